This is an optimization exercise on Yosys and OpenROAD, whose aim is small area and a short achievable clock period, not a production implementation.
Function was checked by simulation only, so behaviour that the tests miss may differ from the original.
Runs are listed by start time; runs that overlapped did not see each other's results, and the first one shown may already differ from the original design.
The series may have gaps, and a smaller design here may also do less where the tests do not look.
The clock port is modelled as an ideal driver; clocking choices that lean on that would not hold on a real chip.

$ cat design/flow/design.v
module spu_wb_collector #(
  parameter int DATA_W   = 128,
  parameter int DEPTH    = 16,
  parameter int STALL_TH = 4,
  localparam int RECW    = DATA_W + 8,
  localparam int AW      = $clog2(DEPTH),
  localparam int CW      = $clog2(DEPTH) + 1
) (
  input  logic              clk,
  input  logic              rst,
  input  logic              wb_valid_ep,
  input  logic [6:0]        wb_rt_addr_ep,
  input  logic [DATA_W-1:0] wb_data_ep,
  input  logic              wb_valid_op,
  input  logic [6:0]        wb_rt_addr_op,
  input  logic [DATA_W-1:0] wb_data_op,
  output logic              out_valid,
  input  logic              out_ready,
  output logic [RECW-1:0]   out_rec,
  output logic [CW-1:0]     count,
  output logic              stall_issue,
  output logic              overflow,
  output logic [15:0]       drop_cnt
);
  logic [AW-1:0]   wr_ptr_q, wr_ptr_d;
  logic [AW-1:0]   rd_ptr_q, rd_ptr_d;
  logic [CW-1:0]   count_q, count_d;
  logic            overflow_q, overflow_d;
  logic [15:0]     drop_cnt_q, drop_cnt_d;
  logic [RECW-1:0] mem_q [DEPTH];
  logic            pop;
  logic [CW-1:0]   space;
  logic            acc_ep, acc_op;
  logic [1:0]      n_push, n_drop;
  logic [16:0]     drop_sum;
  logic [AW-1:0]   wr_ptr_op;
  logic [RECW-1:0] rec_ep, rec_op;
  always_comb begin
    pop        = (count_q != '0) & out_ready;
    space      = CW'(DEPTH) - count_q + CW'(pop);
    acc_ep     = wb_valid_ep & (space >= CW'(1));
    acc_op     = wb_valid_op & (space >= (acc_ep ? CW'(2) : CW'(1)));
    n_push     = {1'b0, acc_ep} + {1'b0, acc_op};
    n_drop     = {1'b0, wb_valid_ep & ~acc_ep} + {1'b0, wb_valid_op & ~acc_op};
    wr_ptr_op  = wr_ptr_q + AW'(acc_ep);
    wr_ptr_d   = wr_ptr_q + AW'(n_push);
    rd_ptr_d   = rd_ptr_q + AW'(pop);
    count_d    = count_q + CW'(n_push) - CW'(pop);
    overflow_d = overflow_q | (n_drop != 2'd0);
    drop_sum   = {1'b0, drop_cnt_q} + 17'(n_drop);
    drop_cnt_d = drop_sum[16] ? 16'hFFFF : drop_sum[15:0];
    rec_ep     = {1'b0, wb_rt_addr_ep, wb_data_ep};
    rec_op     = {1'b1, wb_rt_addr_op, wb_data_op};
  end
  always_ff @(posedge clk or negedge rst) begin
    if (!rst) begin
      wr_ptr_q   <= '0;
      rd_ptr_q   <= '0;
      count_q    <= '0;
      overflow_q <= 1'b0;
      drop_cnt_q <= '0;
    end else begin
      wr_ptr_q   <= wr_ptr_d;
      rd_ptr_q   <= rd_ptr_d;
      count_q    <= count_d;
      overflow_q <= overflow_d;
      drop_cnt_q <= drop_cnt_d;
    end
  end
  always_ff @(posedge clk) begin
    if (acc_ep) mem_q[wr_ptr_q]  <= rec_ep;
    if (acc_op) mem_q[wr_ptr_op] <= rec_op;
  end
  assign out_valid   = (count_q != '0);
  assign out_rec     = mem_q[rd_ptr_q];
  assign count       = count_q;
  assign stall_issue = (CW'(DEPTH) - count_q) <= CW'(STALL_TH);
  assign overflow    = overflow_q;
  assign drop_cnt    = drop_cnt_q;
endmodule
$ cat design/flow/run.sh
#!/bin/bash
# synth_recipe.tcl (not shown) runs the flow's synth.tcl, then flattens the netlist and writes it again
# the make line also repeats each setting of config.mk as NAME=value (left out here)
make -C /OpenROAD-flow-scripts/flow DESIGN_CONFIG=/design/flow/config.mk WORK_HOME=/design/flow/orfs CLKGATE_MAP_FILE= SYNTH_SCRIPT=/design/flow/synth_recipe.tcl finish
$ cat design/flow/config.mk
export PLATFORM = sky130hd
export DESIGN_NAME = spu_wb_collector
export DESIGN_NICKNAME = spu_wb_collector
export VERILOG_FILES = /design/flow/design.v
export SDC_FILE = /design/flow/constraint.sdc
export NUM_CORES = 4
export LEC_CHECK = 0
export CAP_MARGIN = 20
export CORE_MARGIN = 2
export CORE_UTILIZATION = 30
export SLEW_MARGIN = 20
$ cat design/flow/constraint.sdc
create_clock -name core_clock -period 5.5 [get_ports {clk}]
set_input_delay 1.1000 -clock core_clock [delete_from_list [all_inputs] [get_ports {clk}]]
set_output_delay 1.1000 -clock core_clock [all_outputs]
set_load 0.01 [all_outputs]
==> flow_metrics.tcl, run 1 <==
set metrics [dict create \
    clkSlewWorstSetupHoldPaths_ps 50 \
    synth_comb_area_leader "multiplexers" \
    critPathMaxStageDelay_ps 970 \
    path_depth 5 \
    critical_path_class "reg2out" \
    cts_hold_repair.buffers 0 \
    hold_class "reg2reg" \
    yosys-top-cells-count "a21oi_1, nand3_1, edfxtp_1" \
    timing.hold.worst_path_depth 2 \
    cts_setup_buffers 0 \
    timing.max_slew.rel_slack_pct 13.9 \
    initial_core_util_pct 30.1 \
    final_layout_size_suffix_gt1_share_pct 33.6 \
    grt_setup_unrepaired "false" \
    buffers_from_clock_root_to_sink_at_most 4 \
    result_of_the_run "complete, no violations" \
    synth_simple_gate_area_share_pct 8.39 \
    clock_sink_total 2206 \
    die_height_um 684 \
    met1_usage_pct 28.6 \
    cts_tree "done" \
    finalSetupTns_ps 0 \
    post-synth-top-count-cell "a21oi_1" \
    synth_seq_area_share_pct 47.6 \
    globalRouteMet3Util_pct 4.10 \
    routed_via_density 6.05 \
    reg2regPathDepth 22 \
    grt.met2_usage_pct 33.2 \
    crit_path_start_kind "flop" \
    yosys-top-cells-area "edfxtp_1, mux2_2, mux4_2" \
    route.antenna.remaining_nets 0 \
    routed_length_per_placed_instance_um 30.0 \
    postSynthAreaPerCell_sq_um 12.1 \
    cts_buffers 263 \
    final_net_count 11300 \
    worst_clock_skew_ps 72.8 \
    core_region_area_sq_um 460000 \
    std_cell_rows 249 \
    die_width_um 684 \
    synth_top_flop_cell "edfxtp_1" \
    synth_async_sr_flop_share_pct 1.36 \
    worst-endpoint-arrival_ps 4270 \
    synth.cell_area_sq_um 139000 \
    io_pins 435 \
    antenna_found_initial 115 \
    yosysTopAreaCellShare_pct 46.8 \
    timing.final.max_slew_violations 0 \
    die_area_sq_um 467000 \
    ys_seq_elements 2206 \
    setup_viol_count_final 0 \
    crit_path_top_delay_cell "dfrtp_4" \
    synth.lib_cells_used.distinct 48 \
    critPathTopFamily "buffers and inverters" \
    timing.final.crit_share_pct 97.6 \
    cts_resized 0 \
    reg2reg_slack_ps 350 \
    vias 105000 \
    critical_path_required_ps 4400 \
    globalRouteOverflowTotal 0 \
    critPathBufInv 2 \
    global_route.peak_usage_layer "met2" \
    worst_skew_pair.late_latency_ps 940 \
    post_synth_xor_area_fraction_pct 0.120 \
    synth_nets 11800 \
    drv_cap 0 \
    synthDominantAreaCellType "edfxtp_1" \
    clock_tree.htree_level_count 5 \
    synth_cells 11500 \
    syn2layout_area_growth_pct 14.5 \
    cts-root-buf "clkbuf_16" \
    global_route_wire_length_before_repair_um 755000 \
    dp.final_hpwl_um 306000 \
    timing.final.crit_period_ps 5370 \
    synth-warning-count 1 \
    drt_first_iter_violations 16000 \
    routed_wl_um 522000 \
    number_of_synthesized_flops_with_an_enable_pin 2160 \
    grt_usage_pct 21.3 \
    endpoint_kind "output pin" \
    crit_fanout 33 \
    length_of_the_first_detailed_routing_pass_in_iterations 6 \
    first_global_vias 102000 \
    synth-compound-area-share_pct 8.27 \
    worst_slew_pin_slew_ps 1290 \
    grt_start_max_net_pins 211 \
    synth-adder-area-share_pct 0.269 \
    cp_cell_sequence "buf_4, mux4_2, mux2i_1, a21oi_1, clkdlybuf4s50_1" \
    io_buffer_count 434 \
    gpl.final_weighted_congestion 0.811 \
    hold_viol_final 0 \
    synthMuxAreaShare_pct 28.8 \
    max_freq_mhz 186 \
    drc 0 \
]
-- per-stage QoR --
step,util [%],setup slack [ps],hold slack (ps),cells,cell area (sq um)
finish,34.5,134,464,17400,159000
global route,34.5,111,484,17400,159000
CTS,34.4,108,466,17400,158000
detailed placement,32.7,-137,454,16900,150000
global placement,32.7,-420,456,16900,150000
floorplan,-,-42.2,438,11500,139000
-- registers in the layout, summed over array words and instances (netlist names) --
register    flops
overflow_q      1
count_q         5
rd_ptr_q        4
drop_cnt_q     16
mem_q        2176
wr_ptr_q        4
-- final cells by class --
cell class | instances | area [sq um]
clock buffers | 316 | 6930
inverters | 34 | 128
fillers | 44500 | 302000
flip-flops and latches | 2206 | 65900
repair buffers | 1046 | 12600
clock inverters | 149 | 1210
diodes | 62 | 155
multi-input cells | 7460 | 63900
well taps | 6149 | 7690
-- kinds of logic (layout without fill, tap and decap cells) --
group           Yosys count  count (layout)
compound gates         2270            2270
xor+xnor                 19              19
fa+ha+maj                28              28
buf+inv                1811            1545
flops                  2206            2206
mux                    2843            2843
other cells               0              62
simple gates           2300            2300
-- worst register-to-register path, stage by stage, from the launching register on --
cell       delay, ps
dfrtp_2          460
inv_1             90
ha_1             230
and2_1           140
ha_1             220
nor2b_4          170
ha_4             180
ha_4             130
a21boi_1         180
mux2i_1          150
o2bb2ai_4        170
nand2_2           90
nand2_2          100
ha_4             200
nand2b_4         140
a21o_1           180
or4b_1           610
buf_4            260
buf_12           160
nand4_4          100
buf_12           260
buf_4            320
mux2_2           370
-- final timing paths --
kind                                       startpoint                         end
max in group asynchronous                         rst       rd_ptr_q[2]$_DFF_PN0_
max reg2reg                      count_q[0]$_DFF_PN0_     mem_q[2][132]$_DFFE_PP_
max                             rd_ptr_q[1]$_DFF_PN0_                 out_rec[87]
min in group asynchronous                         rst       rd_ptr_q[0]$_DFF_PN0_
min reg2reg                mem_q[3][135]$_SDFFE_PP1P_  mem_q[3][135]$_SDFFE_PP1P_
min                        mem_q[3][135]$_SDFFE_PP1P_  mem_q[3][135]$_SDFFE_PP1P_
-- metal layers --
metal,part of all wire [%],up-vias
met1,39,54100
met2,46,6771
met5,0.069,-
met4,4.7,62
met3,10,1085
li1,-,43400
-- placed cells by master, fill, tap and decap left out, types with 7 or more instances in the layout --
cell type,count
clkbuf_1,44
clkdlybuf4s50_1,434
buf_12,296
nand4_1,8
a21oi_1,2201
o21ai_0,18
a211oi_1,18
inv_1,34
dfxtp_1,16
diode_2,62
clkinv_2,39
xnor2_1,9
nor2_1,13
mux4_2,662
buf_4,315
edfxtp_1,2160
mux2_4,110
xor2_1,10
dfrtp_1,25
o21ai_4,16
mux2_1,79
ha_1,20
nor2b_1,24
inv_6,7
nand3_1,2187
mux2_2,1972
nand2_1,21
bufinv_16,11
inv_16,7
nand4_4,10
mux2i_1,20
clkbuf_16,268
clkinv_1,72
Power of run 1 is not shown: the default activity estimate is doubtful for this run.
==> inputs of run 2 (changes only) <==
==> design/flow/design.v (replaced) <==
module spu_wb_collector #(
  parameter int DATA_W   = 128,
  parameter int DEPTH    = 16,
  parameter int STALL_TH = 4,
  localparam int RECW    = DATA_W + 8,
  localparam int AW      = $clog2(DEPTH),
  localparam int CW      = $clog2(DEPTH) + 1
) (
  input  logic              clk,
  input  logic              rst,
  input  logic              wb_valid_ep,
  input  logic [6:0]        wb_rt_addr_ep,
  input  logic [DATA_W-1:0] wb_data_ep,
  input  logic              wb_valid_op,
  input  logic [6:0]        wb_rt_addr_op,
  input  logic [DATA_W-1:0] wb_data_op,
  output logic              out_valid,
  input  logic              out_ready,
  output logic [RECW-1:0]   out_rec,
  output logic [CW-1:0]     count,
  output logic              stall_issue,
  output logic              overflow,
  output logic [15:0]       drop_cnt
);
  logic [DEPTH-1:0] wr_oh_q, rd_oh_q;
  logic [CW-1:0]    count_q;
  logic             overflow_q;
  logic [15:0]      drop_cnt_q;
  logic [RECW-1:0]  mem_q [DEPTH];
  logic             nonempty, full, c15, pop;
  logic             ok_wr, ok_wr1;
  logic             acc_ep, acc_op;
  logic [1:0]       n_drop;
  logic [16:0]      drop_sum;
  logic             wr_odd;
  logic [RECW-1:0]  rec_ep, rec_op;
  logic [RECW-1:0]  bank_d [2];
  logic [DEPTH-1:0] we;
  logic [RECW-1:0]  rd_or [DEPTH];
  assign rec_ep = {1'b0, wb_rt_addr_ep, wb_data_ep};
  assign rec_op = {1'b1, wb_rt_addr_op, wb_data_op};
  always_comb begin
    nonempty = (count_q != '0);
    full     = count_q[AW];                        
    c15      = (count_q == CW'(DEPTH - 1));
    pop      = nonempty & out_ready;
    ok_wr    = ~full | out_ready;                  
    ok_wr1   = ~(full | c15) | (c15 & out_ready);  
    acc_ep   = wb_valid_ep & ok_wr;
    acc_op   = wb_valid_op & (wb_valid_ep ? ok_wr1 : ok_wr);
    n_drop   = {1'b0, wb_valid_ep & ~acc_ep} + {1'b0, wb_valid_op & ~acc_op};
    drop_sum = {1'b0, drop_cnt_q} + 17'(n_drop);
    wr_odd   = |(wr_oh_q & {(DEPTH/2){2'b10}});
    bank_d[0] = (~wr_odd & wb_valid_ep) ? rec_ep : rec_op;
    bank_d[1] = ( wr_odd & wb_valid_ep) ? rec_ep : rec_op;
    for (int e = 0; e < DEPTH; e++)
      we[e] = (wr_oh_q[e] & ok_wr) | (wr_oh_q[(e + DEPTH - 1) % DEPTH] & ok_wr1);
  end
  always_ff @(posedge clk or negedge rst) begin
    if (!rst) begin
      wr_oh_q    <= DEPTH'(1);
      rd_oh_q    <= DEPTH'(1);
      count_q    <= '0;
      overflow_q <= 1'b0;
      drop_cnt_q <= '0;
    end else begin
      case ({acc_ep, acc_op})
        2'b00:          wr_oh_q <= wr_oh_q;
        2'b11:          wr_oh_q <= {wr_oh_q[DEPTH-3:0], wr_oh_q[DEPTH-1:DEPTH-2]};
        default:        wr_oh_q <= {wr_oh_q[DEPTH-2:0], wr_oh_q[DEPTH-1]};
      endcase
      if (pop) rd_oh_q <= {rd_oh_q[DEPTH-2:0], rd_oh_q[DEPTH-1]};
      count_q    <= count_q + CW'(acc_ep) + CW'(acc_op) - CW'(pop);
      overflow_q <= overflow_q | (n_drop != 2'd0);
      drop_cnt_q <= drop_sum[16] ? 16'hFFFF : drop_sum[15:0];
    end
  end
  for (genvar e = 0; e < DEPTH; e++) begin : g_slot
    always_ff @(posedge clk) begin
      if (we[e]) mem_q[e] <= bank_d[e % 2];
    end
  end
  always_comb begin
    out_rec = '0;
    for (int e = 0; e < DEPTH; e++)
      out_rec = out_rec | (mem_q[e] & {RECW{rd_oh_q[e]}});
  end
  assign out_valid   = nonempty;
  assign count       = count_q;
  assign stall_issue = (CW'(DEPTH) - count_q) <= CW'(STALL_TH);
  assign overflow    = overflow_q;
  assign drop_cnt    = drop_cnt_q;
endmodule
==> run 2 against run 1 <==
Net effect:
- first-iteration DRC count shrank 63%
- synthesized cell count down 63%
- fmax rose by 11%
- clock-buffer cell count down 44
- setup slack gained 540 ps
- design area down 37%
- critical endpoint is now out_rec[40]
==> flow_metrics.tcl, run 2 <==
set metrics [dict create \
    result_of_the_run "complete, no violations" \
    gpl.final_weighted_congestion 0.776 \
    post-synth-top-count-cell "edfxtp_1" \
    hold_class "in2async" \
    clock_sink_total 2230 \
    buffers_from_clock_root_to_sink_at_most 3 \
    mostFrequentLayoutCell "edfxtp_1" \
    setup_viol_count_final 0 \
    synth_seq_area_share_pct 80.5 \
    core_region_area_sq_um 274000 \
    io_buffer_count 434 \
    crit_fanout 40 \
    timing.final.crit_share_pct 87.8 \
    timing.max_slew.rel_slack_pct 26.5 \
    synth_cells 4209 \
    initial_core_util_pct 30.2 \
    yosys-top-cells-area "edfxtp_1, a22o_1, a221oi_1" \
    drt_first_iter_violations 5958 \
    worst_skew_pair.late_latency_ps 880 \
    grt_setup_unrepaired "false" \
    timing.final.crit_period_ps 4830 \
    number_of_synthesized_flops_with_an_enable_pin 2176 \
    clkSlewWorstSetupHoldPaths_ps 60 \
    final_layout_size_suffix_gt1_share_pct 16.9 \
    cts-root-buf "clkbuf_16" \
    grt_start_max_net_pins 81 \
    synthDominantAreaCellType "edfxtp_1" \
    cts_buffers 224 \
    regMostFlops "mem_q" \
    timing.final.max_slew_violations 0 \
    first_global_vias 48300 \
    global_route_wire_length_before_repair_um 374000 \
    mostFrequentLayoutCells "edfxtp_1, a22o_1, a221oi_1" \
    postSynthAreaPerCell_sq_um 19.7 \
    length_of_the_first_detailed_routing_pass_in_iterations 5 \
    finalSetupTns_ps 0 \
    io_pins 435 \
    crit_path_start_kind "flop" \
    die_width_um 529 \
    route.antenna.remaining_nets 0 \
    grt_usage_pct 18.7 \
    dp.final_hpwl_um 149000 \
    worst_slew_pin_slew_ps 1100 \
    hold_slack_final_ps 351 \
    syn2layout_area_growth_pct 21.5 \
    antenna_found_initial 22 \
    synth_top_flop_cell "edfxtp_1" \
    worst-endpoint-arrival_ps 3730 \
    ys_seq_elements 2230 \
    cts_setup_buffers 0 \
    synth-warning-count 3 \
    vias 48500 \
    yosysTopAreaCellShare_pct 78.9 \
    drc 0 \
    globalRouteOverflowTotal 0 \
    die_height_um 529 \
    critical_path_required_ps 4400 \
    synth.cell_area_sq_um 82800 \
    drv_cap 0 \
    largest_reg_flops 2176 \
    routed_wl_um 270000 \
    cts_resized 0 \
    endpoint_kind "output pin" \
    synth_async_sr_flop_share_pct 2.42 \
    max_freq_mhz 207 \
    cts_hold_repair.buffers 0 \
    critical_path_class "reg2out" \
    cts_tree "done" \
    routed_via_density 5.59 \
    routed_length_per_placed_instance_um 31.1 \
    worst_clock_skew_ps 64.1 \
    std_cell_rows 192 \
    synth_nets 4499 \
    die_area_sq_um 280000 \
    yosys-top-cells-count "edfxtp_1, a22o_1, a221oi_1" \
    hold_viol_final 0 \
    synth.lib_cells_used.distinct 42 \
    final_net_count 5069 \
    clock_tree.htree_level_count 4 \
]
==> run 2: final cells by class <==
class                           count  area [sq um]
Fill cell                       25000        173000
Sequential cell                  2230         66800
Multi-Input combinational cell   1681         15100
Timing Repair Buffer              626          6760
Clock buffer                      272          5800
Tap cell                         3686          4610
Clock inverter                    152          1560
Inverter                           16          60.1
Antenna cell                        7          17.5
==> run 2: logic make-up after synthesis <==
| family | count (synthesis) | synth area share, % |
|---|---|---|
| mux | 288 | 4.09 |
| buf+inv | 298 | 1.47 |
| flops | 2230 | 80.5 |
| xor+xnor | 13 | 0.138 |
| simple gates | 216 | 1.51 |
| compound gates | 1149 | 12.0 |
| fa+ha+maj | 15 | 0.254 |
==> run 2: worst max-delay path: stages (launching register included) <==
cell             delay [ps]
dfstp_4                1160
buf_12                  410
a22o_1                  200
a221oi_1                 50
nand4_1                 170
clkdlybuf4s50_1         770
==> run 2: through the flow <==
stage	std cells	instance area, sq um	setup slack [ps]	util, %
floorplan	4209	82800	279	-
global placement	8238	93200	630	34.0
detailed placement	8239	93200	643	34.0
CTS	8663	101000	591	36.7
global route	8664	101000	581	36.7
finish	8670	101000	672	36.7
==> run 2: final timing paths <==
kind                            depth (start not counted)  slack (ps)                        to                   start
worst max-delay path                                    5         670               out_rec[40]  rd_oh_q[0]$_DFFE_PN1N_
worst min-delay path                                    2         350  drop_cnt_q[12]$_DFF_PN0_                     rst
worst max register to register                         13        1760   drop_cnt_q[1]$_DFF_PN0_    count_q[2]$_DFF_PN0_
worst min register to register                          1         480      overflow_q$_DFF_PN0_    overflow_q$_DFF_PN0_
max in group asynchronous                               2        4540    rd_oh_q[5]$_DFFE_PN0N_                     rst
min in group core_clock                                 1         480      overflow_q$_DFF_PN0_    overflow_q$_DFF_PN0_
==> run 2: layer usage <==
layer	vias up	track usage (%)	wire (um)
li1	19400	-	-
met1	25900	25.9	111000
met2	2771	29.7	125000
met3	361	4.49	28400
met4	24	4.21	5510
met5	-	0	169
Power of run 2 is not shown: the default activity estimate is doubtful for this run.
==> inputs of run 3 (changes only) <==
==> design/flow/design.v (replaced) <==
module spu_wb_collector #(
  parameter int DATA_W   = 128,
  parameter int DEPTH    = 16,
  parameter int STALL_TH = 4,
  localparam int RECW    = DATA_W + 8,
  localparam int AW      = $clog2(DEPTH),
  localparam int CW      = $clog2(DEPTH) + 1
) (
  input  logic              clk,
  input  logic              rst,
  input  logic              wb_valid_ep,
  input  logic [6:0]        wb_rt_addr_ep,
  input  logic [DATA_W-1:0] wb_data_ep,
  input  logic              wb_valid_op,
  input  logic [6:0]        wb_rt_addr_op,
  input  logic [DATA_W-1:0] wb_data_op,
  output logic              out_valid,
  input  logic              out_ready,
  output logic [RECW-1:0]   out_rec,
  output logic [CW-1:0]     count,
  output logic              stall_issue,
  output logic              overflow,
  output logic [15:0]       drop_cnt
);
  localparam int MS = DEPTH - 1;    
  localparam int NB = 3;            
  logic [MS-1:0]    wr_oh_q, rd_oh_q;
  logic [CW-1:0]    count_q;
  logic             nonempty_q, stall_q;
  logic             overflow_q;
  logic [15:0]      drop_cnt_q;
  logic [RECW-1:0]  head_q;
  logic [RECW-1:0]  mem_q [MS];
  logic             full, c15, c0, c1, pop;
  logic             ok_wr, ok_wr1;
  logic             acc_ep, acc_op;
  logic [1:0]       n_drop;
  logic [16:0]      drop_sum;
  logic             take_head, head_en, sel_a;
  logic [CW-1:0]    count_d;
  logic [RECW-1:0]  rec_ep, rec_op, rec_first, mem_rd;
  logic [NB-1:0]    wr_bank;
  logic [RECW-1:0]  bank_d [NB];
  logic [MS-1:0]    we;
  assign rec_ep = {1'b0, wb_rt_addr_ep, wb_data_ep};
  assign rec_op = {1'b1, wb_rt_addr_op, wb_data_op};
  always_comb begin
    full      = count_q[AW];                        
    c15       = (count_q == CW'(DEPTH - 1));
    c0        = ~nonempty_q;
    c1        = (count_q == CW'(1));
    pop       = nonempty_q & out_ready;
    ok_wr     = ~full | out_ready;                  
    ok_wr1    = ~(full | c15) | (c15 & out_ready);  
    acc_ep    = wb_valid_ep & ok_wr;
    acc_op    = wb_valid_op & (wb_valid_ep ? ok_wr1 : ok_wr);
    n_drop    = {1'b0, wb_valid_ep & ~acc_ep} + {1'b0, wb_valid_op & ~acc_op};
    drop_sum  = {1'b0, drop_cnt_q} + 17'(n_drop);
    count_d   = count_q + CW'(acc_ep) + CW'(acc_op) - CW'(pop);
    take_head = c0 | (c1 & out_ready);
    head_en   = c0 | out_ready;
    rec_first = wb_valid_ep ? rec_ep : rec_op;
    sel_a     = wb_valid_ep & ~take_head;
    for (int b = 0; b < NB; b++) begin
      wr_bank[b] = 1'b0;
      for (int e = b; e < MS; e += NB) wr_bank[b] = wr_bank[b] | wr_oh_q[e];
      bank_d[b] = (wr_bank[b] & sel_a) ? rec_ep : rec_op;
    end
    for (int e = 0; e < MS; e++)
      we[e] = (wr_oh_q[e] & ok_wr) | (wr_oh_q[(e + MS - 1) % MS] & ok_wr1);
    mem_rd = '0;
    for (int e = 0; e < MS; e++)
      mem_rd = mem_rd | (mem_q[e] & {RECW{rd_oh_q[e]}});
  end
  always_ff @(posedge clk or negedge rst) begin
    if (!rst) begin
      wr_oh_q    <= MS'(1);
      rd_oh_q    <= MS'(1);
      count_q    <= '0;
      nonempty_q <= 1'b0;
      stall_q    <= 1'b0;
      overflow_q <= 1'b0;
      drop_cnt_q <= '0;
    end else begin
      case ({acc_ep | acc_op, acc_ep & acc_op, take_head})
        3'b100, 3'b111: wr_oh_q <= {wr_oh_q[MS-2:0], wr_oh_q[MS-1]};
        3'b110:         wr_oh_q <= {wr_oh_q[MS-3:0], wr_oh_q[MS-1:MS-2]};
        default:        wr_oh_q <= wr_oh_q;
      endcase
      if (out_ready & ~c0 & ~c1) rd_oh_q <= {rd_oh_q[MS-2:0], rd_oh_q[MS-1]};
      count_q    <= count_d;
      nonempty_q <= (count_d != '0);
      stall_q    <= (CW'(DEPTH) - count_d) <= CW'(STALL_TH);
      overflow_q <= overflow_q | (n_drop != 2'd0);
      drop_cnt_q <= drop_sum[16] ? 16'hFFFF : drop_sum[15:0];
    end
  end
  always_ff @(posedge clk) begin
    if (head_en) head_q <= take_head ? rec_first : mem_rd;
  end
  for (genvar e = 0; e < MS; e++) begin : g_slot
    always_ff @(posedge clk) begin
      if (we[e]) mem_q[e] <= bank_d[e % NB];
    end
  end
  assign out_valid   = nonempty_q;
  assign out_rec     = head_q;
  assign count       = count_q;
  assign stall_issue = stall_q;
  assign overflow    = overflow_q;
  assign drop_cnt    = drop_cnt_q;
endmodule
--- a/design/flow/config.mk
+++ b/design/flow/config.mk
@@ -7,5 +7,6 @@
 export LEC_CHECK = 0
 export CAP_MARGIN = 20
 export CORE_MARGIN = 2
-export CORE_UTILIZATION = 30
+export CORE_UTILIZATION = 50
+export SETUP_SLACK_MARGIN = 2.8
 export SLEW_MARGIN = 20
==> run 3 against run 2 <==
Net effect:
- still clean
- critical endpoint is now drop_cnt_q[4]$_DFF_PN0_
- fmax rose by 63%
- wire length rose by 10%
- first-iteration DRC count rose by 30%
==> flow_metrics.tcl, run 3 <==
set metrics [dict create \
    result_of_the_run "complete, no violations" \
    mostFrequentLayoutCell "edfxtp_1" \
    hold_class "in2async" \
    global_route.peak_usage_layer "met2" \
    syn2layout_area_growth_pct 21.3 \
    max_freq_mhz 338 \
    largest_reg_flops 2040 \
    routed_via_density 6.75 \
    yosysTopAreaCellShare_pct 75.8 \
    reg2reg_slack_ps 2540 \
    synth_nets 5073 \
    hold_viol_final 0 \
    regMostFlops "mem_q" \
    grt_setup_unrepaired "true" \
    routed_length_per_placed_instance_um 37.6 \
    post-synth-top-count-cell "edfxtp_1" \
    postSynthAreaPerCell_sq_um 18.0 \
    final_net_count 5699 \
    endpoint_kind "flop" \
    critical_path_required_ps 6260 \
    cts-root-buf "clkbuf_16" \
    timing.max_slew.rel_slack_pct 32.5 \
    std_cell_rows 152 \
    cts_hold_repair.buffers 0 \
    crit_fanout 7 \
    finalSetupTns_ps 0 \
    synth.cell_area_sq_um 86200 \
    gpl.final_weighted_congestion 0.798 \
    reg2regPathDepth 12 \
    worst-endpoint-arrival_ps 3720 \
    final_layout_size_suffix_gt1_share_pct 20.7 \
    critPathLaunch "count_q[2]$_DFF_PN0_" \
    worst_slew_pin_slew_ps 1010 \
    synth_top_flop_cell "edfxtp_1" \
    synth-warning-count 3 \
    first_global_vias 52800 \
    synth.lib_cells_used.distinct 46 \
    io_pins 435 \
    route.antenna.remaining_nets 0 \
    fin_cells 7915 \
    synthDominantAreaCellType "edfxtp_1" \
    cts_buffers 220 \
    clock_tree.htree_level_count 4 \
    number_of_synthesized_flops_with_an_enable_pin 2176 \
    fillCellCount 12400 \
    core_region_area_sq_um 171000 \
    timing.final.max_slew_violations 0 \
    crit_path_end "drop_cnt_q[4]$_DFF_PN0_" \
    synth_cells 4784 \
    worst_clock_skew_ps 38.6 \
    setup_viol_count_final 0 \
    clkSlewWorstSetupHoldPaths_ps 60 \
    die_height_um 419 \
    timing.final.crit_period_ps 2960 \
    largestRegisters "mem_q (2040), head_q (136), drop_cnt_q (16)" \
    crit_path_start_kind "flop" \
    buffers_from_clock_root_to_sink_at_most 3 \
    routed_wl_um 297000 \
    regToRegStartpoint "count_q[2]$_DFF_PN0_" \
    synth_async_sr_flop_share_pct 2.42 \
    synth_seq_area_share_pct 77.4 \
    globalRouteOverflowTotal 0 \
    vias 53400 \
    grt.met2_usage_pct 53.6 \
    io_buffer_count 434 \
    clock_sink_total 2230 \
    critical_path_class "reg2reg" \
    drt_first_iter_violations 7774 \
    antenna_found_initial 13 \
    global_route_wire_length_before_repair_um 403000 \
    timing.final.crit_share_pct 53.7 \
    worst_skew_pair.late_latency_ps 870 \
    die_width_um 419 \
    ys_seq_elements 2230 \
    mostFrequentLayoutCells "edfxtp_1, a22oi_1, clkdlybuf4s50_1" \
    drv_cap 0 \
    reg2reg_to "drop_cnt_q[4]$_DFF_PN0_" \
    yosys-top-cells-area "edfxtp_1, a22oi_1, mux2_2" \
    length_of_the_first_detailed_routing_pass_in_iterations 8 \
    dp.final_hpwl_um 147000 \
    number_of_instances_in_the_placed_design 7341 \
    globalRouteMet3Util_pct 5.60 \
    cts_tree "done" \
    yosys-top-cells-count "edfxtp_1, a22oi_1, mux2_2" \
    met1_usage_pct 43.2 \
    initial_core_util_pct 50.3 \
    die_area_sq_um 176000 \
    drc 0 \
    grt_start_max_net_pins 82 \
    grt_usage_pct 32.7 \
]
## run 3: cell types whose count changed after synthesis, moves of 136 or more
cell,delta
a22o_1,-439
nand3_1,+243
a222oi_1,+136
a221oi_1,-438
a22oi_1,+604
nor3_1,+139
## run 3: metal layers
metal  up-vias  share of wire [%]
li1      21400                  -
met3       644                 10
met4        14                4.7
met2      3577                 48
met1     27800                 37
met5         -              0.034
## run 3: cell families (layout without fill, tap and decap cells)
| logic type | after synthesis | after routing | synth area share [%] |
|---|---|---|---|
| other | 0 | 7 | 0 |
| AO/OA/AOI/OAI | 1125 | 1137 | 10.1 |
| AND/OR/NAND/NOR | 471 | 473 | 2.79 |
| multiplexers | 587 | 587 | 7.56 |
| adder cells (fa/ha/maj) | 14 | 14 | 0.229 |
| XOR/XNOR | 11 | 11 | 0.112 |
| buffers and inverters | 346 | 1146 | 1.81 |
| flip-flops | 2230 | 2230 | 77.4 |
## run 3: area by class of cell
cell class / instances / area [sq um] / share of cell area (%)
diodes: 7 / 17.5 / 0.0168
clock buffers: 270 / 5750 / 5.50
clock inverters: 140 / 1240 / 1.19
inverters: 21 / 81.3 / 0.0778
multi-input cells: 2222 / 19200 / 18.4
flip-flops and latches: 2230 / 66800 / 63.9
well taps: 2310 / 2890 / 2.77
repair buffers: 715 / 8570 / 8.20
## run 3: worst min-delay path by stage
stage / from / end / slack, ps
after floorplan: overflow_q$_DFF_PN0_ / overflow_q$_DFF_PN0_ / 500
after global placement: overflow_q$_DFF_PN0_ / overflow_q$_DFF_PN0_ / 460
after detailed placement: overflow_q$_DFF_PN0_ / overflow_q$_DFF_PN0_ / 470
after CTS: rst / count_q[3]$_DFF_PN0_ / 380
after global routing: rst / count_q[2]$_DFF_PN0_ / 450
final: rst / count_q[3]$_DFF_PN0_ / 400
## run 3: critical path: stages, from the launching register on
cell and delay (ps):
dfrtp_1 400, ha_2 200, a41oi_4 190, buf_12 140, nor2_4 30, and2_4 170, ha_4 260, ha_4 120
inv_2 40, fa_2 400, or3_4 380, or3_4 410, o21ai_0 100
## run 3: repair_timing
| action | 4_1_cts | 5_1_grt |
|---|---|---|
| resized for setup | 336 | 302 |
| pin swaps | 18 | 7 |
| gates cloned | 34 | 23 |
| endpoints found under the hold margin | 0 | 0 |
| setup endpoints to repair | 4071 | 1993 |
| setup buffers | 75 | 25 |
## run 3: through the flow
stage | area [sq um] | util (%) | setup WS, ps | hold slack [ps]
after floorplan | 86400 | - | 1770 | 504
after global placement | 94000 | 54.9 | 910 | 458
after detailed placement | 94000 | 54.9 | 899 | 466
after CTS | 103000 | 59.9 | 2470 | 376
after global routing | 105000 | 61.0 | 2470 | 447
final | 105000 | 61.0 | 2540 | 397
Power of run 3 is not shown: the default activity estimate is doubtful for this run.
==> inputs of run 4 (changes only) <==
==> design/flow/flow/run.sh (new file) <==
#!/bin/bash
# Standard ORFS layout, except that the port buffers buffer_ports inserts are plain buf_2
# cells instead of the tool's default pick (a slow delay-buffer cell).
set -euo pipefail
export BUFFER_PORTS_ARGS="-buffer_cell sky130_fd_sc_hd__buf_2"
bash standard.sh finish > flow_standard.log 2>&1
==> design/flow/standard.sh (new file) <==
#!/bin/bash
# synth_recipe.tcl (not shown) runs the flow's synth.tcl, then flattens the netlist and writes it again
# the make line also repeats each setting of config.mk as NAME=value (left out here)
make -C /OpenROAD-flow-scripts/flow DESIGN_CONFIG=/design/flow/config.mk WORK_HOME=/design/flow/orfs CLKGATE_MAP_FILE= SYNTH_SCRIPT=/design/flow/synth_recipe.tcl "${@:-finish}"
removed: design/flow/run.sh
==> run 4 against run 3 <==
Net effect:
- critical endpoint is now mem_q[4][120]$_DFFE_PP_
- clock-buffer cell count increased by 8
- synthesized area is the same
- still clean
- sequential cell count is the same
- largest cell class unchanged
==> flow_metrics.tcl, run 4 <==
set metrics [dict create \
    result_of_the_run "complete, no violations" \
    buffers_from_clock_root_to_sink_at_most 3 \
    worst_slew_pin_slew_ps 1180 \
    timing.final.crit_period_ps 3050 \
    cp_cell_sequence "ha_2, a41oi_4, buf_12, buf_4, a22o_4, buf_4" \
    drt_first_iter_violations 7854 \
    cts_hold_repair.buffers 0 \
    crit_path_top_delay_cell "a22o_4" \
    fin_util_pct 58.7 \
    initial_core_util_pct 50.3 \
    routed_via_density 6.73 \
    grt_setup_unrepaired "true" \
    postSynthAreaPerCell_sq_um 18.0 \
    critical_path_required_ps 6000 \
    endpoint_kind "flop" \
    antenna_found_initial 37 \
    clock_tree.htree_level_count 4 \
    cts_buffers 218 \
    synth_cells 4784 \
    synth_seq_area_share_pct 77.4 \
    cts_tree "done" \
    drc 0 \
    gpl.final_weighted_congestion 0.793 \
    timing.final.max_slew_violations 0 \
    synth_top_flop_cell "edfxtp_1" \
    length_of_the_first_detailed_routing_pass_in_iterations 8 \
    syn2layout_area_growth_pct 16.8 \
    clkSlewWorstSetupHoldPaths_ps 60 \
    critPathBufInv 3 \
    synth.cell_area_sq_um 86200 \
    drv_cap 0 \
    yosysTopAreaCellShare_pct 75.8 \
    layout.cell_area.non_filler_sq_um 101000 \
    mostFrequentLayoutCells "edfxtp_1, a22oi_1, buf_2" \
    crit_fanout 30 \
    std_cell_rows 152 \
    yosys-top-cells-count "edfxtp_1, a22oi_1, mux2_2" \
    fillCellCount 12800 \
    vias 52900 \
    first_global_vias 51400 \
    dpl-instance-area_sq_um 91800 \
    yosys-top-cells-area "edfxtp_1, a22oi_1, mux2_2" \
    grt_start_max_net_pins 87 \
    io_pins 435 \
    synth-warning-count 3 \
    route.antenna.remaining_nets 0 \
    hold_class "in2async" \
    worst-endpoint-arrival_ps 3550 \
    critical-path-top-cell-by-count "buf_4" \
    finalSetupTns_ps 0 \
    critPathTopFamily "buffers and inverters" \
    worst_clock_skew_ps 34.5 \
    critPathMaxStageDelay_ps 700 \
    timing.max_slew.rel_slack_pct 21.1 \
    synth_nets 5073 \
    largest_reg_flops 2040 \
    ys_seq_elements 2230 \
    cts-root-buf "clkbuf_16" \
    synth_async_sr_flop_share_pct 2.42 \
    worst_skew_pair.late_latency_ps 860 \
    multi_input_combinational_cell_area_sq_um 18500 \
    dp.final_hpwl_um 144000 \
    io_buffer_count 434 \
    max_freq_mhz 328 \
    post-synth-top-count-cell "edfxtp_1" \
    reg2reg_slack_ps 2450 \
    area.sequential_sq_um 66800 \
    setup_viol_count_final 0 \
    final_layout_size_suffix_gt1_share_pct 26.3 \
    largestRegisters "mem_q (2040), head_q (136), drop_cnt_q (16)" \
    die_height_um 419 \
    grt_usage_pct 32.4 \
    timing.final.crit_share_pct 55.4 \
    die_width_um 419 \
    number_of_synthesized_flops_with_an_enable_pin 2176 \
    routed_length_per_placed_instance_um 36.8 \
    routed_wl_um 289000 \
    synthDominantAreaCellType "edfxtp_1" \
    mostFrequentLayoutCell "edfxtp_1" \
    final_net_count 5635 \
    globalRouteOverflowTotal 0 \
    global_route_wire_length_before_repair_um 399000 \
    regMostFlops "mem_q" \
    crit_path_start_kind "flop" \
    synth.lib_cells_used.distinct 46 \
    critical_path_class "reg2reg" \
    core_region_area_sq_um 171000 \
    die_area_sq_um 176000 \
    clock_sink_total 2230 \
    hold_viol_final 0 \
]
==> run 4: cell counts after synthesis <==
No cell type changed its count.
==> run 4: kinds of logic (layout without fill, tap and decap cells) <==
logic type | Yosys count | count (layout) | synth area share (%)
mux | 587 | 587 | 7.56
xor+xnor | 11 | 11 | 0.112
fa+ha+maj | 14 | 14 | 0.229
flops | 2230 | 2230 | 77.4
other cells | 0 | 18 | 0
simple gates | 471 | 472 | 2.79
compound gates | 1125 | 1138 | 10.1
buf+inv | 346 | 1083 | 1.81
==> run 4: layer usage <==
layer | global-route usage [%] | part of all wire [%] | wire length [um] | vias to the layer above
li1 | - | - | - | 21300
met1 | 43.8 | 38 | 109000 | 27600
met2 | 52.3 | 48 | 138000 | 3493
met3 | 5.98 | 10 | 30300 | 532
met4 | 12.5 | 3.8 | 11100 | 26
met5 | 0 | 0.061 | 175 | -
==> run 4: worst register-to-register path: stages (launching register included) <==
cell and delay, ps:
dfrtp_1 420, ha_2 230, a41oi_4 200, buf_12 130, buf_4 480, a22o_4 720, buf_4 510
==> run 4: timing repair <==
item,CTS,global route
pin swaps,15,11
gates resized for setup,73,45
gates cloned,25,3
setup buffers,41,31
endpoints found under the setup margin,2854,2502
==> run 4: area by class of cell <==
type / count / share of cell area (%)
sequential: 2230 / 66.3
multi-input combinational: 2222 / 18.4
antenna: 18 / 0.0447
tap: 2310 / 2.87
clock buffer: 278 / 5.78
clock inverter: 131 / 1.18
timing repair buffer: 653 / 5.30
inverter: 21 / 0.0820
==> run 4: path summary, 6_finish.rpt <==
path | from | to | cells after the start
setup / recovery | count_q[2]$_DFF_PN0_ | mem_q[4][120]$_DFFE_PP_ | 6
hold / removal | rst | stall_q$_DFF_PN0_ | 2
setup reg to reg | count_q[2]$_DFF_PN0_ | mem_q[4][120]$_DFFE_PP_ | 6
hold reg to reg | overflow_q$_DFF_PN0_ | overflow_q$_DFF_PN0_ | 1
max in group asynchronous | rst | rd_oh_q[8]$_DFFE_PN0P_ | 2
min in group core_clock | overflow_q$_DFF_PN0_ | overflow_q$_DFF_PN0_ | 1
==> run 4: stage by stage <==
step                      setup WS [ps]  hold slack [ps]  std cells
after floorplan                    1770              504       4784
after global placement             1260              450       7336
after detailed placement           1260              449       7336
after CTS                          2500              402       7811
after global routing               2390              453       7860
final                              2450              412       7863
Power of run 4 is not shown: the default activity estimate is doubtful for this run.
==> inputs of run 5 (changes only) <==
==> design/flow/flow/run.sh (replaced) <==
#!/bin/bash
# Standard ORFS layout, except that the port buffers buffer_ports inserts are plain buf_2
# cells instead of the tool's default pick (a slow delay-buffer cell).
set -euo pipefail
export BUFFER_PORTS_ARGS="-buffer_cell sky130_fd_sc_hd__buf_1"
bash standard.sh finish > flow_standard.log 2>&1
--- a/design/flow/config.mk
+++ b/design/flow/config.mk
@@ -7,6 +7,7 @@
 export LEC_CHECK = 0
 export CAP_MARGIN = 20
 export CORE_MARGIN = 2
-export CORE_UTILIZATION = 50
-export SETUP_SLACK_MARGIN = 2.8
+export CORE_UTILIZATION = 65
+export SETUP_SLACK_MARGIN = 3.05
 export SLEW_MARGIN = 20
+export TNS_END_PERCENT = 0
==> run 5 against run 4 <==
Net effect:
- wire length down 11%
- synthesized cell count unchanged
- cell count down 8.2%
- largest cell class unchanged
- fmax up 1.9%
- clock skew up 8.5 ps
- critical path depth up 7
- sequential share of layout area up 2.2 points
- die area down 23%
- via count down 1.2%
- critical path type is now in2reg
- first-iteration DRC count down 2.8%
- hold slack better by 10 ps
- setup slack better by 58 ps
==> flow_metrics.tcl, run 5 <==
set metrics [dict create \
    reg2reg_slack_ps 2520 \
    grt_start_max_net_pins 79 \
    critPathMaxStageDelay_ps 540 \
    antenna_found_initial 24 \
    drt_first_iter_violations 7631 \
    postSynthAreaPerCell_sq_um 18.0 \
    io_buffer_count 434 \
    grt_setup_unrepaired "true" \
    mostFrequentLayoutCell "edfxtp_1" \
    crit_path_top_delay_cell "or4_1" \
    critical_path_class "in2reg" \
    cp_cell_sequence "buf_2, inv_4, nand2_1, buf_12, nand2_2, ha_4, fa_2, fa_2, xnor2_1, or4_1, inv_1, ha_1, a21boi_0" \
    hold_viol_final 0 \
    core_region_area_sq_um 131000 \
    dp.final_hpwl_um 140000 \
    yosys-top-cells-area "edfxtp_1, a22oi_1, mux2_2" \
    synth.cell_area_sq_um 86200 \
    critPathTopFamily "adder cells" \
    syn2layout_area_growth_pct 13.0 \
    cts_tree "done" \
    yosysTopAreaCellShare_pct 75.8 \
    cts-root-buf "clkbuf_16" \
    timing.final.crit_period_ps 2990 \
    global_route_wire_length_before_repair_um 368000 \
    largestRegisters "mem_q (2040), head_q (136), drop_cnt_q (16)" \
    routed_length_per_placed_instance_um 35.6 \
    clock_sink_total 2230 \
    critical_path_required_ps 6190 \
    synth_async_sr_flop_share_pct 2.42 \
    drc 0 \
    worst_slew_pin_slew_ps 1110 \
    synth-warning-count 3 \
    max_freq_mhz 334 \
    number_of_synthesized_flops_with_an_enable_pin 2176 \
    final_net_count 5558 \
    routed_via_density 7.24 \
    timing.max_slew.rel_slack_pct 26.0 \
    gpl.final_weighted_congestion 0.809 \
    buffers_from_clock_root_to_sink_at_most 3 \
    setup_viol_count_final 0 \
    result_of_the_run "complete, no violations" \
    vias 52300 \
    critPathBufInv 4 \
    timing.final.max_slew_violations 0 \
    die_width_um 368 \
    synthDominantAreaCellType "edfxtp_1" \
    largest_reg_flops 2040 \
    post-synth-top-count-cell "edfxtp_1" \
    worst-endpoint-arrival_ps 3680 \
    route.antenna.remaining_nets 0 \
    crit_path_start_kind "input pin" \
    worst_clock_skew_ps 43.0 \
    globalRouteOverflowTotal 0 \
    cts_buffers 213 \
    endpoint_kind "flop" \
    synth_cells 4784 \
    ys_seq_elements 2230 \
    grt_usage_pct 38.0 \
    initial_core_util_pct 65.6 \
    first_global_vias 51500 \
    synth.lib_cells_used.distinct 46 \
    synth_top_flop_cell "edfxtp_1" \
    synth_nets 5073 \
    regMostFlops "mem_q" \
    hold_class "in2async" \
    io_pins 435 \
    routed_wl_um 257000 \
    die_height_um 368 \
    worst_skew_pair.late_latency_ps 850 \
    clock_tree.htree_level_count 4 \
    length_of_the_first_detailed_routing_pass_in_iterations 9 \
    critical-path-top-cell-by-count "fa_2" \
    yosys-top-cells-count "edfxtp_1, a22oi_1, mux2_2" \
    drv_cap 0 \
    std_cell_rows 133 \
    timing.final.crit_share_pct 54.4 \
    final_layout_size_suffix_gt1_share_pct 16.3 \
    fin_util_pct 74.1 \
    finalSetupTns_ps 0 \
    synth_seq_area_share_pct 77.4 \
    clkSlewWorstSetupHoldPaths_ps 60 \
    mostFrequentLayoutCells "edfxtp_1, a22oi_1, buf_1" \
    die_area_sq_um 136000 \
    crit_fanout 5 \
]
==> run 5: cell count changes in the layout (fill, tap and decap cells not counted), moves of 11 or more <==
cell	delta
clkinv_1	+11
buf_2	-431
mux2_2	+11
buf_1	+431
buf_16	-23
buf_12	-12
a22o_2	-11
buf_6	-11
mux2_4	-16
==> run 5: routing by layer <==
layer | GRT usage, % | wire length (um) | vias to the layer above
li1 | - | - | 21100
met1 | 53.0 | 93700 | 26800
met2 | 60.6 | 123000 | 3868
met3 | 6.92 | 30600 | 556
met4 | 14.3 | 9880 | 20
met5 | 0 | 127 | -
==> run 5: cells by family (layout without fill, tap and decap cells) <==
family	count (synthesis)	in the layout	share of synthesized area, %
XOR/XNOR	11	11	0.112
buffers and inverters	346	1012	1.81
multiplexers	587	587	7.56
adder cells (fa/ha/maj)	14	14	0.229
AO/OA/AOI/OAI	1125	1125	10.1
AND/OR/NAND/NOR	471	472	2.79
other	0	14	0
flip-flops	2230	2230	77.4
==> run 5: layout make-up <==
| type | instances | area, sq um |
|---|---|---|
| sequential | 2230 | 66800 |
| fill | 8064 | 34100 |
| multi-input combinational | 2209 | 18200 |
| clock buffer | 273 | 5660 |
| timing repair buffer | 594 | 3600 |
| tap | 1755 | 2200 |
| clock inverter | 124 | 875 |
| inverter | 21 | 81.3 |
| antenna | 14 | 35.0 |
==> run 5: metrics by stage <==
stage                     instance area (sq um)  hold slack [ps]  setup slack [ps]  instances
after global routing                      97400              486              2420       7216
after floorplan                           86300              504              1770       4784
after detailed placement                  90500              451              1160       6790
final                                     97400              423              2510       7220
after global placement                    90500              452              1200       6790
after CTS                                 97300              419              2520       7206
==> run 5: final timing paths <==
path                                       from                      end  cells after the start
min in group core_clock    overflow_q$_DFF_PN0_     overflow_q$_DFF_PN0_                      1
max in group asynchronous                   rst   rd_oh_q[1]$_DFFE_PN0P_                      2
setup reg to reg           count_q[3]$_DFF_PN0_        stall_q$_DFF_PN0_                     11
setup / recovery                      out_ready        stall_q$_DFF_PN0_                     13
hold / removal                              rst  drop_cnt_q[5]$_DFF_PN0_                      2
hold reg to reg            overflow_q$_DFF_PN0_     overflow_q$_DFF_PN0_                      1
==> run 5: worst reg2reg max path: cells and delay by family (launching register included) <==
| family | cells | cell delay [ps] |
|---|---|---|
| AO/OA/AOI/OAI | 3 | 410 |
| adder cells (fa/ha/maj) | 4 | 1140 |
| buffers and inverters | 2 | 200 |
| AND/OR/NAND/NOR | 1 | 540 |
| XOR/XNOR | 1 | 160 |
| flip-flops | 1 | 400 |
==> run 5: what timing repair did <==
| action | 4_1_cts | 5_1_grt |
|---|---|---|
| endpoints found under the setup margin | 3892 | 3980 |
| pin swaps | 4 | 0 |
| hold buffers | 0 | 0 |
| setup buffers | 17 | 0 |
| gates cloned | 2 | 0 |
| resized for setup | 20 | 1 |
Power of run 5 is not shown: the default activity estimate is doubtful for this run.
==> inputs of run 6 (changes only) <==
--- a/design/flow/design.v
+++ b/design/flow/design.v
@@ -24,8 +24,10 @@
 );
   localparam int MS = DEPTH - 1;    
   localparam int NB = 3;            
+  localparam int ST = DEPTH - STALL_TH;   
   logic [MS-1:0]    wr_oh_q, rd_oh_q;
   logic [CW-1:0]    count_q;
+  logic [DEPTH:0]   occ_q;          
   logic             nonempty_q, stall_q;
   logic             overflow_q;
   logic [15:0]      drop_cnt_q;
@@ -33,33 +35,55 @@
   logic [RECW-1:0]  mem_q [MS];
   logic             full, c15, c0, c1, pop;
   logic             ok_wr, ok_wr1;
-  logic             acc_ep, acc_op;
-  logic [1:0]       n_drop;
-  logic [16:0]      drop_sum;
-  logic             take_head, head_en, sel_a;
+  logic             acc_ep, acc_op, drop_ep, drop_op;
+  logic             dm1, d0, d1, d2;
+  logic [DEPTH:0]   ge;
   logic [CW-1:0]    count_d;
-  logic [RECW-1:0]  rec_ep, rec_op, rec_first, mem_rd;
+  logic [DEPTH:0]   occ_d;
+  logic             nonempty_d, stall_d;
+  logic [15:0]      drop_p1, drop_p2, drop_d;
+  logic             take_head, head_en, sel_a, sel_hep, sel_hop;
+  logic [RECW-1:0]  rec_ep, rec_op, head_d;
+  logic [MS-1:0]    rd_sel;
   logic [NB-1:0]    wr_bank;
   logic [RECW-1:0]  bank_d [NB];
   logic [MS-1:0]    we;
   assign rec_ep = {1'b0, wb_rt_addr_ep, wb_data_ep};
   assign rec_op = {1'b1, wb_rt_addr_op, wb_data_op};
   always_comb begin
-    full      = count_q[AW];                        
-    c15       = (count_q == CW'(DEPTH - 1));
-    c0        = ~nonempty_q;
-    c1        = (count_q == CW'(1));
-    pop       = nonempty_q & out_ready;
+    c0        = occ_q[0];
+    c1        = occ_q[1];
+    c15       = occ_q[DEPTH-1];
+    full      = occ_q[DEPTH];
+    for (int k = 0; k <= DEPTH; k++) begin
+      ge[k] = 1'b0;
+      for (int j = k; j <= DEPTH; j++) ge[k] = ge[k] | occ_q[j];
+    end
+    pop       = ~c0 & out_ready;
     ok_wr     = ~full | out_ready;                  
     ok_wr1    = ~(full | c15) | (c15 & out_ready);  
     acc_ep    = wb_valid_ep & ok_wr;
     acc_op    = wb_valid_op & (wb_valid_ep ? ok_wr1 : ok_wr);
-    n_drop    = {1'b0, wb_valid_ep & ~acc_ep} + {1'b0, wb_valid_op & ~acc_op};
-    drop_sum  = {1'b0, drop_cnt_q} + 17'(n_drop);
-    count_d   = count_q + CW'(acc_ep) + CW'(acc_op) - CW'(pop);
+    drop_ep   = wb_valid_ep & ~acc_ep;
+    drop_op   = wb_valid_op & ~acc_op;
+    dm1       = pop & ~acc_ep & ~acc_op;
+    d2        = ~pop & acc_ep & acc_op;
+    d1        = pop ? (acc_ep & acc_op) : (acc_ep ^ acc_op);
+    d0        = ~(dm1 | d1 | d2);
+    count_d   = ({CW{dm1}} & (count_q - CW'(1))) | ({CW{d0}} & count_q) |
+                ({CW{d1}}  & (count_q + CW'(1))) | ({CW{d2}} & (count_q + CW'(2)));
+    occ_d     = ({(DEPTH+1){dm1}} & (occ_q >> 1)) | ({(DEPTH+1){d0}} & occ_q) |
+                ({(DEPTH+1){d1}}  & (occ_q << 1)) | ({(DEPTH+1){d2}} & (occ_q << 2));
+    nonempty_d = ~((dm1 & c1) | (d0 & c0));
+    stall_d   = (dm1 & ge[ST+1]) | (d0 & ge[ST]) | (d1 & ge[ST-1]) | (d2 & ge[ST-2]);
+    drop_p1   = (&drop_cnt_q) ? drop_cnt_q : drop_cnt_q + 16'd1;
+    drop_p2   = (&drop_cnt_q[15:1]) ? 16'hFFFF : drop_cnt_q + 16'd2;
+    drop_d    = (drop_ep & drop_op) ? drop_p2 : (drop_ep | drop_op) ? drop_p1 : drop_cnt_q;
     take_head = c0 | (c1 & out_ready);
     head_en   = c0 | out_ready;
-    rec_first = wb_valid_ep ? rec_ep : rec_op;
+    sel_hep   = take_head & wb_valid_ep;
+    sel_hop   = take_head & ~wb_valid_ep;
+    rd_sel    = rd_oh_q & {MS{~c0 & ~c1}};
     sel_a     = wb_valid_ep & ~take_head;
     for (int b = 0; b < NB; b++) begin
       wr_bank[b] = 1'b0;
@@ -68,15 +92,16 @@
     end
     for (int e = 0; e < MS; e++)
       we[e] = (wr_oh_q[e] & ok_wr) | (wr_oh_q[(e + MS - 1) % MS] & ok_wr1);
-    mem_rd = '0;
+    head_d = (rec_ep & {RECW{sel_hep}}) | (rec_op & {RECW{sel_hop}});
     for (int e = 0; e < MS; e++)
-      mem_rd = mem_rd | (mem_q[e] & {RECW{rd_oh_q[e]}});
+      head_d = head_d | (mem_q[e] & {RECW{rd_sel[e]}});
   end
   always_ff @(posedge clk or negedge rst) begin
     if (!rst) begin
       wr_oh_q    <= MS'(1);
       rd_oh_q    <= MS'(1);
       count_q    <= '0;
+      occ_q      <= (DEPTH+1)'(1);
       nonempty_q <= 1'b0;
       stall_q    <= 1'b0;
       overflow_q <= 1'b0;
@@ -89,14 +114,15 @@
       endcase
       if (out_ready & ~c0 & ~c1) rd_oh_q <= {rd_oh_q[MS-2:0], rd_oh_q[MS-1]};
       count_q    <= count_d;
-      nonempty_q <= (count_d != '0);
-      stall_q    <= (CW'(DEPTH) - count_d) <= CW'(STALL_TH);
-      overflow_q <= overflow_q | (n_drop != 2'd0);
-      drop_cnt_q <= drop_sum[16] ? 16'hFFFF : drop_sum[15:0];
+      occ_q      <= occ_d;
+      nonempty_q <= nonempty_d;
+      stall_q    <= stall_d;
+      overflow_q <= overflow_q | drop_ep | drop_op;
+      drop_cnt_q <= drop_d;
     end
   end
   always_ff @(posedge clk) begin
-    if (head_en) head_q <= take_head ? rec_first : mem_rd;
+    if (head_en) head_q <= head_d;
   end
   for (genvar e = 0; e < MS; e++) begin : g_slot
     always_ff @(posedge clk) begin
==> design/flow/flow/run.sh (replaced) <==
#!/bin/bash
# Standard ORFS layout, except that the port buffers buffer_ports inserts are plain buf_1
# cells instead of the tool's default pick (a slow delay-buffer cell).
set -euo pipefail
export BUFFER_PORTS_ARGS="-buffer_cell sky130_fd_sc_hd__buf_1"
bash standard.sh finish > flow_standard.log 2>&1
--- a/design/flow/config.mk
+++ b/design/flow/config.mk
@@ -8,6 +8,6 @@
 export CAP_MARGIN = 20
 export CORE_MARGIN = 2
 export CORE_UTILIZATION = 65
-export SETUP_SLACK_MARGIN = 3.05
+export SETUP_SLACK_MARGIN = 3.1
 export SLEW_MARGIN = 20
 export TNS_END_PERCENT = 0
==> run 6 against run 5 <==
Net effect:
- fmax increased by 10%
- clock-buffer cell count down 14
- critical endpoint is now head_q[122]$_DFFE_PP_
- via count rose by 6.4%
- highest routed layer unchanged
- sequential cell count grew 17
- still clean
- die area is 1.5% higher
- sequential share of layout area fell by 0.98 points
==> flow_metrics.tcl, run 6 <==
set metrics [dict create \
    clkSlewWorstSetupHoldPaths_ps 60 \
    dp.final_hpwl_um 145000 \
    grt_setup_unrepaired "true" \
    die_height_um 371 \
    final_layout_size_suffix_gt1_share_pct 17.2 \
    critical_path_required_ps 6180 \
    ys_seq_elements 2247 \
    timing.final.crit_share_pct 49.4 \
    final.setup.worst_slack_ps 2780 \
    largestRegisters "mem_q (2040), head_q (136), occ_q (17)" \
    timing.final.crit_period_ps 2720 \
    initial_core_util_pct 65.5 \
    routed_via_density 7.51 \
    post-synth-top-count-cell "edfxtp_1" \
    crit_fanout 46 \
    routed_length_per_placed_instance_um 38.3 \
    hold_class "in2async" \
    critPathLaunch "occ_q[1]$_DFF_PN0_" \
    finalSetupTns_ps 0 \
    buffers_from_clock_root_to_sink_at_most 3 \
    length_of_the_first_detailed_routing_pass_in_iterations 9 \
    cts_hold_repair.buffers 0 \
    critPathMaxStageDelay_ps 680 \
    layout.cell_area.non_filler_sq_um 99400 \
    die_width_um 371 \
    core_region_area_sq_um 134000 \
    timing.max_slew.rel_slack_pct 23.1 \
    final_net_count 5719 \
    cts_buffers 215 \
    yosysTopAreaCellShare_pct 74.7 \
    regMostFlops "mem_q" \
    reg2reg_slack_ps 2780 \
    synth-warning-count 3 \
    die_area_sq_um 138000 \
    max_freq_mhz 368 \
    synth_top_flop_cell "edfxtp_1" \
    synth_seq_area_share_pct 76.7 \
    syn2layout_area_growth_pct 13.6 \
    worst_slack_at_placement_ps 1320 \
    cp_cell_sequence "nor2_4, buf_12, and2_4, buf_4, a222oi_1, nand2_1" \
    hold_slack_final_ps 422 \
    cts_tree "done" \
    mostFrequentLayoutCells "edfxtp_1, a22oi_1, buf_1" \
    io_pins 435 \
    drt_first_iter_violations 10200 \
    yosys-top-cells-area "edfxtp_1, a22oi_1, mux2_2" \
    globalRouteOverflowTotal 0 \
    worst_skew_pair.late_latency_ps 850 \
    worst_clock_skew_ps 27.5 \
    regToRegStartpoint "occ_q[1]$_DFF_PN0_" \
    cts-root-buf "clkbuf_16" \
    antenna_found_initial 43 \
    std_cell_rows 134 \
    largest_reg_flops 2040 \
    synth_async_sr_flop_share_pct 3.16 \
    crit_path_top_delay_cell "and2_4" \
    clock_tree.htree_level_count 4 \
    synth_cells 4975 \
    yosys-top-cells-count "edfxtp_1, a22oi_1, mux2_2" \
    global_route_wire_length_before_repair_um 396000 \
    clock_sink_total 2247 \
    postSynthAreaPerCell_sq_um 17.6 \
    synth_nets 5259 \
    worst_slew_pin_slew_ps 1150 \
    hold_viol_final 0 \
    drv_cap 0 \
    timing.final.max_slew_violations 0 \
    grt_usage_pct 41.0 \
    mostFrequentLayoutCell "edfxtp_1" \
    critical_path_class "reg2reg" \
    first_global_vias 53600 \
    synth.cell_area_sq_um 87500 \
    crit_path_start_kind "flop" \
    setup_viol_count_final 0 \
    critPathTopFamily "simple AND/OR/NAND/NOR gates" \
    number_of_synthesized_flops_with_an_enable_pin 2176 \
    dpl-instance-area_sq_um 91600 \
    critPathBufInv 2 \
    vias 55700 \
    endpoint_kind "flop" \
    grt_start_max_net_pins 79 \
    routed_wl_um 284000 \
    worst-endpoint-arrival_ps 3400 \
    drc 0 \
    gpl.final_weighted_congestion 0.856 \
    result_of_the_run "complete, no violations" \
    io_buffer_count 434 \
    synthDominantAreaCellType "edfxtp_1" \
    synth.lib_cells_used.distinct 70 \
    route.antenna.remaining_nets 0 \
]
==> run 6: through the flow <==
stage          util [%]  std cells
4_1_cts            74.2       7379
3_5_place_dp       68.5       6951
2_1_floorplan         -       4975
5_1_grt            74.4       7401
6_report           74.4       7409
3_3_place_gp       68.5       6951
==> run 6: area by class of cell <==
class,count,area (sq um)
Clock inverter,146,1410
Tap cell,1768,2210
Multi-Input combinational cell,2369,19000
Inverter,9,33.8
Antenna cell,18,45.0
Timing Repair Buffer,593,3830
Clock buffer,259,5720
Sequential cell,2247,67200
Fill cell,8040,34200
==> run 6: path summary, 6_finish.rpt <==
path / end / depth (start not counted)
max: head_q[122]$_DFFE_PP_ / 6
min: count_q[2]$_DFF_PN0_ / 1
max reg2reg: head_q[122]$_DFFE_PP_ / 6
min reg2reg: overflow_q$_DFF_PN0_ / 1
max in group asynchronous: rd_oh_q[1]$_DFFE_PN0P_ / 1
min in group core_clock: overflow_q$_DFF_PN0_ / 1
==> run 6: kinds of logic (layout without fill, tap and decap cells) <==
logic type,count (synthesis),in the layout,synth area share (%)
AO/OA/AOI/OAI,1247,1249,11.0
XOR/XNOR,2,2,0.0200
adder cells (fa/ha/maj),10,10,0.140
buffers and inverters,362,1007,1.88
flip-flops,2247,2247,76.7
multiplexers,565,565,7.24
other,0,18,0
AND/OR/NAND/NOR,542,543,3.02
==> run 6: timing repair <==
| item | in CTS | in global routing |
|---|---|---|
| endpoints found under the setup margin | 4452 | 3732 |
| cloned | 8 | 2 |
| pin swaps | 7 | 1 |
| setup buffers | 15 | 10 |
| resized for setup | 40 | 15 |
==> run 6: worst register-to-register path: stages, from the launching register on <==
cell      delay (ps)
dfrtp_1          520
nor2_4           360
buf_12           390
and2_4           690
buf_4            340
a222oi_1         140
nand2_1          130
==> run 6: routing by layer <==
layer | share of wire (%) | global-route usage [%]
met3 | 15 | 9.93
met4 | 3.4 | 13.7
met1 | 36 | 58.6
met5 | 0.094 | 0
met2 | 46 | 62.9
Power of run 6 is not shown: the default activity estimate is doubtful for this run.
==> inputs of run 7 (changes only) <==
--- a/design/flow/config.mk
+++ b/design/flow/config.mk
@@ -8,6 +8,8 @@
 export CAP_MARGIN = 20
 export CORE_MARGIN = 2
 export CORE_UTILIZATION = 65
+export CTS_CLUSTER_DIAMETER = 90
+export CTS_CLUSTER_SIZE = 25
 export SETUP_SLACK_MARGIN = 3.1
 export SLEW_MARGIN = 20
 export TNS_END_PERCENT = 0
==> run 7 against run 6 <==
Net effect:
- still clean
- first-iteration DRC count is 9.3% higher
- register-to-register slack hardly changed
- sequential cell count stayed put
- synthesized area stayed put
- synthesized cell count is the same
- fmax hardly changed
- clock skew down 2.0 ps
- largest cell class unchanged
- highest routed layer unchanged
==> flow_metrics.tcl, run 7 <==
set metrics [dict create \
    antenna_found_initial 44 \
    cp_cell_sequence "buf_4, and2_4, a222oi_1, nand2_1" \
    hold_viol_final 0 \
    synth_nets 5259 \
    routed_wl_um 292000 \
    synth.lib_cells_used.distinct 70 \
    synthDominantAreaCellType "edfxtp_1" \
    std_cell_rows 134 \
    syn2layout_area_growth_pct 9.41 \
    final_net_count 5648 \
    length_of_the_first_detailed_routing_pass_in_iterations 8 \
    ys_seq_elements 2247 \
    setup_viol_count_final 0 \
    final.setup.worst_slack_ps 2780 \
    worst_slew_pin_slew_ps 1150 \
    post_synth_xor_area_fraction_pct 0.0200 \
    die_width_um 371 \
    endpoint_kind "flop" \
    clkSlewWorstSetupHoldPaths_ps 100 \
    mostFrequentLayoutCell "edfxtp_1" \
    synth-adder-area-share_pct 0.140 \
    largest_reg_flops 2040 \
    result_of_the_run "complete, no violations" \
    core_region_area_sq_um 134000 \
    number_of_instances_in_the_placed_design 6951 \
    io_pins 435 \
    critical_path_class "reg2reg" \
    grt_setup_unrepaired "true" \
    timing.final.crit_period_ps 2720 \
    routed_length_per_placed_instance_um 40.6 \
    drt_first_iter_violations 11100 \
    finalSetupTns_ps 0 \
    critPathBufInv 1 \
    route.antenna.remaining_nets 0 \
    critical_path_required_ps 6080 \
    worst_clock_skew_ps 25.5 \
    synth_cells 4975 \
    cts_tree "done" \
    drv_cap 0 \
    routed_via_density 7.71 \
    synth.cell_area_sq_um 87500 \
    crit_path_start_kind "flop" \
    clock_sink_total 2247 \
    worst-endpoint-arrival_ps 3300 \
    worst_slack_at_placement_ps 1320 \
    fin_cells 7177 \
    global_route_wire_length_before_repair_um 393000 \
    postSynthAreaPerCell_sq_um 17.6 \
    die_height_um 371 \
    synth-warning-count 3 \
    io_buffer_count 434 \
    crit_path_top_delay_cell "dfrtp_4" \
    crit_fanout 28 \
    regMostFlops "mem_q" \
    initial_core_util_pct 65.5 \
    mostFrequentLayoutCells "edfxtp_1, a22oi_1, buf_1" \
    die_area_sq_um 138000 \
    buffers_from_clock_root_to_sink_at_most 3 \
    critPathMaxStageDelay_ps 840 \
    synth_simple_gate_area_share_pct 3.02 \
    timing.final.max_slew_violations 0 \
    synth-compound-area-share_pct 11.0 \
    yosys-top-cells-count "edfxtp_1, a22oi_1, mux2_2" \
    max_freq_mhz 367 \
    vias 55300 \
    final_layout_size_suffix_gt1_share_pct 15.1 \
    hold_class "in2async" \
    gpl.final_weighted_congestion 0.856 \
    drc 0 \
    first_global_vias 52300 \
    timing.max_slew.rel_slack_pct 23.0 \
    critPathTopFamily "simple AND/OR/NAND/NOR gates" \
    grt_usage_pct 40.8 \
    dp.final_hpwl_um 145000 \
    synth_comb_area_leader "compound AO/OA/AOI/OAI gates" \
    worst_skew_pair.late_latency_ps 760 \
    largestRegisters "mem_q (2040), head_q (136), occ_q (17)" \
    hold_slack_final_ps 476 \
    synth_async_sr_flop_share_pct 3.16 \
    cts_buffers 99 \
    yosysTopAreaCellShare_pct 74.7 \
    globalRouteOverflowTotal 0 \
    number_of_synthesized_flops_with_an_enable_pin 2176 \
    yosys-top-cells-area "edfxtp_1, a22oi_1, mux2_2" \
    cts-root-buf "clkbuf_16" \
    synth_seq_area_share_pct 76.7 \
    grt_start_max_net_pins 79 \
    synthMuxAreaShare_pct 7.24 \
    synth_top_flop_cell "edfxtp_1" \
    timing.final.crit_share_pct 49.5 \
    post-synth-top-count-cell "edfxtp_1" \
    clock_tree.htree_level_count 3 \
]
-- run 7: cell counts after synthesis --
Identical to the previous run, type by type.
-- run 7: worst paths after layout --
check | from | endpoint | slack (ps) | cells after the start
worst min register to register | overflow_q$_DFF_PN0_ | overflow_q$_DFF_PN0_ | 480 | 1
min in group core_clock | overflow_q$_DFF_PN0_ | overflow_q$_DFF_PN0_ | 480 | 1
worst max-delay path | rd_oh_q[11]$_DFFE_PN0P_ | head_q[5]$_DFFE_PP_ | 2780 | 4
worst min-delay path | rst | count_q[2]$_DFF_PN0_ | 480 | 1
worst max register to register | rd_oh_q[11]$_DFFE_PN0P_ | head_q[5]$_DFFE_PP_ | 2780 | 4
max in group asynchronous | rst | rd_oh_q[13]$_DFFE_PN0P_ | 4280 | 1
-- run 7: stage by stage --
stage | util, % | area, sq um
finish | 71.7 | 95800
global route | 71.6 | 95700
CTS | 71.1 | 95100
detailed placement | 68.5 | 91600
global placement | 68.5 | 91600
floorplan | - | 87700
-- run 7: layer usage --
| layer | vias up | wire length (um) | global-route usage (%) |
|---|---|---|---|
| met5 | - | 242 | 0 |
| met4 | 38 | 12700 | 12.8 |
| met3 | 718 | 46500 | 9.50 |
| met2 | 5066 | 131000 | 62.9 |
| met1 | 28000 | 101000 | 58.7 |
| li1 | 21500 | - | - |
-- run 7: cell families after synthesis --
kind of cell | count (synthesis)
simple gates | 542
buf+inv | 362
mux | 565
fa+ha+maj | 10
compound gates | 1247
flops | 2247
xor+xnor | 2
-- run 7: final cells by class --
class / count / area, sq um
sequential: 2247 / 67200
fill: 8441 / 37900
multi-input combinational: 2382 / 19100
timing repair buffer: 625 / 4440
clock buffer: 119 / 2620
tap: 1768 / 2210
clock inverter: 5 / 58.8
antenna: 22 / 55.1
inverter: 9 / 33.8
-- run 7: timing repair --
item | 4_1_cts | 5_1_grt
pin swaps | 8 | 4
setup buffers | 29 | 17
cloned | 12 | 22
resized for setup | 54 | 25
setup endpoints to repair | 4431 | 3917
hold buffers | 0 | 0
Power of run 7 is not shown: the default activity estimate is doubtful for this run.
==> inputs of run 8 (changes only) <==
--- a/design/flow/design.v
+++ b/design/flow/design.v
@@ -83,7 +83,7 @@
     head_en   = c0 | out_ready;
     sel_hep   = take_head & wb_valid_ep;
     sel_hop   = take_head & ~wb_valid_ep;
-    rd_sel    = rd_oh_q & {MS{~c0 & ~c1}};
+    rd_sel    = rd_oh_q & {MS{~c0 & ~c1 & out_ready}};
     sel_a     = wb_valid_ep & ~take_head;
     for (int b = 0; b < NB; b++) begin
       wr_bank[b] = 1'b0;
@@ -92,7 +92,7 @@
     end
     for (int e = 0; e < MS; e++)
       we[e] = (wr_oh_q[e] & ok_wr) | (wr_oh_q[(e + MS - 1) % MS] & ok_wr1);
-    head_d = (rec_ep & {RECW{sel_hep}}) | (rec_op & {RECW{sel_hop}});
+    head_d = (rec_ep & {RECW{sel_hep}}) | (rec_op & {RECW{sel_hop}}) | (head_q & {RECW{~head_en}});
     for (int e = 0; e < MS; e++)
       head_d = head_d | (mem_q[e] & {RECW{rd_sel[e]}});
   end
@@ -122,7 +122,7 @@
     end
   end
   always_ff @(posedge clk) begin
-    if (head_en) head_q <= head_d;
+    head_q <= head_d;
   end
   for (genvar e = 0; e < MS; e++) begin : g_slot
     always_ff @(posedge clk) begin
==> run 8 against run 7 <==
Net effect:
- via count rose by 1.8%
- non-clock buffer count rose by 30
- sequential cell count did not move
- design area rose by 1.3%
- first-iteration DRC count fell by 11%
- register-to-register slack improved by 100 ps
- core utilization rose by 0.85 points
- largest cell class unchanged
- still clean
- wire length rose by 0.78%
- die area rose by 0.39%
- critical path depth rose by 1
- synthesized area rose by 0.40%
==> flow_metrics.tcl, run 8 <==
set metrics [dict create \
    result_of_the_run "complete, no violations" \
    dp.final_hpwl_um 142000 \
    mostFrequentLayoutCell "edfxtp_1" \
    regMostFlops "mem_q" \
    drt_first_iter_violations 9872 \
    worst-endpoint-arrival_ps 3090 \
    synth_async_sr_flop_share_pct 3.16 \
    timing.final.crit_period_ps 2700 \
    synth_top_flop_cell "edfxtp_1" \
    die_width_um 372 \
    core_region_area_sq_um 134000 \
    first_global_vias 53500 \
    routed_length_per_placed_instance_um 39.4 \
    final_net_count 5853 \
    synthDominantAreaCellType "edfxtp_1" \
    timing.final.max_slew_violations 0 \
    cts-root-buf "clkbuf_16" \
    io_pins 435 \
    dpl-instance-area_sq_um 92000 \
    fin_cells 7453 \
    post-synth-top-count-cell "edfxtp_1" \
    cts_tree "done" \
    reg2reg_slack_ps 2880 \
    buffers_from_clock_root_to_sink_at_most 3 \
    postSynthAreaPerCell_sq_um 17.0 \
    crit_path_start_kind "input pin" \
    cts_hold_repair.buffers 0 \
    globalRouteOverflowTotal 0 \
    final_layout_size_suffix_gt1_share_pct 15.1 \
    worst_slew_pin_slew_ps 1250 \
    synth.lib_cells_used.distinct 68 \
    synth-warning-count 3 \
    timing.max_slew.rel_slack_pct 16.5 \
    regToRegStartpoint "occ_q[0]$_DFF_PN1_" \
    reg2regPathDepth 8 \
    yosysTopAreaCellShare_pct 69.7 \
    max_freq_mhz 371 \
    gpl.final_weighted_congestion 0.835 \
    largest_reg_flops 2040 \
    yosys-top-cells-count "edfxtp_1, a22oi_1, mux2_2" \
    die_area_sq_um 138000 \
    synth_seq_area_share_pct 74.8 \
    drv_cap 0 \
    length_of_the_first_detailed_routing_pass_in_iterations 10 \
    synth.cell_area_sq_um 87900 \
    grt_start_max_net_pins 76 \
    initial_core_util_pct 65.7 \
    layout.cell_area.non_filler_sq_um 97000 \
    clkSlewWorstSetupHoldPaths_ps 100 \
    endpoint_kind "flop" \
    route.antenna.remaining_nets 0 \
    cts_buffers 100 \
    clock_tree.htree_level_count 3 \
    ys_seq_elements 2247 \
    std_cell_rows 134 \
    critical_path_class "in2reg" \
    vias 56400 \
    crit_fanout 63 \
    hold_viol_final 0 \
    worst_clock_skew_ps 23.9 \
    setup_viol_count_final 0 \
    grt_usage_pct 42.2 \
    syn2layout_area_growth_pct 10.4 \
    die_height_um 372 \
    routed_wl_um 294000 \
    critical_path_required_ps 5900 \
    synth_nets 5458 \
    clock_sink_total 2247 \
    mostFrequentLayoutCells "edfxtp_1, a22oi_1, buf_1" \
    finalSetupTns_ps 0 \
    timing.final.crit_share_pct 49.1 \
    global_route_wire_length_before_repair_um 404000 \
    multi_input_combinational_cell_area_sq_um 20800 \
    number_of_synthesized_flops_with_an_enable_pin 2040 \
    yosys-top-cells-area "edfxtp_1, mux2_2, a22oi_1" \
    fillCellCount 8355 \
    reg2reg_to "head_q[71]$_DFF_P_" \
    fin_util_pct 72.5 \
    synth_cells 5174 \
    antenna_found_initial 73 \
    number_of_instances_in_the_placed_design 7123 \
    largestRegisters "mem_q (2040), head_q (136), occ_q (17)" \
    grt_setup_unrepaired "true" \
    drc 0 \
    worst_skew_pair.late_latency_ps 780 \
    area.sequential_sq_um 65800 \
    hold_class "in2async" \
    routed_via_density 7.56 \
    io_buffer_count 434 \
]
-- run 8: cell count changes in the layout (fill, tap and decap cells not counted), sizes merged, moves of 92 or more --
| cell | change |
|---|---|
| nand3 | -222 |
| a22oi | -220 |
| a221oi | +163 |
| nor2b | +139 |
| dfxtp | +136 |
| edfxtp | -136 |
| mux2 | -119 |
| a222oi | -116 |
| o2111a | +96 |
| mux2i | +92 |
-- run 8: area by class of cell --
class,count,area share [%]
Inverter,10,0.0387
Tap cell,1768,2.28
Multi-Input combinational cell,2555,21.5
Clock buffer,164,2.85
Antenna cell,45,0.116
Timing Repair Buffer,655,5.26
Sequential cell,2247,67.8
Clock inverter,9,0.148
-- run 8: cells by family after synthesis --
group           share of synthesized area, %
compound gates                          12.4
flops                                   74.8
mux                                     6.71
buf+inv                                 2.15
xor+xnor                              0.0199
fa+ha+maj                              0.128
simple gates                            3.79
-- run 8: how the worst max path moves through the flow --
stage | startpoint | end | slack (ps) | depth (start not counted)
global placement | out_ready | head_q[14]$_DFF_P_ | 1760 | 7
CTS | wr_oh_q[7]$_DFFE_PN0P_ | mem_q[1][97]$_DFFE_PP_ | 2880 | 6
detailed placement | out_ready | head_q[57]$_DFF_P_ | 1680 | 7
finish | out_ready | mem_q[9][115]$_DFFE_PP_ | 2800 | 5
floorplan | out_ready | mem_q[0][0]$_DFFE_PP_ | 2380 | 6
global route | out_ready | mem_q[11][59]$_DFFE_PP_ | 2870 | 6
-- run 8: critical path, stage by stage --
cell and delay [ps]:
clkbuf_4 230, nand2b_4 210, and2_4 420, a22o_4 520, buf_16 480
-- run 8: per-layer routing --
layer / vias to the layer above / part of all wire, % / GRT usage, %
met5: - / 0.15 / 0
met4: 50 / 5.3 / 19.4
li1: 22300 / - / -
met2: 4864 / 45 / 63.5
met3: 821 / 16 / 12.1
met1: 28300 / 34 / 57.5
-- run 8: timing repair --
item,4_1_cts,5_1_grt
endpoints found under the setup margin,3816,4012
gates resized for setup,86,34
pin swaps,17,3
setup buffers,56,17
cloned,35,4
-- run 8: metrics by stage --
step | setup slack (ps) | hold slack, ps
CTS | 2880 | 388
global route | 2870 | 431
detailed placement | 1680 | 459
finish | 2800 | 397
global placement | 1760 | 449
floorplan | 2380 | 442
Power of run 8 is not shown: the default activity estimate is doubtful for this run.
==> inputs of run 9 (changes only) <==
--- a/design/flow/design.v
+++ b/design/flow/design.v
@@ -47,7 +47,7 @@
   logic [MS-1:0]    rd_sel;
   logic [NB-1:0]    wr_bank;
   logic [RECW-1:0]  bank_d [NB];
-  logic [MS-1:0]    we;
+  logic [MS-1:0]    we, we_rdy, we_nrdy;
   assign rec_ep = {1'b0, wb_rt_addr_ep, wb_data_ep};
   assign rec_op = {1'b1, wb_rt_addr_op, wb_data_op};
   always_comb begin
@@ -90,8 +90,11 @@
       for (int e = b; e < MS; e += NB) wr_bank[b] = wr_bank[b] | wr_oh_q[e];
       bank_d[b] = (wr_bank[b] & sel_a) ? rec_ep : rec_op;
     end
-    for (int e = 0; e < MS; e++)
-      we[e] = (wr_oh_q[e] & ok_wr) | (wr_oh_q[(e + MS - 1) % MS] & ok_wr1);
+    for (int e = 0; e < MS; e++) begin
+      we_rdy[e]  = wr_oh_q[e] | (wr_oh_q[(e + MS - 1) % MS] & ~full);
+      we_nrdy[e] = ~full & (wr_oh_q[e] | (wr_oh_q[(e + MS - 1) % MS] & ~c15));
+      we[e]      = out_ready ? we_rdy[e] : we_nrdy[e];
+    end
     head_d = (rec_ep & {RECW{sel_hep}}) | (rec_op & {RECW{sel_hop}}) | (head_q & {RECW{~head_en}});
     for (int e = 0; e < MS; e++)
       head_d = head_d | (mem_q[e] & {RECW{rd_sel[e]}});
==> design/flow/flow/run.sh (replaced) <==
#!/bin/bash
# Standard ORFS layout with two changes:
# - the port buffers buffer_ports inserts are plain buf_1 cells instead of the tool's default
#   pick (a slow delay-buffer cell);
# - before CTS, flow/up_outputs.tcl gives each output port's buffer and the flip-flop driving
#   it a stronger drive (same cell types, larger sizes), which repair_timing does not do itself.
set -euo pipefail
here=$(pwd)
export BUFFER_PORTS_ARGS="-buffer_cell sky130_fd_sc_hd__buf_1"
export PRE_CTS_TCL="$here/flow/up_outputs.tcl"
bash standard.sh finish > flow_standard.log 2>&1
==> design/flow/flow/up_outputs.tcl (new file) <==
# Upsize each output port's buffer and the flip-flop that drives it (drive strength only).
proc my_drv_inst {net} {
  foreach it [$net getITerms] {
    if {[$it isOutputSignal]} { return [$it getInst] }
  }
  return ""
}
set my_db [ord::get_db]
set my_block [ord::get_db_block]
foreach bt [$my_block getBTerms] {
  if {[$bt getIoType] ne "OUTPUT"} { continue }
  set b [my_drv_inst [$bt getNet]]
  if {$b eq ""} { continue }
  set bm [[$b getMaster] getName]
  if {![string match "sky130_fd_sc_hd__buf_*" $bm]} { continue }
  $b swapMaster [$my_db findMaster sky130_fd_sc_hd__buf_2]
  set in_net ""
  foreach it [$b getITerms] {
    if {[$it isInputSignal]} { set in_net [$it getNet] }
  }
  if {$in_net eq ""} { continue }
  set f [my_drv_inst $in_net]
  if {$f eq ""} { continue }
  set fm [[$f getMaster] getName]
  if {[regexp {^(sky130_fd_sc_hd__(dfxtp|dfrtp|dfstp))_[0-9]+$} $fm -> base]} {
    $f swapMaster [$my_db findMaster ${base}_4]
  }
}
==> run 9 against run 8 <==
Net effect:
- via count fell by 0.83%
- register-to-register slack better by 30 ps
- non-clock buffer count down 5
- design area grew 0.59%
- still clean
- die area is 0.31% higher
- clock-buffer cell count rose by 10
==> flow_metrics.tcl, run 9 <==
set metrics [dict create \
    post-synth-top-count-cell "edfxtp_1" \
    critical_path_class "in2reg" \
    globalRouteOverflowTotal 0 \
    final_net_count 5845 \
    initial_core_util_pct 65.3 \
    drv_cap 0 \
    fillCellCount 8479 \
    reg2reg_to "mem_q[12][117]$_DFFE_PP_" \
    routed_wl_um 292000 \
    length_of_the_first_detailed_routing_pass_in_iterations 8 \
    worst_skew_pair.late_latency_ps 780 \
    first_global_vias 53000 \
    cts_buffers 100 \
    largest_reg_flops 2040 \
    final_layout_size_suffix_gt1_share_pct 20.3 \
    io_buffer_count 434 \
    mostFrequentLayoutCells "edfxtp_1, a22oi_1, mux2_2" \
    cts_tree "done" \
    clkSlewWorstSetupHoldPaths_ps 100 \
    fin_util_pct 72.3 \
    clock_sink_total 2247 \
    crit_fanout 62 \
    worst-endpoint-arrival_ps 3020 \
    cts_hold_repair.buffers 0 \
    timing.final.max_slew_violations 0 \
    crit_path_start_kind "input pin" \
    number_of_synthesized_flops_with_an_enable_pin 2040 \
    synthDominantAreaCellType "edfxtp_1" \
    synth-warning-count 3 \
    timing.final.crit_period_ps 2620 \
    result_of_the_run "complete, no violations" \
    hold_viol_final 0 \
    yosys-top-cells-area "edfxtp_1, mux2_2, a22oi_1" \
    grt_setup_unrepaired "true" \
    dp.final_hpwl_um 139000 \
    timing.final.crit_share_pct 47.6 \
    io_pins 435 \
    synth_nets 5448 \
    antenna_found_initial 69 \
    gpl.final_weighted_congestion 0.839 \
    hold_class "in2async" \
    synth_async_sr_flop_share_pct 3.16 \
    regToRegStartpoint "occ_q[16]$_DFF_PN0_" \
    ys_seq_elements 2247 \
    worst_slew_pin_slew_ps 1130 \
    die_area_sq_um 139000 \
    regMostFlops "mem_q" \
    synth_cells 5164 \
    finalSetupTns_ps 0 \
    postSynthAreaPerCell_sq_um 17.1 \
    grt_usage_pct 41.2 \
    reg2regPathDepth 4 \
    core_region_area_sq_um 135000 \
    setup_viol_count_final 0 \
    yosys-top-cells-count "edfxtp_1, a22oi_1, mux2_2" \
    largestRegisters "mem_q (2040), head_q (136), occ_q (17)" \
    synth.cell_area_sq_um 88100 \
    mostFrequentLayoutCell "edfxtp_1" \
    synth.lib_cells_used.distinct 71 \
    die_height_um 372 \
    routed_length_per_placed_instance_um 39.2 \
    grt_start_max_net_pins 92 \
    worst_clock_skew_ps 26.2 \
    synth_top_flop_cell "edfxtp_1" \
    std_cell_rows 135 \
    global_route_wire_length_before_repair_um 399000 \
    synth_seq_area_share_pct 74.6 \
    drt_first_iter_violations 9436 \
    yosysTopAreaCellShare_pct 69.5 \
    route.antenna.remaining_nets 0 \
    vias 55900 \
    reg2reg_slack_ps 2910 \
    timing.max_slew.rel_slack_pct 24.9 \
    syn2layout_area_growth_pct 10.7 \
    drc 0 \
    endpoint_kind "flop" \
    critical_path_required_ps 5900 \
    max_freq_mhz 382 \
    routed_via_density 7.49 \
    die_width_um 372 \
]
==> run 9: cell types whose count changed after synthesis, moves of 26 or more <==
| cell | change |
|---|---|
| a31oi_1 | -55 |
| clkbuf_1 | -59 |
| buf_4 | +39 |
| a21oi_1 | +90 |
| a22oi_1 | -67 |
| a221oi_2 | +26 |
==> run 9: metal layers <==
layer  track usage [%]  part of all wire (%)
met1              58.1                    35
met4              13.6                   4.0
met3              10.9                    15
met2              63.2                    46
met5                 0                  0.15
==> run 9: stage by stage <==
stage | hold WS, ps | instances | area [sq um] | setup slack (ps)
global placement | 442 | 7137 | 92100 | 1510
global route | 230 | 7444 | 97500 | 2900
detailed placement | 450 | 7139 | 92100 | 1490
floorplan | 428 | 5164 | 88300 | 2310
finish | 243 | 7459 | 97600 | 2880
CTS | 215 | 7387 | 97000 | 2940
==> run 9: how the worst max path moves through the flow <==
stage                              startpoint                     end  slack (ps)  cells past startpoint
floorplan                           out_ready   mem_q[0][0]$_DFFE_PP_        2310                      6
global placement                  wb_valid_ep      occ_q[1]$_DFF_PN0_        1510                      9
detailed placement                wb_valid_ep    count_q[4]$_DFF_PN0_        1490                      9
CTS                 drop_cnt_q[2]$_DFFE_PN0P_             drop_cnt[2]        2940                      1
global route               occ_q[0]$_DFF_PN1_      head_q[42]$_DFF_P_        2900                      7
finish                              out_ready  mem_q[5][62]$_DFFE_PP_        2880                      4
==> run 9: final cells by class <==
class	instances	area [sq um]	share of cell area [%]
multi-input combinational	2536	20800	21.3
tap	1781	2230	2.28
clock inverter	7	105	0.108
inverter	26	97.6	0.100
timing repair buffer	650	5020	5.15
sequential	2247	66400	68.0
antenna	38	95.1	0.0975
clock buffer	174	2870	2.94
==> run 9: repair_timing <==
item,4_1_cts,5_1_grt
setup buffers,42,25
setup endpoints to repair,3643,3298
gates resized for setup,58,37
pin swaps,16,8
hold endpoints to repair,0,0
cloned,25,9
==> run 9: logic make-up (layout without fill, tap and decap cells) <==
family | after synthesis | after routing | share of synthesized area [%]
adder cells (fa/ha/maj) | 10 | 10 | 0.139
AND/OR/NAND/NOR | 587 | 596 | 3.73
AO/OA/AOI/OAI | 1402 | 1408 | 12.6
flip-flops | 2247 | 2247 | 74.6
buffers and inverters | 397 | 857 | 2.41
multiplexers | 521 | 522 | 6.50
other | 0 | 38 | 0
==> run 9: worst max-delay path, stage by stage <==
cell and delay, ps:
buf_8 320, buf_8 450, o21a_4 540, buf_12 500
Power of run 9 is not shown: the default activity estimate is doubtful for this run.
==> inputs of run 10 (changes only) <==
--- a/design/flow/config.mk
+++ b/design/flow/config.mk
@@ -7,7 +7,7 @@
 export LEC_CHECK = 0
 export CAP_MARGIN = 20
 export CORE_MARGIN = 2
-export CORE_UTILIZATION = 65
+export CORE_UTILIZATION = 72
 export CTS_CLUSTER_DIAMETER = 90
 export CTS_CLUSTER_SIZE = 25
 export SETUP_SLACK_MARGIN = 3.1
==> run 10 against run 9 <==
Net effect:
- still clean on timing, DRC and antenna
- sequential cell count did not move
- fmax fell by 9.1%
- synthesized cell count did not move
- via count rose by 0.85%
- highest routed layer unchanged
==> flow_metrics.tcl, run 10 <==
set metrics [dict create \
    result_of_the_run "complete, no violations" \
    timing.final.max_slew_violations 0 \
    std_cell_rows 128 \
    endpoint_kind "flop" \
    critical-path-top-cell-by-count "buf_4" \
    clock_sink_total 2247 \
    first_global_vias 54500 \
    cts_hold_repair.buffers 0 \
    grt_usage_pct 44.5 \
    globalRouteOverflowTotal 0 \
    global_route_wire_length_before_repair_um 394000 \
    regMostFlops "mem_q" \
    cts_buffers 99 \
    max_freq_mhz 347 \
    synth-warning-count 3 \
    synth_nets 5448 \
    routed_via_density 7.77 \
    critPathMaxStageDelay_ps 640 \
    multi_input_combinational_cell_area_sq_um 20800 \
    synth_cells 5164 \
    finalSetupTns_ps 0 \
    grt_setup_unrepaired "true" \
    worst_slack_at_placement_ps 1460 \
    synth.cell_area_sq_um 88100 \
    clkSlewWorstSetupHoldPaths_ps 100 \
    mostFrequentLayoutCell "edfxtp_1" \
    synthDominantAreaCellType "edfxtp_1" \
    hold_viol_final 0 \
    timing.final.crit_period_ps 2880 \
    syn2layout_area_growth_pct 9.52 \
    vias 56400 \
    gpl.final_weighted_congestion 0.826 \
    dp.final_hpwl_um 136000 \
    reg2reg_to "mem_q[12][88]$_DFFE_PP_" \
    synth_top_flop_cell "edfxtp_1" \
    largest_reg_flops 2040 \
    timing.final.crit_share_pct 52.4 \
    mostFrequentLayoutCells "edfxtp_1, a22oi_1, mux2_2" \
    reg2reg_slack_ps 2620 \
    critPathBufInv 2 \
    final_layout_size_suffix_gt1_share_pct 19.6 \
    timing.max_slew.rel_slack_pct 23.2 \
    yosys-top-cells-count "edfxtp_1, a22oi_1, mux2_2" \
    crit_fanout 25 \
    cts_tree "done" \
    reg2regPathDepth 4 \
    grt_start_max_net_pins 134 \
    length_of_the_first_detailed_routing_pass_in_iterations 10 \
    yosysTopAreaCellShare_pct 69.5 \
    synth_comb_area_leader "compound AO/OA/AOI/OAI gates" \
    hold_class "in2async" \
    routed_wl_um 281000 \
    synth-compound-area-share_pct 12.6 \
    synth_seq_area_share_pct 74.6 \
    area.sequential_sq_um 66400 \
    post_synth_xor_area_fraction_pct 0 \
    fillCellCount 6605 \
    yosys-top-cells-area "edfxtp_1, mux2_2, a22oi_1" \
    worst_clock_skew_ps 28.4 \
    worst_slew_pin_slew_ps 1150 \
    critical_path_class "reg2reg" \
    die_height_um 354 \
    fin_util_pct 79.4 \
    io_pins 435 \
    synthMuxAreaShare_pct 6.50 \
    post-synth-top-count-cell "edfxtp_1" \
    io_buffer_count 434 \
    routed_length_per_placed_instance_um 38.8 \
    core_region_area_sq_um 122000 \
    cp_cell_sequence "buf_4, a21oi_1, o21a_4, buf_4" \
    largestRegisters "mem_q (2040), head_q (136), occ_q (17)" \
    drv_cap 0 \
    ys_seq_elements 2247 \
    worst_skew_pair.late_latency_ps 750 \
    regToRegStartpoint "occ_q[16]$_DFF_PN0_" \
    synth_simple_gate_area_share_pct 3.73 \
    drt_first_iter_violations 10900 \
    drc 0 \
    crit_path_top_delay_cell "o21a_4" \
    synth-adder-area-share_pct 0.139 \
    crit_path_start_kind "flop" \
    postSynthAreaPerCell_sq_um 17.1 \
    die_area_sq_um 125000 \
    worst-endpoint-arrival_ps 3270 \
    route.antenna.remaining_nets 0 \
    synth.lib_cells_used.distinct 71 \
    setup_viol_count_final 0 \
    critPathTopFamily "compound AO/OA/AOI/OAI gates" \
    number_of_synthesized_flops_with_an_enable_pin 2040 \
    final.setup.worst_slack_ps 2620 \
    initial_core_util_pct 72.5 \
    critical_path_required_ps 5890 \
    synth_async_sr_flop_share_pct 3.16 \
    antenna_found_initial 72 \
    final_net_count 5796 \
    die_width_um 354 \
]
run 10: cell counts after synthesis:
No cell type changed its count.
run 10: layout make-up:
type | instances | share of cell area [%]
Clock inverter | 4 | 0.0557
Antenna cell | 46 | 0.119
Timing Repair Buffer | 598 | 4.40
Inverter | 26 | 0.101
Clock buffer | 172 | 2.93
Multi-Input combinational cell | 2540 | 21.5
Sequential cell | 2247 | 68.8
Tap cell | 1625 | 2.11
run 10: how the worst max path moves through the flow:
stage / start / end / slack [ps] / cells past startpoint
5_1_grt: out_ready / head_q[77]$_DFF_P_ / 2720 / 9
3_5_place_dp: out_ready / head_q[93]$_DFF_P_ / 1460 / 8
6_report: occ_q[16]$_DFF_PN0_ / mem_q[12][88]$_DFFE_PP_ / 2620 / 4
3_3_place_gp: out_ready / head_q[109]$_DFF_P_ / 1550 / 8
4_1_cts: occ_q[1]$_DFF_PN0_ / head_q[83]$_DFF_P_ / 2790 / 7
2_1_floorplan: out_ready / mem_q[0][0]$_DFFE_PP_ / 2310 / 6
run 10: cell families (layout without fill, tap and decap cells):
kind of cell	after synthesis	in the layout
AOI/OAI and AO/OA	1402	1413
adders and majority gates	10	10
buffers and inverters	397	800
DFF	2247	2247
muxes	521	522
other	0	46
and+or+nand+nor	587	595
run 10: layer usage:
layer | global-route usage, % | wire length [um] | vias to the layer above
met1 | 61.1 | 91000 | 27800
met3 | 12.0 | 47000 | 889
li1 | - | - | 22200
met2 | 67.7 | 129000 | 5399
met4 | 20.5 | 13800 | 62
met5 | 0 | 404 | -
run 10: stage by stage:
step | instance area [sq um] | hold WS [ps] | std cells
5_1_grt | 96500 | 501 | 7244
2_1_floorplan | 88300 | 428 | 5164
3_5_place_dp | 91700 | 445 | 6971
4_1_cts | 96200 | 468 | 7196
6_report | 96500 | 467 | 7258
3_3_place_gp | 91700 | 438 | 6971
run 10: what timing repair did:
| action | in CTS | in global routing |
|---|---|---|
| cloned | 25 | 3 |
| setup buffers | 24 | 12 |
| resized for setup | 55 | 15 |
| pin swaps | 21 | 1 |
| setup endpoints to repair | 3962 | 3891 |
Power of run 10 is not shown: the default activity estimate is doubtful for this run.
==> inputs of run 11 (changes only) <==
--- a/design/flow/design.v
+++ b/design/flow/design.v
@@ -45,7 +45,8 @@
   logic             take_head, head_en, sel_a, sel_hep, sel_hop;
   logic [RECW-1:0]  rec_ep, rec_op, head_d;
   logic [MS-1:0]    rd_sel;
-  logic [NB-1:0]    wr_bank;
+  logic [NB-1:0]    wr_bank_q, wr_bank_d;   
+  logic [MS-1:0]    wr_oh_d;
   logic [RECW-1:0]  bank_d [NB];
   logic [MS-1:0]    we, we_rdy, we_nrdy;
   assign rec_ep = {1'b0, wb_rt_addr_ep, wb_data_ep};
@@ -85,15 +86,21 @@
     sel_hop   = take_head & ~wb_valid_ep;
     rd_sel    = rd_oh_q & {MS{~c0 & ~c1 & out_ready}};
     sel_a     = wb_valid_ep & ~take_head;
-    for (int b = 0; b < NB; b++) begin
-      wr_bank[b] = 1'b0;
-      for (int e = b; e < MS; e += NB) wr_bank[b] = wr_bank[b] | wr_oh_q[e];
-      bank_d[b] = (wr_bank[b] & sel_a) ? rec_ep : rec_op;
-    end
+    for (int b = 0; b < NB; b++)
+      bank_d[b] = (wr_bank_q[b] & sel_a) ? rec_ep : rec_op;
     for (int e = 0; e < MS; e++) begin
       we_rdy[e]  = wr_oh_q[e] | (wr_oh_q[(e + MS - 1) % MS] & ~full);
       we_nrdy[e] = ~full & (wr_oh_q[e] | (wr_oh_q[(e + MS - 1) % MS] & ~c15));
       we[e]      = out_ready ? we_rdy[e] : we_nrdy[e];
+    end
+    case ({acc_ep | acc_op, acc_ep & acc_op, take_head})
+      3'b100, 3'b111: wr_oh_d = {wr_oh_q[MS-2:0], wr_oh_q[MS-1]};
+      3'b110:         wr_oh_d = {wr_oh_q[MS-3:0], wr_oh_q[MS-1:MS-2]};
+      default:        wr_oh_d = wr_oh_q;
+    endcase
+    for (int b = 0; b < NB; b++) begin
+      wr_bank_d[b] = 1'b0;
+      for (int e = b; e < MS; e += NB) wr_bank_d[b] = wr_bank_d[b] | wr_oh_d[e];
     end
     head_d = (rec_ep & {RECW{sel_hep}}) | (rec_op & {RECW{sel_hop}}) | (head_q & {RECW{~head_en}});
     for (int e = 0; e < MS; e++)
@@ -102,6 +109,7 @@
   always_ff @(posedge clk or negedge rst) begin
     if (!rst) begin
       wr_oh_q    <= MS'(1);
+      wr_bank_q  <= NB'(1);
       rd_oh_q    <= MS'(1);
       count_q    <= '0;
       occ_q      <= (DEPTH+1)'(1);
@@ -110,11 +118,8 @@
       overflow_q <= 1'b0;
       drop_cnt_q <= '0;
     end else begin
-      case ({acc_ep | acc_op, acc_ep & acc_op, take_head})
-        3'b100, 3'b111: wr_oh_q <= {wr_oh_q[MS-2:0], wr_oh_q[MS-1]};
-        3'b110:         wr_oh_q <= {wr_oh_q[MS-3:0], wr_oh_q[MS-1:MS-2]};
-        default:        wr_oh_q <= wr_oh_q;
-      endcase
+      wr_oh_q    <= wr_oh_d;
+      wr_bank_q  <= wr_bank_d;
       if (out_ready & ~c0 & ~c1) rd_oh_q <= {rd_oh_q[MS-2:0], rd_oh_q[MS-1]};
       count_q    <= count_d;
       occ_q      <= occ_d;
--- a/design/flow/config.mk
+++ b/design/flow/config.mk
@@ -7,7 +7,7 @@
 export LEC_CHECK = 0
 export CAP_MARGIN = 20
 export CORE_MARGIN = 2
-export CORE_UTILIZATION = 72
+export CORE_UTILIZATION = 65
 export CTS_CLUSTER_DIAMETER = 90
 export CTS_CLUSTER_SIZE = 25
 export SETUP_SLACK_MARGIN = 3.1
==> run 11 against run 10 <==
Net effect:
- first-iteration DRC count decreased by 21%
- sequential share of layout area is 0.16 points lower
- register-to-register slack better by 190 ps
- hold slack got worse by 95 ps
- design area is 0.34% higher
- non-clock buffer count grew 82
- die area grew 9.3%
- critical path type unchanged
- critical endpoint is now head_q[49]$_DFF_P_
==> flow_metrics.tcl, run 11 <==
set metrics [dict create \
    drv_cap 0 \
    timing.final.crit_share_pct 48.9 \
    cts_tree "done" \
    largestRegisters "mem_q (2040), head_q (136), occ_q (17)" \
    worst_slew_pin_slew_ps 947 \
    timing.final.max_slew_violations 0 \
    synthDominantAreaCellType "edfxtp_1" \
    cts_buffers 99 \
    mostFrequentLayoutCell "edfxtp_1" \
    number_of_synthesized_flops_with_an_enable_pin 2040 \
    clock_sink_total 2250 \
    worst-endpoint-arrival_ps 3320 \
    final_layout_size_suffix_gt1_share_pct 21.5 \
    ys_seq_elements 2250 \
    setup_viol_count_final 0 \
    timing.max_slew.rel_slack_pct 36.9 \
    grt_start_max_net_pins 94 \
    die_height_um 370 \
    crit_path_top_delay_cell "dfstp_4" \
    postSynthAreaPerCell_sq_um 17.6 \
    yosysTopAreaCellShare_pct 70.4 \
    clkSlewWorstSetupHoldPaths_ps 110 \
    hold_viol_final 0 \
    routed_via_density 7.55 \
    synthMuxAreaShare_pct 6.75 \
    crit_path_start_kind "flop" \
    timing.final.crit_period_ps 2690 \
    synth-adder-area-share_pct 0.129 \
    critical_path_required_ps 6130 \
    final.setup.worst_slack_ps 2810 \
    grt_setup_unrepaired "true" \
    drt_first_iter_violations 8573 \
    routed_length_per_placed_instance_um 38.6 \
    synth.lib_cells_used.distinct 72 \
    synth_seq_area_share_pct 75.6 \
    die_width_um 370 \
    syn2layout_area_growth_pct 11.2 \
    synth_nets 5228 \
    synth_cells 4944 \
    yosys-top-cells-area "edfxtp_1, mux2_2, a22oi_1" \
    synth-warning-count 3 \
    drc 0 \
    max_freq_mhz 372 \
    worst_skew_pair.late_latency_ps 760 \
    largest_reg_flops 2040 \
    finalSetupTns_ps 0 \
    core_region_area_sq_um 133000 \
    routed_wl_um 281000 \
    mostFrequentLayoutCells "edfxtp_1, a22oi_1, mux2_2" \
    cp_cell_sequence "buf_4, nor2_4, buf_4, buf_12, buf_4, a221oi_1, nand4_1, nand3b_1" \
    io_pins 435 \
    std_cell_rows 134 \
    globalRouteOverflowTotal 0 \
    fin_cells 7280 \
    synth_top_flop_cell "edfxtp_1" \
    vias 55000 \
    number_of_instances_in_the_placed_design 6953 \
    worst_clock_skew_ps 47.7 \
    length_of_the_first_detailed_routing_pass_in_iterations 10 \
    yosys-top-cells-count "edfxtp_1, a22oi_1, mux2_2" \
    critical-path-top-cell-by-count "buf_4" \
    endpoint_kind "flop" \
    layout.cell_area.non_filler_sq_um 96900 \
    route.antenna.remaining_nets 0 \
    post-synth-top-count-cell "edfxtp_1" \
    critPathTopFamily "buffers and inverters" \
    synth_comb_area_leader "compound AO/OA/AOI/OAI gates" \
    synth.cell_area_sq_um 87100 \
    crit_fanout 53 \
    antenna_found_initial 63 \
    synth_async_sr_flop_share_pct 3.29 \
    worst_slack_at_placement_ps 1220 \
    hold_class "in2async" \
    synth-compound-area-share_pct 11.9 \
    post_synth_xor_area_fraction_pct 0.0101 \
    synth_simple_gate_area_share_pct 3.38 \
    io_buffer_count 434 \
    fillCellCount 8353 \
    critPathBufInv 4 \
    dpl-instance-area_sq_um 91600 \
    grt_usage_pct 40.6 \
    final_net_count 5669 \
    dp.final_hpwl_um 144000 \
    result_of_the_run "complete, no violations" \
    global_route_wire_length_before_repair_um 392000 \
    regMostFlops "mem_q" \
    critical_path_class "reg2reg" \
    gpl.final_weighted_congestion 0.850 \
    critPathMaxStageDelay_ps 770 \
    initial_core_util_pct 65.3 \
    first_global_vias 52900 \
    die_area_sq_um 137000 \
]
run 11: stage by stage:
stage	hold WS, ps	util (%)
finish	372	72.7
global route	394	72.6
CTS	479	72.4
detailed placement	453	68.7
global placement	450	68.7
floorplan	435	-
run 11: final timing paths:
check	slack, ps	start	cells after the start	end
worst max-delay path	2810	occ_q[0]$_DFF_PN1_	8	head_q[49]$_DFF_P_
worst min-delay path	370	rst	1	drop_cnt_q[7]$_DFFE_PN0P_
worst max register to register	2810	occ_q[0]$_DFF_PN1_	8	head_q[49]$_DFF_P_
worst min register to register	470	mem_q[3][25]$_DFFE_PP_	2	head_q[25]$_DFF_P_
max in group asynchronous	4230	rst	2	rd_oh_q[0]$_DFFE_PN1P_
min in group core_clock	470	mem_q[3][25]$_DFFE_PP_	2	head_q[25]$_DFF_P_
run 11: final cells by class:
cell class              instances  area [sq um]  area share (%)
flip-flops and latches       2250         66500            68.6
multi-input cells            2322         19800            20.4
repair buffers                680          5320            5.50
clock buffers                 180          2800            2.89
well taps                    1768          2210            2.28
inverters                      32           125           0.129
diodes                         46           115           0.119
clock inverters                 2          25.0          0.0258
run 11: timing repair:
item                                     CTS  global route
cloned                                    18             3
hold buffers                               0             0
pin swaps                                 19             7
endpoints found under the setup margin  3760          3325
resized for setup                         55            18
setup buffers                             58            20
run 11: worst register-to-register path: cells and delay by family, from the launching register on:
family	cells	cell delay (ps)
buf+inv	4	1100
flops	1	770
simple gates	3	410
compound gates	1	320
run 11: kinds of logic after synthesis:
group,count (synthesis)
fa+ha+maj,9
mux,536
buf+inv,384
xor+xnor,1
simple gates,499
compound gates,1265
flops,2250
run 11: layer usage:
metal	track usage, %	up-vias	share of wire (%)
li1	-	21700	-
met5	0	-	0.12
met3	10.1	721	14
met4	16.1	48	4.4
met2	62.7	4389	46
met1	56.3	28100	35
Power of run 11 is not shown: the default activity estimate is doubtful for this run.
==> inputs of run 12 (changes only) <==
==> design/flow/design.v: back to that of run 9 <==
--- a/design/flow/config.mk
+++ b/design/flow/config.mk
@@ -12,4 +12,4 @@
 export CTS_CLUSTER_SIZE = 25
 export SETUP_SLACK_MARGIN = 3.1
 export SLEW_MARGIN = 20
-export TNS_END_PERCENT = 0
+export TNS_END_PERCENT = 10
==> run 12 against run 11 <==
Net effect:
- still clean
- via count is 4.0% higher
- design area increased by 2.7%
- die area increased by 1.2%
- register-to-register slack improved by 98 ps
- fmax rose by 3.8%
- clock skew decreased by 23 ps
- global-route usage grew 0.84 points
- sequential cell count down 3
- synthesized cell count rose by 4.4%
- core utilization rose by 1.0 points
- sequential share of layout area down 1.9 points
- critical endpoint is now mem_q[13][98]$_DFFE_PP_
- highest routed layer unchanged
==> flow_metrics.tcl, run 12 <==
set metrics [dict create \
    largest_reg_flops 2040 \
    synth_nets 5448 \
    die_height_um 372 \
    drv_cap 0 \
    hold_class "in2async" \
    global_route_wire_length_before_repair_um 401000 \
    synth-warning-count 3 \
    fillCellCount 8244 \
    worst_clock_skew_ps 24.8 \
    clkSlewWorstSetupHoldPaths_ps 100 \
    critPathBufInv 2 \
    synth_top_flop_cell "edfxtp_1" \
    synth.cell_area_sq_um 88100 \
    io_buffer_count 434 \
    highest-signal-layer "met5" \
    synth_cells 5164 \
    routed_wl_um 306000 \
    synth-adder-area-share_pct 0.139 \
    first_global_vias 53100 \
    synth_seq_area_share_pct 74.6 \
    timing.final.crit_period_ps 2590 \
    wirelength_met1_um 105000 \
    drt_first_iter_violations 10100 \
    post_synth_xor_area_fraction_pct 0 \
    multi_input_combinational_cell_area_sq_um 21100 \
    yosysTopAreaCellShare_pct 69.5 \
    critPathMaxStageDelay_ps 590 \
    synth_simple_gate_area_share_pct 3.73 \
    synth_comb_area_leader "compound AO/OA/AOI/OAI gates" \
    cts_tree "done" \
    timing.max_slew.rel_slack_pct 22.2 \
    postSynthAreaPerCell_sq_um 17.1 \
    io_pins 435 \
    grt_usage_pct 41.5 \
    synth_async_sr_flop_share_pct 3.16 \
    result_of_the_run "complete, no violations" \
    critPathTopFamily "compound AO/OA/AOI/OAI gates" \
    final_layout_size_suffix_gt1_share_pct 22.4 \
    grt_setup_unrepaired "true" \
    crit_path_top_delay_cell "o21a_4" \
    setup_viol_count_final 0 \
    regMostFlops "mem_q" \
    number_of_synthesized_flops_with_an_enable_pin 2040 \
    cp_cell_sequence "buf_4, a21oi_1, o21a_4, buf_12" \
    syn2layout_area_growth_pct 12.9 \
    dr_wl_met3_um 48900 \
    yosys-top-cells-area "edfxtp_1, mux2_2, a22oi_1" \
    die_width_um 372 \
    timing.final.crit_share_pct 47.2 \
    length_of_the_first_detailed_routing_pass_in_iterations 8 \
    drc 0 \
    final_net_count 5942 \
    max_freq_mhz 386 \
    routed_via_density 7.56 \
    mostFrequentLayoutCells "edfxtp_1, a22oi_1, mux2_2" \
    finalSetupTns_ps 0 \
    core_region_area_sq_um 135000 \
    route.antenna.remaining_nets 0 \
    antenna_found_initial 68 \
    vias 57200 \
    worst_skew_pair.late_latency_ps 780 \
    worst_slew_pin_slew_ps 1170 \
    worst-endpoint-arrival_ps 3030 \
    hold_viol_final 0 \
    grt_start_max_net_pins 92 \
    cts_buffers 100 \
    initial_core_util_pct 65.3 \
    crit_path_start_kind "flop" \
    synth.lib_cells_used.distinct 71 \
    synthMuxAreaShare_pct 6.50 \
    yosys-top-cells-count "edfxtp_1, a22oi_1, mux2_2" \
    endpoint_kind "flop" \
    synthDominantAreaCellType "edfxtp_1" \
    largestRegisters "mem_q (2040), head_q (136), occ_q (17)" \
    routed_length_per_placed_instance_um 40.5 \
    synth-compound-area-share_pct 12.6 \
    ys_seq_elements 2247 \
    post-synth-top-count-cell "edfxtp_1" \
    crit_fanout 39 \
    globalRouteOverflowTotal 0 \
    die_area_sq_um 139000 \
    route.met2.wl_um 138000 \
    critical_path_required_ps 5940 \
    dp.final_hpwl_um 139000 \
    std_cell_rows 135 \
    gpl.final_weighted_congestion 0.839 \
    clock_sink_total 2247 \
    mostFrequentLayoutCell "edfxtp_1" \
    critical_path_class "reg2reg" \
    timing.final.max_slew_violations 0 \
    area.sequential_sq_um 66400 \
]
## run 12: changes by cell type in the layout (fill, tap and decap cells not counted), moves of 67 or more
cell	before	now
o2111a_1	0	102
nor2b_1	0	138
nand2_1	66	185
a221oi_1	224	145
a22o_1	172	105
a21oi_1	81	178
o21ai_0	23	98
## run 12: kinds of logic (layout without fill, tap and decap cells)
| logic type | Yosys count | after routing |
|---|---|---|
| AOI/OAI and AO/OA | 1402 | 1409 |
| adders and majority gates | 10 | 10 |
| buffers and inverters | 397 | 952 |
| DFF | 2247 | 2247 |
| muxes | 521 | 522 |
| other | 0 | 43 |
| and+or+nand+nor | 587 | 597 |
## run 12: worst register-to-register path, delay by kind of cell (launching register included)
kind,cells,cell delay [ps]
AO/OA/AOI/OAI,2,1050
buffers and inverters,2,610
flip-flops,1,580
## run 12: per-layer routing
metal / GRT usage (%) / vias up
met5: 0 / -
met4: 14.2 / 60
met3: 10.8 / 741
met2: 63.4 / 4984
met1: 58.4 / 28900
li1: - / 22500
## run 12: path summary, 6_finish.rpt
| path | end | cells past startpoint | from | slack (ps) |
|---|---|---|---|---|
| max | mem_q[13][98]$_DFFE_PP_ | 4 | occ_q[15]$_DFF_PN0_ | 2910 |
| min | drop_cnt_q[7]$_DFFE_PN0P_ | 1 | rst | 240 |
| max reg2reg | mem_q[13][98]$_DFFE_PP_ | 4 | occ_q[15]$_DFF_PN0_ | 2910 |
| min reg2reg | head_q[101]$_DFF_P_ | 2 | mem_q[7][101]$_DFFE_PP_ | 460 |
| max in group asynchronous | occ_q[1]$_DFF_PN0_ | 2 | rst | 4180 |
| min in group core_clock | head_q[101]$_DFF_P_ | 2 | mem_q[7][101]$_DFFE_PP_ | 460 |
## run 12: what timing repair did
action,CTS,global route
gates cloned,29,36
hold buffers,0,0
endpoints found under the setup margin,3643,2831
gates resized for setup,66,149
setup buffers,47,86
pin swaps,17,42
## run 12: final cells by class
type	instances	area share (%)
Sequential cell	2247	66.7
Multi-Input combinational cell	2538	21.2
Timing Repair Buffer	745	6.64
Clock buffer	174	2.88
Tap cell	1781	2.24
Antenna cell	43	0.108
Clock inverter	7	0.106
Inverter	26	0.0981
## run 12: through the flow
stage                     utilization (%)  instance area [sq um]  setup WS (ps)  instances  hold WS (ps)
final                                73.7                  99500           2910       7561           241
after global routing                 73.7                  99400           2940       7543           230
after detailed placement             68.2                  92100           1490       7139           450
after floorplan                         -                  88300           2310       5164           428
after global placement               68.2                  92100           1510       7137           442
after CTS                            72.0                  97200           2940       7396           215
Power of run 12 is not shown: the default activity estimate is doubtful for this run.
==> inputs of run 13 (changes only) <==
==> design/flow/design.v: back to that of run 11 <==
--- a/design/flow/config.mk
+++ b/design/flow/config.mk
@@ -7,9 +7,9 @@
 export LEC_CHECK = 0
 export CAP_MARGIN = 20
 export CORE_MARGIN = 2
-export CORE_UTILIZATION = 65
+export CORE_UTILIZATION = 60
 export CTS_CLUSTER_DIAMETER = 90
 export CTS_CLUSTER_SIZE = 25
 export SETUP_SLACK_MARGIN = 3.1
 export SLEW_MARGIN = 20
-export TNS_END_PERCENT = 10
+export TNS_END_PERCENT = 0
==> run 13 against run 12 <==
Net effect:
- critical endpoint is now mem_q[6][118]$_DFFE_PP_
- clock-buffer cell count is 6 lower
- still clean on timing, DRC and antenna
- wire length is 9.7% lower
- highest routed layer unchanged
- register-to-register slack worse by 150 ps
- cell count shrank 2.8%
- via count is 6.9% lower
- die area up 7.0%
- synthesized cell count down 4.3%
- critical path type unchanged
- critical path depth stayed put
- design area decreased by 3.1%
- first-iteration DRC count down 29%
- non-clock buffer count fell by 109
- clock skew grew 1.3 ps
==> flow_metrics.tcl, run 13 <==
set metrics [dict create \
    antenna_found_initial 67 \
    cts_tree "done" \
    regMostFlops "mem_q" \
    hold_class "reg2reg" \
    number_of_synthesized_flops_with_an_enable_pin 2040 \
    cts_buffers 100 \
    yosys-top-cells-count "edfxtp_1, a22oi_1, mux2_2" \
    largestRegisters "mem_q (2040), head_q (136), occ_q (17)" \
    fin_cells 7353 \
    regToRegStartpoint "occ_q[16]$_DFF_PN0_" \
    vias 53200 \
    std_cell_rows 139 \
    synth_nets 5228 \
    critical_path_class "reg2reg" \
    worst_slew_pin_slew_ps 1020 \
    endpoint_kind "flop" \
    timing.final.crit_share_pct 49.9 \
    synth.cell_area_sq_um 87100 \
    path_depth 4 \
    core_region_area_sq_um 144000 \
    reg2regPathDepth 4 \
    grt_usage_pct 37.0 \
    number_of_instances_in_the_placed_design 7085 \
    mostFrequentLayoutCell "edfxtp_1" \
    synth_cells 4944 \
    io_pins 435 \
    drt_first_iter_violations 7152 \
    synth_seq_area_share_pct 75.6 \
    max_freq_mhz 364 \
    routed_via_density 7.24 \
    crit_path_start_kind "flop" \
    worst-endpoint-arrival_ps 3170 \
    die_height_um 385 \
    clock_sink_total 2250 \
    cp_cell_sequence "clkbuf_8, o21ai_1, o21a_4, buf_4" \
    setup_viol_count_final 0 \
    mostFrequentLayoutCells "edfxtp_1, a22oi_1, mux2_2" \
    worst_skew_pair.late_latency_ps 770 \
    clkSlewWorstSetupHoldPaths_ps 100 \
    reg2reg_slack_ps 2750 \
    route.antenna.remaining_nets 0 \
    worst_clock_skew_ps 26.1 \
    grt_setup_unrepaired "true" \
    critPathMaxStageDelay_ps 620 \
    final_net_count 5624 \
    reg2reg_to "mem_q[6][118]$_DFFE_PP_" \
    routed_length_per_placed_instance_um 37.6 \
    first_global_vias 50600 \
    postSynthAreaPerCell_sq_um 17.6 \
    timing.max_slew.rel_slack_pct 32.1 \
    critPathLaunch "occ_q[16]$_DFF_PN0_" \
    die_width_um 385 \
    post-synth-top-count-cell "edfxtp_1" \
    largest_reg_flops 2040 \
    crit_path_end "mem_q[6][118]$_DFFE_PP_" \
    hold_viol_final 0 \
    critPathTopFamily "compound AO/OA/AOI/OAI gates" \
    gpl.final_weighted_congestion 0.839 \
    synth-warning-count 3 \
    io_buffer_count 434 \
    globalRouteOverflowTotal 0 \
    yosysTopAreaCellShare_pct 70.4 \
    syn2layout_area_growth_pct 10.7 \
    result_of_the_run "complete, no violations" \
    crit_path_top_delay_cell "o21ai_1" \
    final_layout_size_suffix_gt1_share_pct 20.9 \
    finalSetupTns_ps 0 \
    critical_path_required_ps 5920 \
    drc 0 \
    synth_async_sr_flop_share_pct 3.29 \
    timing.final.max_slew_violations 0 \
    ys_seq_elements 2250 \
    synth.lib_cells_used.distinct 72 \
    global_route_wire_length_before_repair_um 386000 \
    synthDominantAreaCellType "edfxtp_1" \
    crit_fanout 38 \
    critPathBufInv 2 \
    yosys-top-cells-area "edfxtp_1, mux2_2, a22oi_1" \
    timing.final.crit_period_ps 2750 \
    synth_top_flop_cell "edfxtp_1" \
    initial_core_util_pct 60.5 \
    dp.final_hpwl_um 145000 \
    length_of_the_first_detailed_routing_pass_in_iterations 8 \
    grt_start_max_net_pins 88 \
    routed_wl_um 276000 \
    drv_cap 0 \
    die_area_sq_um 148000 \
]
run 13: worst register-to-register path: cells and delay by family (launching register included):
family	cells	cell delay, ps
AOI/OAI and AO/OA	2	1220
buffers and inverters	2	770
DFF	1	390
run 13: timing repair:
item                        CTS  global route
gates resized for setup      40            12
pin swaps                    17             1
setup endpoints to repair  3491          2331
gates cloned                 11             0
setup buffers                41             4
hold buffers                  0             0
run 13: cell families after synthesis:
family	synth area share [%]
compound gates	11.9
fa+ha+maj	0.129
buf+inv	2.23
flops	75.6
xor+xnor	0.0101
simple gates	3.38
mux	6.75
run 13: worst min-delay path by stage:
stage,startpoint,to,slack (ps),depth (start not counted)
after floorplan,mem_q[3][121]$_DFFE_PP_,head_q[121]$_DFF_P_,430,2
after global placement,mem_q[3][57]$_DFFE_PP_,head_q[57]$_DFF_P_,440,2
after detailed placement,mem_q[3][25]$_DFFE_PP_,head_q[25]$_DFF_P_,450,2
after CTS,rst,occ_q[9]$_DFF_PN0_,440,1
after global routing,rst,stall_q$_DFF_PN0_,490,1
final,mem_q[3][25]$_DFFE_PP_,head_q[25]$_DFF_P_,440,2
run 13: cell type report:
type,instances,area (sq um)
clock buffers,168,2820
diodes,36,90.1
well taps,1903,2380
inverters,32,125
clock inverters,8,75.1
flip-flops and latches,2250,66400
multi-input cells,2320,19700
repair buffers,636,4670
fillers,9853,47500
run 13: through the flow:
| stage | hold WS [ps] | setup WS [ps] | cell area (sq um) | util (%) |
|---|---|---|---|---|
| final | 442 | 2750 | 96300 | 67.0 |
| after CTS | 440 | 2820 | 96200 | 66.9 |
| after detailed placement | 445 | 1450 | 91800 | 63.8 |
| after floorplan | 435 | 2220 | 87300 | - |
| after global routing | 486 | 2710 | 96300 | 67.0 |
| after global placement | 444 | 1450 | 91800 | 63.8 |
run 13: per-layer routing:
layer | routed length [um] | up-vias | global-route usage [%]
met1 | 106000 | 27800 | 52.7
met3 | 31200 | 494 | 7.58
met5 | 364 | - | 0
met2 | 131000 | 3296 | 58.6
met4 | 8410 | 58 | 10.1
li1 | - | 21600 | -
Power of run 13 is not shown: the default activity estimate is doubtful for this run.
==> inputs of run 14 (changes only) <==
==> design/flow/design.v: back to that of run 9 <==
--- a/design/flow/config.mk
+++ b/design/flow/config.mk
@@ -7,9 +7,9 @@
 export LEC_CHECK = 0
 export CAP_MARGIN = 20
 export CORE_MARGIN = 2
-export CORE_UTILIZATION = 60
+export CORE_UTILIZATION = 65
 export CTS_CLUSTER_DIAMETER = 90
 export CTS_CLUSTER_SIZE = 25
 export SETUP_SLACK_MARGIN = 3.1
 export SLEW_MARGIN = 20
-export TNS_END_PERCENT = 0
+export TNS_END_PERCENT = 30
==> run 14 against run 13 <==
Net effect:
- still clean on timing, DRC and antenna
- register-to-register slack better by 80 ps
- design area up 3.0%
- critical endpoint is now mem_q[13][66]$_DFFE_PP_
- first-iteration DRC count increased by 45%
- clock skew shrank 1.5 ps
- critical path type unchanged
- clock-buffer cell count is 6 higher
==> flow_metrics.tcl, run 14 <==
set metrics [dict create \
    result_of_the_run "complete, no violations" \
    synth_nets 5448 \
    finalSetupTns_ps 0 \
    synth.lib_cells_used.distinct 71 \
    setup_viol_count_final 0 \
    grt_start_max_net_pins 92 \
    final.setup.worst_slack_ps 2840 \
    yosys-top-cells-count "edfxtp_1, a22oi_1, mux2_2" \
    syn2layout_area_growth_pct 12.6 \
    globalRouteMet3Util_pct 12.3 \
    postSynthAreaPerCell_sq_um 17.1 \
    ys_seq_elements 2247 \
    largestRegisters "mem_q (2040), head_q (136), occ_q (17)" \
    synth_top_flop_cell "edfxtp_1" \
    routed_via_density 7.57 \
    yosys-top-cells-area "edfxtp_1, mux2_2, a22oi_1" \
    timing.max_slew.rel_slack_pct 22.8 \
    largest_reg_flops 2040 \
    drt_first_iter_violations 10300 \
    synthDominantAreaCellType "edfxtp_1" \
    fin_util_pct 73.5 \
    synth.cell_area_sq_um 88100 \
    critPathMaxStageDelay_ps 600 \
    length_of_the_first_detailed_routing_pass_in_iterations 10 \
    post-synth-top-count-cell "edfxtp_1" \
    synth_cells 5164 \
    cts_tree "done" \
    regMostFlops "mem_q" \
    global_route_wire_length_before_repair_um 408000 \
    grt_setup_unrepaired "true" \
    hold_viol_final 0 \
    worst-endpoint-arrival_ps 3100 \
    worst_slew_pin_slew_ps 1160 \
    drv_cap 0 \
    layout.cell_area.non_filler_sq_um 99200 \
    final_layout_size_suffix_gt1_share_pct 21.8 \
    number_of_synthesized_flops_with_an_enable_pin 2040 \
    max_freq_mhz 376 \
    crit_path_top_delay_cell "o21a_4" \
    clkSlewWorstSetupHoldPaths_ps 100 \
    synth-warning-count 3 \
    cp_cell_sequence "clkbuf_4, a21oi_1, o21a_4, buf_12" \
    worst_clock_skew_ps 24.5 \
    grt.met2_usage_pct 64.3 \
    mostFrequentLayoutCell "edfxtp_1" \
    antenna_found_initial 71 \
    met1_usage_pct 59.0 \
    drc 0 \
    die_area_sq_um 139000 \
    cts_buffers 100 \
    io_pins 435 \
    critPathTopFamily "compound AO/OA/AOI/OAI gates" \
    worst_slack_at_placement_ps 1490 \
    hold_class "in2async" \
    synth_async_sr_flop_share_pct 3.16 \
    dpl-instance-area_sq_um 92100 \
    global_route.peak_usage_layer "met2" \
    routed_wl_um 306000 \
    vias 57100 \
    initial_core_util_pct 65.3 \
    std_cell_rows 135 \
    timing.final.crit_period_ps 2660 \
    first_global_vias 53500 \
    final_net_count 5919 \
    mostFrequentLayoutCells "edfxtp_1, a22oi_1, mux2_2" \
    dp.final_hpwl_um 139000 \
    die_width_um 372 \
    cts_hold_repair.buffers 0 \
    route.antenna.remaining_nets 0 \
    worst_skew_pair.late_latency_ps 780 \
    endpoint_kind "flop" \
    synth_seq_area_share_pct 74.6 \
    timing.final.crit_share_pct 48.4 \
    core_region_area_sq_um 135000 \
    grt_usage_pct 42.4 \
    yosysTopAreaCellShare_pct 69.5 \
    timing.final.max_slew_violations 0 \
    clock_sink_total 2247 \
    io_buffer_count 434 \
    globalRouteOverflowTotal 0 \
    critical_path_class "reg2reg" \
    crit_path_start_kind "flop" \
    routed_length_per_placed_instance_um 40.5 \
    critPathBufInv 2 \
    critical_path_required_ps 5940 \
    crit_fanout 39 \
    die_height_um 372 \
    gpl.final_weighted_congestion 0.839 \
]
==> run 14: kinds of logic after synthesis <==
| family | Yosys count | synth area share, % |
|---|---|---|
| adders and majority gates | 10 | 0.139 |
| buffers and inverters | 397 | 2.41 |
| AOI/OAI and AO/OA | 1402 | 12.6 |
| DFF | 2247 | 74.6 |
| and+or+nand+nor | 587 | 3.73 |
| muxes | 521 | 6.50 |
==> run 14: area by class of cell <==
type / count / area [sq um]
sequential: 2247 / 66400
fill: 8255 / 35700
multi-input combinational: 2539 / 21000
timing repair buffer: 721 / 6380
clock buffer: 174 / 2870
tap: 1781 / 2230
antenna: 51 / 128
clock inverter: 7 / 105
inverter: 26 / 97.6
==> run 14: final timing paths <==
check | startpoint | end | slack, ps | depth (start not counted)
min | rst | drop_cnt_q[7]$_DFFE_PN0P_ | 240 | 1
max | occ_q[15]$_DFF_PN0_ | mem_q[13][66]$_DFFE_PP_ | 2840 | 4
max in group asynchronous | rst | occ_q[1]$_DFF_PN0_ | 4180 | 2
min reg2reg | mem_q[7][101]$_DFFE_PP_ | head_q[101]$_DFF_P_ | 460 | 2
min in group core_clock | mem_q[7][101]$_DFFE_PP_ | head_q[101]$_DFF_P_ | 460 | 2
max reg2reg | occ_q[15]$_DFF_PN0_ | mem_q[13][66]$_DFFE_PP_ | 2840 | 4
==> run 14: metal layers <==
layer  wire [um]  share of wire [%]
met2      136000                 44
met5         430               0.14
met3       50100                 16
met4       14900                4.9
met1      105000                 34
==> run 14: metrics by stage <==
step / cells / hold slack (ps)
floorplan: 5164 / 428
global placement: 7137 / 442
detailed placement: 7139 / 450
CTS: 7422 / 215
global route: 7519 / 228
finish: 7546 / 240
==> run 14: timing repair <==
item	in CTS	in global routing
pin swaps	19	24
setup buffers	63	49
endpoints found under the setup margin	3643	2470
gates cloned	39	24
resized for setup	87	124
==> run 14: worst reg2reg max path: stages, from the launching register on <==
cell	delay, ps
dfrtp_4	560
clkbuf_4	220
a21oi_1	510
o21a_4	600
buf_12	410
Power of run 14 is not shown: the default activity estimate is doubtful for this run.
==> inputs of run 15 (changes only) <==
==> design/flow/design.v: back to that of run 11 <==
--- a/design/flow/config.mk
+++ b/design/flow/config.mk
@@ -12,4 +12,4 @@
 export CTS_CLUSTER_SIZE = 25
 export SETUP_SLACK_MARGIN = 3.1
 export SLEW_MARGIN = 20
-export TNS_END_PERCENT = 30
+export TNS_END_PERCENT = 10
==> run 15 against run 14 <==
Net effect:
- still clean on timing, DRC and antenna
- sequential cell count is 3 higher
- core utilization is 1.4 points higher
- first-iteration DRC count is 7.6% higher
- synthesized cell count is 4.3% lower
- non-clock buffer count is 80 higher
- fmax is 1.4% lower
- setup slack worse by 39 ps
- largest cell class unchanged
==> flow_metrics.tcl, run 15 <==
set metrics [dict create \
    globalRouteOverflowTotal 0 \
    die_area_sq_um 137000 \
    crit_path_start_kind "flop" \
    clkSlewWorstSetupHoldPaths_ps 100 \
    yosys-top-cells-area "edfxtp_1, mux2_2, a22oi_1" \
    ys_seq_elements 2250 \
    multi_input_combinational_cell_area_sq_um 20500 \
    critical_path_required_ps 5980 \
    clock_sink_total 2250 \
    cts_buffers 100 \
    final_layout_size_suffix_gt1_share_pct 24.7 \
    synth_top_flop_cell "edfxtp_1" \
    timing.final.max_slew_violations 0 \
    post-synth-top-count-cell "edfxtp_1" \
    worst_clock_skew_ps 31.3 \
    result_of_the_run "complete, no violations" \
    io_pins 435 \
    vias 57200 \
    antenna_found_initial 69 \
    final_net_count 5802 \
    synth.lib_cells_used.distinct 72 \
    yosysTopAreaCellShare_pct 70.4 \
    routed_via_density 7.72 \
    synth_cells 4944 \
    timing.max_slew.rel_slack_pct 26.1 \
    mostFrequentLayoutCell "edfxtp_1" \
    largest_reg_flops 2040 \
    die_height_um 370 \
    grt_start_max_net_pins 114 \
    dp.final_hpwl_um 138000 \
    routed_wl_um 314000 \
    grt_usage_pct 40.0 \
    worst-endpoint-arrival_ps 3180 \
    postSynthAreaPerCell_sq_um 17.6 \
    route.antenna.remaining_nets 0 \
    synth-warning-count 3 \
    first_global_vias 52000 \
    synth_nets 5228 \
    initial_core_util_pct 65.3 \
    length_of_the_first_detailed_routing_pass_in_iterations 10 \
    drt_first_iter_violations 11100 \
    mostFrequentLayoutCells "edfxtp_1, a22oi_1, mux2_2" \
    drv_cap 0 \
    largestRegisters "mem_q (2040), head_q (136), occ_q (17)" \
    worst_skew_pair.late_latency_ps 770 \
    endpoint_kind "flop" \
    fillCellCount 7866 \
    setup_viol_count_final 0 \
    gpl.final_weighted_congestion 0.861 \
    max_freq_mhz 370 \
    area.sequential_sq_um 66500 \
    global_route_wire_length_before_repair_um 387000 \
    hold_class "in2async" \
    cts_hold_repair.buffers 0 \
    drc 0 \
    synth.cell_area_sq_um 87100 \
    hold_viol_final 0 \
    io_buffer_count 434 \
    syn2layout_area_growth_pct 14.6 \
    hold_slack_final_ps 333 \
    cts_tree "done" \
    number_of_synthesized_flops_with_an_enable_pin 2040 \
    regMostFlops "mem_q" \
    finalSetupTns_ps 0 \
    timing.final.crit_share_pct 49.1 \
    routed_length_per_placed_instance_um 42.3 \
    critical_path_class "reg2reg" \
    worst_slew_pin_slew_ps 1110 \
    synthDominantAreaCellType "edfxtp_1" \
    crit_fanout 46 \
    core_region_area_sq_um 133000 \
    synth_async_sr_flop_share_pct 3.29 \
    die_width_um 370 \
    synth_seq_area_share_pct 75.6 \
    yosys-top-cells-count "edfxtp_1, a22oi_1, mux2_2" \
    grt_setup_unrepaired "true" \
    std_cell_rows 134 \
    timing.final.crit_period_ps 2700 \
]
## run 15: cell types whose count changed after synthesis, moves of 67 or more
cell | previous run | this run
a22o_1 | 105 | 172
o21ai_0 | 105 | 28
a21oi_1 | 182 | 87
nand2_1 | 185 | 67
o2111a_1 | 102 | 0
nor2b_1 | 142 | 0
## run 15: per-layer routing
metal	vias to the layer above	global-route usage (%)	wire length, um
met2	5351	61.9	139000
met5	-	0	309
li1	22100	-	-
met3	906	9.03	53200
met4	48	13.6	16700
met1	28900	56.9	104000
## run 15: logic make-up after synthesis
logic type               synth area share (%)
AO/OA/AOI/OAI                            11.9
XOR/XNOR                               0.0101
adder cells (fa/ha/maj)                 0.129
buffers and inverters                    2.23
flip-flops                               75.6
multiplexers                             6.75
AND/OR/NAND/NOR                          3.38
## run 15: final cells by class
type | count | share of cell area [%]
flip-flops and latches | 2250 | 66.6
multi-input cells | 2333 | 20.5
clock buffers | 173 | 2.85
clock inverters | 6 | 0.0752
repair buffers | 801 | 7.53
well taps | 1768 | 2.22
inverters | 32 | 0.125
diodes | 50 | 0.125
## run 15: repair_timing
| item | in CTS | in global routing |
|---|---|---|
| endpoints found under the hold margin | 0 | 0 |
| cloned | 17 | 77 |
| pin swaps | 16 | 52 |
| endpoints found under the setup margin | 3803 | 2745 |
| gates resized for setup | 48 | 235 |
| setup buffers | 51 | 118 |
## run 15: path summary, 6_finish.rpt
check                                            start                         end  slack (ps)  cells after the start
worst max-delay path                occ_q[0]$_DFF_PN1_      mem_q[8][24]$_DFFE_PP_        2800                      5
worst min-delay path                               rst        count_q[1]$_DFF_PN0_         330                      1
worst max register to register      occ_q[0]$_DFF_PN1_      mem_q[8][24]$_DFFE_PP_        2800                      5
worst min register to register  mem_q[3][25]$_DFFE_PP_          head_q[25]$_DFF_P_         470                      2
max in group asynchronous                          rst  drop_cnt_q[12]$_DFFE_PN0P_        4050                      2
min in group core_clock         mem_q[3][25]$_DFFE_PP_          head_q[25]$_DFF_P_         470                      2
## run 15: through the flow
stage	util [%]	setup WS [ps]	std cells	instance area [sq um]
6_report	74.9	2800	7413	99800
5_1_grt	74.8	2770	7392	99800
4_1_cts	72.1	2840	7168	96000
3_5_place_dp	68.4	1220	6921	91200
3_3_place_gp	68.4	1240	6921	91200
2_1_floorplan	-	2220	4944	87300
## run 15: critical path, stage by stage, from the launching register on
cell	delay, ps
dfstp_4	740
a21oi_4	80
buf_4	150
nand3_4	460
buf_12	440
mux2_2	460
Power of run 15 is not shown: the default activity estimate is doubtful for this run.

static timing again, ports no longer ideal:
The results above use ideal ports. As a check the final layouts listed here were re-extracted and re-timed, cells and wires unchanged. Step 1: set_driving_cell puts a clkbuf_16 on clk and a buf_2 on each other input, an assumption about the parent block. Step 2, shift: input delay + t, output delay - t, t = (earliest + latest rising clock arrival at the registers) / 2. This alone moves slack from input paths to output paths. Slacks: ideal ports / drivers / drivers and shift; pairs: ideal ports / drivers.
| run | shift t [ns] | slack for setup (ns) | worst hold slack (ns) | slew at the worst register clock pin (ns) | cell pins on the clock port's net |
|---|---|---|---|---|---|
| run 1 | 0.995 | 0.134 / 0.038 / -0.128 | 0.464 / 0.464 / 0.464 | 0.07 / 0.07 | 1 |
| run 2 | 0.947 | 0.672 / 0.587 / 0.667 | 0.351 / 0.292 / 0.480 | 0.07 / 0.07 | 1 |
| run 3 | 0.931 | 2.545 / 2.545 / 1.683 | 0.397 / 0.354 / 0.471 | 0.07 / 0.07 | 1 |
| run 4 | 0.927 | 2.451 / 2.451 / 1.579 | 0.412 / 0.368 / 0.462 | 0.07 / 0.07 | 1 |
| run 5 | 0.909 | 2.509 / 2.517 / 1.666 | 0.423 / 0.360 / 0.469 | 0.07 / 0.07 | 1 |
| run 6 | 0.919 | 2.781 / 2.736 / 2.016 | 0.422 / 0.408 / 0.466 | 0.07 / 0.07 | 1 |
| run 7 | 0.845 | 2.778 / 2.778 / 2.033 | 0.476 / 0.462 / 0.476 | 0.11 / 0.11 | 1 |
| run 8 | 0.853 | 2.802 / 2.816 / 2.008 | 0.397 / 0.330 / 0.472 | 0.11 / 0.11 | 1 |
| run 9 | 0.843 | 2.882 / 2.897 / 2.067 | 0.243 / 0.187 / 0.461 | 0.11 / 0.11 | 1 |
| run 10 | 0.825 | 2.620 / 2.620 / 1.881 | 0.467 / 0.407 / 0.467 | 0.11 / 0.11 | 1 |
| run 11 | 0.825 | 2.809 / 2.809 / 2.046 | 0.372 / 0.307 / 0.475 | 0.11 / 0.11 | 1 |
| run 12 | 0.844 | 2.907 / 2.899 / 2.157 | 0.241 / 0.185 / 0.458 | 0.11 / 0.11 | 1 |
| run 13 | 0.837 | 2.753 / 2.753 / 1.995 | 0.442 / 0.393 / 0.442 | 0.11 / 0.11 | 1 |
| run 14 | 0.845 | 2.838 / 2.838 / 2.128 | 0.240 / 0.182 / 0.461 | 0.11 / 0.11 | 1 |
| run 15 | 0.845 | 2.799 / 2.742 / 1.897 | 0.333 / 0.266 / 0.471 | 0.11 / 0.11 | 1 |
Met with ideal ports but missed after step 2: setup timing in run 1. The setup slack of run 15, which loses most, moves by -0.057 ns with the drivers and by -0.902 ns with both steps.
